This is an optimization exercise on Yosys and OpenROAD, whose aim is small area, a short achievable clock period and few clock cycles, not a production implementation.
At most, simulation tests tie the RTL to the original design; equivalence was not proved.
Order is by start time. A run may have started before the one above it ended, and the first run may already hold edits.
The series may have gaps, and a smaller design here may also do less where the tests do not look.
Only the layout flow was run in run 1; the RTL was not checked for function there.
No activity file was given, so power comes from the tool's default toggle rates.

[design/flow/config.mk]
export PLATFORM = sky130hd
export DESIGN_NAME = dcache
export DESIGN_NICKNAME = dcache
export VERILOG_FILES = /design/flow/design.v
export SDC_FILE = /design/flow/constraint.sdc
export NUM_CORES = 4
export LEC_CHECK = 0
export CAP_MARGIN = 20
export CORE_MARGIN = 2
export CORE_UTILIZATION = 40
export SLEW_MARGIN = 20
export BUFFER_PORTS_ARGS = -buffer_cell sky130_fd_sc_hd__buf_1
[design/flow/flow/run.sh]
#!/bin/bash
# Standard layout, except that the port buffers are the plain buf_1 cell rather than
# the cell buffer_ports picks by default (a slow delay buffer).
set -e
cd "$(dirname "$0")/.."
echo 'export BUFFER_PORTS_ARGS = -buffer_cell sky130_fd_sc_hd__buf_1' >> config.mk
bash standard.sh > standard.log 2>&1
[design/flow/design.v]
`default_nettype none
package dcache_geom_pkg;
    localparam int ADDR_W = 32;   
    localparam int TAG_W  = 26;
    localparam int IDX_W  = 3;
    localparam int SETS   = 8;
    localparam int WAYS   = 2;
    typedef union packed {
        logic [ADDR_W-1:0] raw;
        struct packed {
            logic [TAG_W-1:0] tag;
            logic [IDX_W-1:0] idx;
            logic             blkoff;    
            logic [1:0]       byteoff;
        } fields;
    } dcache_addr_u;
endpackage
`default_nettype wire
`default_nettype none
package dcache_cpu_pkg;
    typedef logic [31:0] word_t;
    localparam word_t SC_OK_WORD   = 32'd1;
    localparam word_t SC_FAIL_WORD = 32'd0;
endpackage
`default_nettype wire
`default_nettype none
`timescale 1ns/1ps
module dcache_link (
    input  logic        CLK,
    input  logic        nRST,
    input  logic [31:0] addr,
    input  logic        dmemREN,
    input  logic        dmemWEN,
    input  logic        datomic,
    input  logic        commit,
    output logic        sc_ok_r
);
    logic [31:2] link_addr;
    logic        link_valid;
    logic        addr_match;
    assign addr_match = (link_addr == addr[31:2]);
    always_ff @(posedge CLK or negedge nRST) begin
        if (!nRST) begin
            link_valid <= 1'b0;
        end else if (commit) begin
            if (dmemREN && datomic) begin
                link_valid <= 1'b1;    
            end else if (dmemWEN && (datomic || addr_match)) begin
                link_valid <= 1'b0;    
            end
        end
    end
    always_ff @(posedge CLK) begin
        if (dmemREN && datomic) begin
            link_addr <= addr[31:2];
        end
        sc_ok_r <= link_valid && addr_match;
    end
endmodule
`default_nettype wire
`default_nettype none
`timescale 1ns/1ps
import dcache_geom_pkg::*;
import dcache_cpu_pkg::*;
module dcache (
    input  logic                               CLK,
    input  logic                               nRST,
    input  logic                               dmemREN,
    input  logic                               dmemWEN,
    input  logic                               datomic,
    input  logic                               halt,
    input  dcache_geom_pkg::dcache_addr_u      dmemaddr,
    input  dcache_cpu_pkg::word_t              dmemstore,
    output logic                               dhit,
    output dcache_cpu_pkg::word_t              dmemload,
    output logic                               flushed,
    output logic                               dREN,
    output logic                               dWEN,
    output logic [dcache_geom_pkg::ADDR_W-1:0] daddr,
    output dcache_cpu_pkg::word_t              dstore,
    input  dcache_cpu_pkg::word_t              dload,
    input  logic                               dwait
);
    logic sc, sc_chk, sc_ok_r;
    assign sc = dmemWEN && datomic;
    always_ff @(posedge CLK or negedge nRST) begin
        if (!nRST) begin
            sc_chk <= 1'b0;
        end else begin
            sc_chk <= sc && !halt && !dhit;
        end
    end
    assign flushed = halt;
    assign dREN   = dmemREN && !halt;
    assign dWEN   = !halt && (sc_chk ? sc_ok_r : (dmemWEN && !datomic));
    assign daddr  = {dmemaddr.raw[31:2], 2'b00};
    assign dstore = dmemstore;
    assign dhit = !halt && (sc_chk ? (!sc_ok_r || !dwait)
                                   : ((dmemREN || (dmemWEN && !datomic)) && !dwait));
    assign dmemload = sc_chk ? (sc_ok_r ? SC_OK_WORD : SC_FAIL_WORD) : dload;
    dcache_link i_link (
        .CLK, .nRST, .addr(dmemaddr.raw),
        .dmemREN, .dmemWEN, .datomic,
        .commit(dhit), .sc_ok_r
    );
endmodule
`default_nettype wire
[design/flow/standard.sh]
#!/bin/bash
# synth_recipe.tcl (not shown) runs the flow's synth.tcl, then flattens the netlist and writes it again
# the make line also repeats each setting of config.mk as NAME=value (left out here)
make -C /OpenROAD-flow-scripts/flow DESIGN_CONFIG=/design/flow/config.mk WORK_HOME=/design/flow/orfs CLKGATE_MAP_FILE= SYNTH_SCRIPT=/design/flow/synth_recipe.tcl "${@:-finish}"
[design/flow/constraint.sdc]
create_clock -name core_clock -period 11.0 [get_ports {CLK}]
set_input_delay 2.2000 -clock core_clock [delete_from_list [all_inputs] [get_ports {CLK}]]
set_output_delay 2.2000 -clock core_clock [all_outputs]
set_load 0.01 [all_outputs]
==> impl_metrics.xml, run 1 <==
<?xml version="1.0" encoding="UTF-8"?>
<metrics>
  <group name="sta">
    <metric name="tightest_pin_transition" unit="ns">0.980</metric>
    <metric name="timing_max_transition_violations_final" unit="">0</metric>
    <metric name="finalWorstPathRequiredPeriod" unit="ns">5.54</metric>
    <metric name="max_freq" unit="MHz">181</metric>
    <metric name="slew-limit-headroom" unit="%">34.6</metric>
    <metric name="layout_worst_path_cycle_share" unit="%">50.3</metric>
    <metric name="setup_viol" unit="">0</metric>
    <metric name="sum_of_negative_setup_slack" unit="ns">0</metric>
    <metric name="fin_worst_skew" unit="ns">0.00210</metric>
    <metric name="final-hold-violation-count" unit="">0</metric>
    <metric name="setup_repair_after_global_routing_missed_its_margin" unit="">false</metric>
  </group>
  <group name="setup_path">
    <metric name="crit_type" unit="">in -&gt; out</metric>
    <metric name="reg2reg_from" unit="">sc_chk$_DFF_PN0_</metric>
    <metric name="r2r_setup_slack" unit="ns">8.97</metric>
    <metric name="endpoint_kind" unit="">primary output</metric>
    <metric name="critical_path_arrival" unit="ns">3.34</metric>
    <metric name="cp.required" unit="ns">8.80</metric>
    <metric name="worstSetupEndpoint" unit="">dhit</metric>
    <metric name="cp-startpoint" unit="">dmemWEN</metric>
    <metric name="critPathMaxFanout" unit="">4</metric>
    <metric name="reg2reg_depth" unit="">4</metric>
    <metric name="timing.rr.end" unit="">i_link.link_valid$_DFFE_PN0P_</metric>
    <metric name="kind_of_start_point_of_the_critical_path" unit="">input pin</metric>
  </group>
  <group name="yosys">
    <metric name="post_synth_instance_area" unit="µm²">2100</metric>
    <metric name="synth.avg_cell_area" unit="µm²">11.0</metric>
    <metric name="synthesis.instances" unit="">191</metric>
    <metric name="synth_top_area_share" unit="%">42.9</metric>
    <metric name="synthDominantAreaCellType" unit="">edfxtp_1</metric>
    <metric name="synth.ff_latch_count" unit="">33</metric>
    <metric name="distinct_cell_type_count_of_the_synthesized_netlist" unit="">23</metric>
    <metric name="ys_top_cells_by_area" unit="">edfxtp_1, buf_4, nor2b_1</metric>
    <metric name="synth-seq-area-share" unit="%">46.3</metric>
    <metric name="synth_warnings" unit="">2</metric>
  </group>
  <group name="pwr">
    <metric name="totalPowerFinal" unit="W">0.000284</metric>
    <metric name="net_sw_power" unit="W">0.0000740</metric>
    <metric name="power.static_leakage" unit="nW">0.761</metric>
    <metric name="power_frac_comb" unit="%">17.9</metric>
    <metric name="clkPwrFrac" unit="%">29.3</metric>
    <metric name="switching_share" unit="%">26.0</metric>
    <metric name="ir_drop" unit="mV">0.0755</metric>
    <metric name="seq_power_share" unit="%">52.8</metric>
    <metric name="p_per_area" unit="nW/µm²">125</metric>
    <metric name="power_report.internal_total" unit="W">0.000210</metric>
  </group>
  <group name="clock_tree">
    <metric name="clkSlewWorstSetupHoldPaths" unit="ns">0.06</metric>
    <metric name="post-cts-setup-buffer-count" unit="">0</metric>
    <metric name="cts_repair_resize_count" unit="">0</metric>
    <metric name="clock_tree.htree_level_count" unit="">2</metric>
    <metric name="cts-buffers-inserted" unit="">5</metric>
    <metric name="clk_path_buf_depth" unit="">2</metric>
    <metric name="clk_latency" unit="ns">0.28</metric>
    <metric name="cts_hold_repair.buffers" unit="">0</metric>
    <metric name="cts_root_buf" unit="">clkbuf_8</metric>
    <metric name="cts.sink_count" unit="">33</metric>
    <metric name="tritoncts" unit="">built</metric>
  </group>
  <group name="worst_hold_path">
    <metric name="hold_class" unit="">reg -&gt; reg</metric>
    <metric name="hold_path.startpoint" unit="">i_link.link_valid$_DFFE_PN0P_</metric>
  </group>
  <group name="place">
    <metric name="placed_cell_area" unit="µm²">2200</metric>
    <metric name="buffer_ports.inserted" unit="">134</metric>
    <metric name="globalplace.congestion" unit="">0.742</metric>
    <metric name="dp_hpwl" unit="µm">3390</metric>
  </group>
  <group name="floorplan">
    <metric name="fp.dieH" unit="µm">76.4</metric>
    <metric name="core.rowCount" unit="">26</metric>
    <metric name="initial_utilization" unit="%">41.3</metric>
    <metric name="io_pins" unit="">203</metric>
    <metric name="dieWidth" unit="µm">76.4</metric>
    <metric name="design.core.area" unit="µm²">5070</metric>
    <metric name="fp.dieArea" unit="µm²">5840</metric>
  </group>
  <group name="layout">
    <metric name="most_common_cell_after_layout_fill_and_taps_aside" unit="">buf_1</metric>
    <metric name="layout.nets" unit="">369</metric>
    <metric name="ant_cells" unit="">0</metric>
    <metric name="final_layout_size_suffix_gt1_share" unit="%">2.63</metric>
    <metric name="area_growth" unit="%">8.53</metric>
    <metric name="fin_area" unit="µm²">2280</metric>
    <metric name="mostFrequentLayoutCells" unit="">buf_1, nor2b_1, edfxtp_1</metric>
  </group>
  <group name="global_route">
    <metric name="grt_antenna_before_repair" unit="">0</metric>
    <metric name="grt.overflow.total" unit="">0</metric>
    <metric name="largest_net_degree_at_the_start_of_global_routing" unit="">37</metric>
    <metric name="via_count_of_the_first_global_routing_pass" unit="">1376</metric>
    <metric name="global_route_wire_length_before_repair" unit="µm">6470</metric>
    <metric name="globalRouteTotalUtil" unit="%">14.2</metric>
  </group>
  <group name="detailed_routing">
    <metric name="drtPass1Iterations" unit="">3</metric>
    <metric name="remaining_drc_errors" unit="">0</metric>
    <metric name="route.vias.total" unit="">1449</metric>
    <metric name="total_length_of_routed_wires" unit="µm">4210</metric>
    <metric name="drt_iter0_markers" unit="">33</metric>
    <metric name="avgViaCountPerCell" unit="">4.31</metric>
    <metric name="remaining_antenna_violation_count_after_routing" unit="">0</metric>
    <metric name="wire_per_inst" unit="µm">12.5</metric>
  </group>
  <group name="job">
    <metric name="cap_viol_max_count" unit="">0</metric>
  </group>
  <group name="run_status">
    <metric name="run_status" unit="">finished clean</metric>
  </group>
</metrics>
[synth_stat cells, drive strengths merged]
master / count
nor3: 2
nand4: 3
nor4: 6
o311ai: 1
xor2: 20
and2: 2
nor2b: 33
a21o: 1
edfxtp: 30
conb: 1
dfxtp: 1
a21oi: 1
xnor2: 10
o21ai: 1
nand2b: 2
dfrtp: 2
buf: 65
inv: 2
a211oi: 1
clkbuf: 3
nand3: 1
nand2: 3
[through the flow]
| stage | setup WS [ns] | hold WS, ns | util [%] | instances |
|---|---|---|---|---|
| after detailed placement | 5.46 | 0.473 | 43.4 | 329 |
| after global placement | 5.49 | 0.482 | 43.4 | 329 |
| after floorplan | 5.89 | 0.447 | - | 192 |
| after CTS | 5.45 | 0.493 | 44.9 | 336 |
| after global routing | 5.33 | 0.527 | 44.9 | 336 |
| final | 5.46 | 0.483 | 44.9 | 336 |
[area by class of cell]
type	instances	area, µm²
Clock inverter	1	3.75
Multi-Input combinational cell	89	624
Fill cell	512	2800
Tap cell	70	87.6
Inverter	2	7.51
Sequential cell	33	971
Clock buffer	6	72.6
Timing Repair Buffer	135	510
[per-layer routing]
| metal | vias to the layer above | global-route usage [%] | wire (µm) |
|---|---|---|---|
| li1 | 710 | - | - |
| met2 | 121 | 22.7 | 1830 |
| met5 | - | 0 | 0 |
| met4 | 0 | 4.91 | 25 |
| met3 | 5 | 8.89 | 669 |
| met1 | 613 | 15.4 | 1690 |
[how the worst min path moves through the flow]
stage                                   endpoint  slack [ns]  cells past startpoint
final                     i_link.sc_ok_r$_DFF_P_        0.48                      1
after floorplan           i_link.sc_ok_r$_DFF_P_        0.45                      1
after global placement    i_link.sc_ok_r$_DFF_P_        0.48                      1
after CTS                 i_link.sc_ok_r$_DFF_P_        0.49                      1
after detailed placement  i_link.sc_ok_r$_DFF_P_        0.47                      1
after global routing      i_link.sc_ok_r$_DFF_P_        0.53                      1
[logic make-up (layout without fill, tap and decap cells)]
kind of cell,after synthesis,after routing,synth area share [%]
xor gates and xnor gates,30,30,12.5
DFF,33,33,46.3
buffers and inverters,70,144,24.2
other,1,2,0.179
AOI/OAI and AO/OA,5,5,1.61
and+or+nand+nor,52,52,15.3
[power by group through the flow]
| stage | sequential, W | clock, W | combinational [W] |
|---|---|---|---|
| 6_report | 0.000150 | 0.0000833 | 0.0000508 |
| 5_1_grt | 0.000151 | 0.0000901 | 0.0000567 |
| 2_1_floorplan | 0.000151 | 0 | 0.0000481 |
| 3_3_place_gp | 0.000153 | 0 | 0.0000509 |
| 3_5_place_dp | 0.000153 | 0 | 0.0000514 |
| 4_1_cts | 0.000150 | 0.0000865 | 0.0000517 |
[sequential cells by signal, indices dropped and copies added, names as in the netlist]
signal / cells
i_link.link_addr: 30
i_link.link_valid: 1
i_link.sc_ok_r: 1
sc_chk: 1
[worst max-delay path: stages]
cell and delay, ns:
buf_1 0.12, nor2b_1 0.22, nor3_1 0.07, a211oi_1 0.49
buf_1 0.24
==> run 2, diff against run 1 <==
--- a/design/flow/design.v
+++ b/design/flow/design.v
@@ -33,10 +33,10 @@
     input  logic        dmemWEN,
     input  logic        datomic,
     input  logic        commit,
+    output logic        link_valid,
     output logic        sc_ok_r
 );
     logic [31:2] link_addr;
-    logic        link_valid;
     logic        addr_match;
     assign addr_match = (link_addr == addr[31:2]);
     always_ff @(posedge CLK or negedge nRST) begin
@@ -81,13 +81,13 @@
     input  dcache_cpu_pkg::word_t              dload,
     input  logic                               dwait
 );
-    logic sc, sc_chk, sc_ok_r;
+    logic sc, sc_chk, sc_ok_r, link_valid;
     assign sc = dmemWEN && datomic;
     always_ff @(posedge CLK or negedge nRST) begin
         if (!nRST) begin
             sc_chk <= 1'b0;
         end else begin
-            sc_chk <= sc && !halt && !dhit;
+            sc_chk <= sc && link_valid && !halt && !dhit;
         end
     end
     assign flushed = halt;
@@ -96,12 +96,14 @@
     assign daddr  = {dmemaddr.raw[31:2], 2'b00};
     assign dstore = dmemstore;
     assign dhit = !halt && (sc_chk ? (!sc_ok_r || !dwait)
-                                   : ((dmemREN || (dmemWEN && !datomic)) && !dwait));
-    assign dmemload = sc_chk ? (sc_ok_r ? SC_OK_WORD : SC_FAIL_WORD) : dload;
+                                   : ((dmemREN || (dmemWEN && !datomic)) && !dwait
+                                      || sc && !link_valid));
+    assign dmemload[31:1] = (dmemWEN || sc_chk) ? '0 : dload[31:1];
+    assign dmemload[0]    = sc_chk ? sc_ok_r : (!dmemWEN && dload[0]);
     dcache_link i_link (
         .CLK, .nRST, .addr(dmemaddr.raw),
         .dmemREN, .dmemWEN, .datomic,
-        .commit(dhit), .sc_ok_r
+        .commit(dhit), .link_valid, .sc_ok_r
     );
 endmodule
 `default_nettype wire
==> design/flow/flow/run.sh (replaced) <==
#!/bin/bash
# Standard layout, except that the port buffers are the plain buf_1 cell rather than
# the cell buffer_ports picks by default (a slow delay buffer), and repair_timing is
# asked for more setup slack so that it sizes the port-to-port paths, which otherwise
# meet the clock with room to spare and are left at minimum size.
set -e
cd "$(dirname "$0")/.."
cat >> config.mk <<'MK'
export BUFFER_PORTS_ARGS = -buffer_cell sky130_fd_sc_hd__buf_1
export SETUP_SLACK_MARGIN = 5.8
MK
bash standard.sh > standard.log 2>&1
--- a/design/flow/config.mk
+++ b/design/flow/config.mk
@@ -10,3 +10,4 @@
 export CORE_UTILIZATION = 40
 export SLEW_MARGIN = 20
 export BUFFER_PORTS_ARGS = -buffer_cell sky130_fd_sc_hd__buf_1
+export SETUP_SLACK_MARGIN = 5.8
==> run 2 against run 1 <==
Still clean on timing, DRC and antenna. Routed wire length grew 6.8%. Setup slack improved by 0.39 ns. First-iteration DRC count did not move. Via count grew 4.7%. Synthesized cell count grew 2.1%. Maximum frequency rose by 7.6%. Count of clock-buffer cells in the layout unchanged. Clock skew rose by 0.0020 ns. Highest routed layer unchanged.
==> impl_metrics.xml, run 2 <==
<?xml version="1.0" encoding="UTF-8"?>
<metrics>
  <group name="setup_path">
    <metric name="reg2reg_depth" unit="">5</metric>
    <metric name="cp.required" unit="ns">8.80</metric>
    <metric name="r2r_setup_slack" unit="ns">9.24</metric>
    <metric name="critical_path_arrival" unit="ns">2.94</metric>
    <metric name="crit_type" unit="">in -&gt; out</metric>
    <metric name="reg2reg_from" unit="">i_link.link_addr[31]$_DFFE_PP_</metric>
    <metric name="critical-path-slowest-cell" unit="">mux2i_2</metric>
    <metric name="timing.critical_path.slowest_cell_delay" unit="ns">0.22</metric>
    <metric name="timing.rr.end" unit="">i_link.link_valid$_DFFE_PN0P_</metric>
    <metric name="kind_of_start_point_of_the_critical_path" unit="">input pin</metric>
    <metric name="critPathMaxFanout" unit="">7</metric>
    <metric name="worst-path-stages" unit="">5</metric>
    <metric name="timing.critical_path.max_delay_family" unit="">buffers and inverters</metric>
    <metric name="cp_cell_sequence" unit="">buf_6 &gt; mux2i_2 &gt; a221oi_2 &gt; nor3_2 &gt; buf_2</metric>
    <metric name="cp-startpoint" unit="">datomic</metric>
    <metric name="endpoint_kind" unit="">primary output</metric>
    <metric name="critical_path_buf_inv_count" unit="">2</metric>
  </group>
  <group name="yosys">
    <metric name="synth_simple_gate_area_share" unit="%">15.3</metric>
    <metric name="yosys.area_share.xor_xnor" unit="%">12.4</metric>
    <metric name="synth_flop_cell" unit="">edfxtp_1</metric>
    <metric name="synth_top_area_share" unit="%">42.4</metric>
    <metric name="post_synth_instance_area" unit="µm²">2130</metric>
    <metric name="synth.ff_latch_count" unit="">33</metric>
    <metric name="ys_top_cells_by_area" unit="">edfxtp_1, buf_4, and2_1</metric>
    <metric name="compound_gate_portion_of_the_synthesized_area" unit="%">2.24</metric>
    <metric name="synthAdderAreaFrac" unit="%">0</metric>
    <metric name="synth_warnings" unit="">2</metric>
    <metric name="synth-seq-area-share" unit="%">45.6</metric>
    <metric name="synth.avg_cell_area" unit="µm²">10.9</metric>
    <metric name="synth_comb_area_leader" unit="">buffers and inverters</metric>
    <metric name="number_of_flops_mapped_to_enable_cells_by_yosys" unit="">30</metric>
    <metric name="muxShareOfSynthArea" unit="%">0.471</metric>
    <metric name="distinct_cell_type_count_of_the_synthesized_netlist" unit="">26</metric>
    <metric name="netlist_top_cells_count" unit="">buf_4, and2_1, edfxtp_1</metric>
    <metric name="yosys.cell_count.top_type" unit="">buf_4</metric>
    <metric name="synthDominantAreaCellType" unit="">edfxtp_1</metric>
    <metric name="synthesis.instances" unit="">195</metric>
    <metric name="async_flop_share" unit="%">6.06</metric>
  </group>
  <group name="floorplan">
    <metric name="io_pins" unit="">203</metric>
    <metric name="core.rowCount" unit="">26</metric>
    <metric name="fp.dieH" unit="µm">76.9</metric>
    <metric name="dieWidth" unit="µm">76.9</metric>
    <metric name="design.core.area" unit="µm²">5110</metric>
    <metric name="fp.dieArea" unit="µm²">5920</metric>
    <metric name="initial_utilization" unit="%">41.6</metric>
  </group>
  <group name="place">
    <metric name="globalplace.congestion" unit="">0.752</metric>
    <metric name="buffer_ports.inserted" unit="">134</metric>
    <metric name="place_worst_setup_slack" unit="ns">5.48</metric>
    <metric name="dp_hpwl" unit="µm">3440</metric>
  </group>
  <group name="pwr">
    <metric name="totalPowerFinal" unit="W">0.000287</metric>
    <metric name="power.static_leakage" unit="nW">0.820</metric>
    <metric name="p_per_area" unit="nW/µm²">120</metric>
    <metric name="ir_drop" unit="mV">0.0617</metric>
  </group>
  <group name="detailed_routing">
    <metric name="route.vias.total" unit="">1517</metric>
    <metric name="avgViaCountPerCell" unit="">4.40</metric>
    <metric name="remaining_antenna_violation_count_after_routing" unit="">0</metric>
    <metric name="drtPass1Iterations" unit="">4</metric>
    <metric name="wire_per_inst" unit="µm">13.0</metric>
    <metric name="drt_iter0_markers" unit="">33</metric>
    <metric name="remaining_drc_errors" unit="">0</metric>
    <metric name="total_length_of_routed_wires" unit="µm">4500</metric>
  </group>
  <group name="sta">
    <metric name="fin_worst_skew" unit="ns">0.00409</metric>
    <metric name="sum_of_negative_setup_slack" unit="ns">0</metric>
    <metric name="timing_max_transition_violations_final" unit="">0</metric>
    <metric name="setup_repair_after_global_routing_missed_its_margin" unit="">false</metric>
    <metric name="layout_worst_path_cycle_share" unit="%">46.8</metric>
    <metric name="final-hold-violation-count" unit="">0</metric>
    <metric name="max_freq" unit="MHz">194</metric>
    <metric name="finalWorstPathRequiredPeriod" unit="ns">5.14</metric>
    <metric name="setup_viol" unit="">0</metric>
    <metric name="worst_slack" unit="ns">5.86</metric>
  </group>
  <group name="layout">
    <metric name="layout.nets" unit="">378</metric>
    <metric name="area_growth" unit="%">12.1</metric>
    <metric name="max_ffs_per_register" unit="">30</metric>
    <metric name="ant_cells" unit="">0</metric>
    <metric name="fill_cells" unit="">497</metric>
    <metric name="registers.top_by_ff_count" unit="">i_link.link_addr</metric>
    <metric name="final_layout_size_suffix_gt1_share" unit="%">6.91</metric>
    <metric name="most_common_cell_after_layout_fill_and_taps_aside" unit="">buf_1</metric>
    <metric name="mostFrequentLayoutCells" unit="">buf_1, and2_1, edfxtp_1</metric>
  </group>
  <group name="global_route">
    <metric name="via_count_of_the_first_global_routing_pass" unit="">1372</metric>
    <metric name="global_route_wire_length_before_repair" unit="µm">6470</metric>
    <metric name="largest_net_degree_at_the_start_of_global_routing" unit="">33</metric>
    <metric name="grt_antenna_before_repair" unit="">0</metric>
    <metric name="globalRouteTotalUtil" unit="%">13.9</metric>
    <metric name="grt.overflow.total" unit="">0</metric>
  </group>
  <group name="clock_tree">
    <metric name="clk_latency" unit="ns">0.27</metric>
    <metric name="clk_path_buf_depth" unit="">2</metric>
    <metric name="cts_root_buf" unit="">clkbuf_8</metric>
    <metric name="clkSlewWorstSetupHoldPaths" unit="ns">0.06</metric>
    <metric name="cts-buffers-inserted" unit="">5</metric>
    <metric name="cts_hold_repair.buffers" unit="">0</metric>
    <metric name="tritoncts" unit="">built</metric>
    <metric name="clock_tree.htree_level_count" unit="">2</metric>
    <metric name="cts.sink_count" unit="">33</metric>
  </group>
  <group name="worst_hold_path">
    <metric name="hold_class" unit="">reg -&gt; reg</metric>
    <metric name="hold_path.startpoint" unit="">i_link.link_valid$_DFFE_PN0P_</metric>
    <metric name="hold-path-cell-count" unit="">2</metric>
    <metric name="hold_end" unit="">sc_chk$_DFF_PN0_</metric>
  </group>
  <group name="job">
    <metric name="cap_viol_max_count" unit="">0</metric>
  </group>
  <group name="run_status">
    <metric name="run_status" unit="">finished clean</metric>
  </group>
</metrics>
==> run 2: changes by cell type after synthesis, moves of 2 or more <==
cell,previous run,this run
a221oi_1,0,2
and2_1,2,33
nor2_1,0,2
nor2b_1,33,1
==> run 2: stage by stage <==
stage,area (µm²),cells,hold slack (ns),utilization [%]
global placement,2240,334,0.557,43.8
floorplan,2130,196,0.513,-
finish,2380,345,0.575,46.7
detailed placement,2240,334,0.548,43.8
global route,2380,345,0.644,46.7
CTS,2330,342,0.563,45.6
==> run 2: how the worst max path moves through the flow <==
stage / slack, ns / end
after floorplan: 5.96 / dhit
after global placement: 5.53 / dhit
after detailed placement: 5.48 / dhit
after CTS: 5.80 / dhit
after global routing: 5.81 / dmemload[0]
final: 5.86 / dhit
==> run 2: cells by family after synthesis <==
kind of cell              count (synthesis)
other                                     1
xor gates and xnor gates                 30
and+or+nand+nor                          54
DFF                                      33
muxes                                     1
buffers and inverters                    70
AOI/OAI and AO/OA                         6
==> run 2: timing repair <==
| item | in CTS | in global routing |
|---|---|---|
| hold endpoints to repair | 0 | 0 |
| setup endpoints to repair | 1 | 33 |
| gates cloned | 0 | 2 |
| pin swaps | 1 | 2 |
| resized for setup | 3 | 15 |
| setup buffers | 1 | 1 |
==> run 2: worst register-to-register path, stage by stage, from the launching register on <==
cell and delay, ns:
edfxtp_1 0.38, xor2_1 0.16, nor4_1 0.34, nand4_1 0.16, nor4_1 0.40, o311ai_0 0.18
==> run 2: layer usage <==
layer  GRT usage, %  up-vias  wire length, µm
li1               -      739                -
met1           16.2      674             1820
met2           23.2       94             2200
met3           4.94       10              396
met4           5.82        0               86
met5              0        -                0
==> run 2: power by group <==
part	internal (W)	switching, W
clock network	0.0000425	0.0000372
logic	0.0000254	0.0000319
registers	0.000146	0.00000381
total	0.000214	0.0000729
==> run 2: layout make-up <==
| type | instances | area (µm²) | share of cell area [%] |
|---|---|---|---|
| Inverter | 2 | 7.51 | 0.315 |
| Clock buffer | 6 | 72.6 | 3.04 |
| Tap cell | 70 | 87.6 | 3.67 |
| Multi-Input combinational cell | 93 | 676 | 28.3 |
| Sequential cell | 33 | 971 | 40.7 |
| Clock inverter | 1 | 3.75 | 0.157 |
| Timing Repair Buffer | 140 | 567 | 23.8 |
Testbench counts for the RTL of run 2, summed over its fixed seeds: cycles 6,748.
==> run 3, diff against run 2 <==
--- a/design/flow/design.v
+++ b/design/flow/design.v
@@ -81,23 +81,25 @@
     input  dcache_cpu_pkg::word_t              dload,
     input  logic                               dwait
 );
-    logic sc, sc_chk, sc_ok_r, link_valid;
+    logic sc, sc_chk, sc_ok_r, link_valid, halted;
     assign sc = dmemWEN && datomic;
     always_ff @(posedge CLK or negedge nRST) begin
         if (!nRST) begin
             sc_chk <= 1'b0;
+            halted <= 1'b0;
         end else begin
-            sc_chk <= sc && link_valid && !halt && !dhit;
+            sc_chk <= sc && link_valid && !halted && !dhit;
+            halted <= halt;
         end
     end
     assign flushed = halt;
-    assign dREN   = dmemREN && !halt;
-    assign dWEN   = !halt && (sc_chk ? sc_ok_r : (dmemWEN && !datomic));
-    assign daddr  = {dmemaddr.raw[31:2], 2'b00};
+    assign dREN   = dmemREN && !halted;
+    assign dWEN   = !halted && (sc_chk ? sc_ok_r : (dmemWEN && !datomic));
+    assign daddr  = dmemaddr.raw;    
     assign dstore = dmemstore;
-    assign dhit = !halt && (sc_chk ? (!sc_ok_r || !dwait)
-                                   : ((dmemREN || (dmemWEN && !datomic)) && !dwait
-                                      || sc && !link_valid));
+    assign dhit = !halted && (sc_chk ? (!sc_ok_r || !dwait)
+                                     : ((dmemREN || (dmemWEN && !datomic)) && !dwait
+                                        || sc && !link_valid));
     assign dmemload[31:1] = (dmemWEN || sc_chk) ? '0 : dload[31:1];
     assign dmemload[0]    = sc_chk ? sc_ok_r : (!dmemWEN && dload[0]);
     dcache_link i_link (
--- a/design/flow/config.mk
+++ b/design/flow/config.mk
@@ -7,7 +7,7 @@
 export LEC_CHECK = 0
 export CAP_MARGIN = 20
 export CORE_MARGIN = 2
-export CORE_UTILIZATION = 40
+export CORE_UTILIZATION = 65
 export SLEW_MARGIN = 20
 export BUFFER_PORTS_ARGS = -buffer_cell sky130_fd_sc_hd__buf_1
 export SETUP_SLACK_MARGIN = 5.8
==> run 3 against run 2 <==
Sequential cell count increased by 1. Hold slack improved by 0.029 ns. Still clean on timing, DRC and antenna. Critical path type unchanged. Sequential power increased by 3%.
==> impl_metrics.xml, run 3 <==
<?xml version="1.0" encoding="UTF-8"?>
<metrics>
  <group name="run_status">
    <metric name="run_status" unit="">finished clean</metric>
  </group>
  <group name="clock_tree">
    <metric name="cts-buffers-inserted" unit="">5</metric>
    <metric name="cts.sink_count" unit="">34</metric>
    <metric name="cts_root_buf" unit="">clkbuf_4</metric>
    <metric name="tritoncts" unit="">built</metric>
    <metric name="clkSlewWorstSetupHoldPaths" unit="ns">0.09</metric>
    <metric name="clk_latency" unit="ns">0.33</metric>
    <metric name="clock_tree.htree_level_count" unit="">2</metric>
    <metric name="clk_path_buf_depth" unit="">2</metric>
  </group>
  <group name="detailed_routing">
    <metric name="remaining_drc_errors" unit="">0</metric>
    <metric name="remaining_antenna_violation_count_after_routing" unit="">0</metric>
    <metric name="drt_iter0_markers" unit="">69</metric>
    <metric name="drtPass1Iterations" unit="">5</metric>
    <metric name="route.vias.total" unit="">1522</metric>
    <metric name="wire_per_inst" unit="µm">17.3</metric>
    <metric name="avgViaCountPerCell" unit="">4.82</metric>
    <metric name="total_length_of_routed_wires" unit="µm">5460</metric>
  </group>
  <group name="global_route">
    <metric name="grt_antenna_before_repair" unit="">0</metric>
    <metric name="grt.overflow.total" unit="">0</metric>
    <metric name="largest_net_degree_at_the_start_of_global_routing" unit="">32</metric>
    <metric name="via_count_of_the_first_global_routing_pass" unit="">1239</metric>
    <metric name="global_route_wire_length_before_repair" unit="µm">6710</metric>
    <metric name="globalRouteTotalUtil" unit="%">27.2</metric>
  </group>
  <group name="floorplan">
    <metric name="core.rowCount" unit="">20</metric>
    <metric name="fp.dieArea" unit="µm²">3780</metric>
    <metric name="design.core.area" unit="µm²">3100</metric>
    <metric name="io_pins" unit="">203</metric>
    <metric name="fp.dieH" unit="µm">61.5</metric>
    <metric name="dieWidth" unit="µm">61.5</metric>
    <metric name="initial_utilization" unit="%">69.2</metric>
  </group>
  <group name="layout">
    <metric name="seqCellArea" unit="µm²">996</metric>
    <metric name="layout.nets" unit="">374</metric>
    <metric name="registers.top_by_ff_count" unit="">i_link.link_addr</metric>
    <metric name="final_layout_size_suffix_gt1_share" unit="%">6.25</metric>
    <metric name="fill_cells" unit="">243</metric>
    <metric name="postLayoutCoreUtil" unit="%">75.0</metric>
    <metric name="non_filler_cells_in_the_finished_layout" unit="">316</metric>
    <metric name="area_growth" unit="%">8.27</metric>
    <metric name="multi_input_comb_area" unit="µm²">679</metric>
    <metric name="most_common_cell_after_layout_fill_and_taps_aside" unit="">buf_1</metric>
    <metric name="ant_cells" unit="">0</metric>
    <metric name="max_ffs_per_register" unit="">30</metric>
    <metric name="mostFrequentLayoutCells" unit="">buf_1, and2_1, edfxtp_1</metric>
  </group>
  <group name="place">
    <metric name="dp_hpwl" unit="µm">4450</metric>
    <metric name="placed_cells" unit="">306</metric>
    <metric name="place_worst_setup_slack" unit="ns">5.43</metric>
    <metric name="globalplace.congestion" unit="">0.874</metric>
    <metric name="buffer_ports.inserted" unit="">134</metric>
  </group>
  <group name="yosys">
    <metric name="synth.avg_cell_area" unit="µm²">11.0</metric>
    <metric name="synth.ff_latch_count" unit="">34</metric>
    <metric name="synthesis.instances" unit="">195</metric>
    <metric name="netlist_top_cells_count" unit="">buf_4, and2_1, edfxtp_1</metric>
    <metric name="synth_top_area_share" unit="%">41.9</metric>
    <metric name="synth_warnings" unit="">2</metric>
    <metric name="yosys.cell_count.top_type" unit="">buf_4</metric>
    <metric name="number_of_flops_mapped_to_enable_cells_by_yosys" unit="">30</metric>
    <metric name="post_synth_instance_area" unit="µm²">2150</metric>
    <metric name="synth_flop_cell" unit="">edfxtp_1</metric>
    <metric name="synthDominantAreaCellType" unit="">edfxtp_1</metric>
    <metric name="synth-seq-area-share" unit="%">46.4</metric>
    <metric name="async_flop_share" unit="%">8.82</metric>
    <metric name="ys_top_cells_by_area" unit="">edfxtp_1, buf_4, and2_1</metric>
    <metric name="distinct_cell_type_count_of_the_synthesized_netlist" unit="">25</metric>
  </group>
  <group name="pwr">
    <metric name="p_per_area" unit="nW/µm²">120</metric>
    <metric name="power.static_leakage" unit="nW">0.801</metric>
    <metric name="ir_drop" unit="mV">0.0952</metric>
  </group>
  <group name="sta">
    <metric name="layout_worst_path_cycle_share" unit="%">47.0</metric>
    <metric name="worst_slack" unit="ns">5.83</metric>
    <metric name="slew-limit-headroom" unit="%">67.7</metric>
    <metric name="tightest_pin_transition" unit="ns">0.480</metric>
    <metric name="max_freq" unit="MHz">193</metric>
    <metric name="finalWorstPathRequiredPeriod" unit="ns">5.17</metric>
    <metric name="setup_repair_after_global_routing_missed_its_margin" unit="">true</metric>
    <metric name="setup_viol" unit="">0</metric>
    <metric name="final-hold-violation-count" unit="">0</metric>
    <metric name="timing_max_transition_violations_final" unit="">0</metric>
    <metric name="fin_worst_skew" unit="ns">0.00806</metric>
    <metric name="sum_of_negative_setup_slack" unit="ns">0</metric>
  </group>
  <group name="setup_path">
    <metric name="critical-path-slowest-cell" unit="">mux2i_2</metric>
    <metric name="crit_type" unit="">in -&gt; out</metric>
    <metric name="cp_cell_sequence" unit="">buf_6 &gt; mux2i_2 &gt; a221oi_2 &gt; nor3_2 &gt; buf_2</metric>
    <metric name="reg2reg_depth" unit="">5</metric>
    <metric name="timing.rr.end" unit="">i_link.link_valid$_DFFE_PN0P_</metric>
    <metric name="reg2reg_from" unit="">i_link.link_addr[24]$_DFFE_PP_</metric>
    <metric name="critPathMaxFanout" unit="">7</metric>
    <metric name="timing.critical_path.slowest_cell_delay" unit="ns">0.22</metric>
    <metric name="kind_of_start_point_of_the_critical_path" unit="">input pin</metric>
    <metric name="cp.required" unit="ns">8.80</metric>
    <metric name="critical_path_arrival" unit="ns">2.97</metric>
    <metric name="critical_path_buf_inv_count" unit="">2</metric>
    <metric name="r2r_setup_slack" unit="ns">9.10</metric>
    <metric name="timing.critical_path.max_delay_family" unit="">buffers and inverters</metric>
    <metric name="endpoint_kind" unit="">primary output</metric>
  </group>
  <group name="worst_hold_path">
    <metric name="hold-path-cell-count" unit="">2</metric>
    <metric name="hold_class" unit="">reg -&gt; reg</metric>
    <metric name="hold_path.startpoint" unit="">i_link.link_valid$_DFFE_PN0P_</metric>
    <metric name="hold_end" unit="">sc_chk$_DFF_PN0_</metric>
  </group>
  <group name="job">
    <metric name="cap_viol_max_count" unit="">0</metric>
  </group>
</metrics>
==> run 3: changes by cell type in the layout (fill, tap and decap cells not counted), moves of 2 or more <==
cell	previous run	this run
buf_4	4	2
buf_6	3	1
clkbuf_8	5	1
conb_1	2	0
clkbuf_4	0	5
==> run 3: where the power goes <==
group,leakage [nW],internal [W],switching (W)
Clock,0.0326,0.0000315,0.0000390
Sequential,0.324,0.000150,0.00000441
Combinational,0.444,0.0000239,0.0000310
==> run 3: cells by family after synthesis <==
logic type / count (synthesis) / share of synthesized area (%)
mux: 1 / 0.466
simple gates: 54 / 15.1
buf+inv: 70 / 23.6
compound gates: 6 / 2.21
flops: 34 / 46.4
xor+xnor: 30 / 12.2
==> run 3: how the worst max path moves through the flow <==
stage	from	to	slack (ns)	cells past startpoint
6_report	datomic	dhit	5.83	5
5_1_grt	dmemWEN	dmemload[16]	5.78	4
4_1_cts	dwait	dhit	5.82	5
3_5_place_dp	dmemWEN	dmemload[11]	5.43	4
3_3_place_gp	dmemWEN	dmemload[16]	5.12	4
2_1_floorplan	datomic	dhit	5.96	3
==> run 3: tightest hold or removal path: cells and delay by family, from the launching register on <==
family / cells / cell delay, ns
simple gates: 2 / 0.13
flops: 1 / 0.44
==> run 3: area by class of cell <==
| type | instances | area share [%] |
|---|---|---|
| Clock buffer | 8 | 2.53 |
| Timing Repair Buffer | 136 | 22.8 |
| Sequential cell | 34 | 42.8 |
| Tap cell | 44 | 2.37 |
| Inverter | 2 | 0.323 |
| Multi-Input combinational cell | 92 | 29.2 |
==> run 3: what timing repair did <==
item / CTS / global route
pin swaps: 2 / 2
hold buffers: 0 / 0
setup endpoints to repair: 33 / 4
resized for setup: 6 / 6
gates cloned: 1 / 0
setup buffers: 1 / 0
==> run 3: layer usage <==
layer	wire length (µm)	share of wire (%)	vias up	global-route usage (%)
met1	1760	32	650	28.2
li1	-	-	739	-
met3	564	10	17	8.19
met2	3000	55	116	49.5
met4	143	2.6	0	13.1
met5	0	0	-	0
==> run 3: metrics by stage <==
step                      instance area (µm²)  hold WS, ns  power (W)
final                                    2330        0.604   0.000279
after global routing                     2330        0.616   0.000294
after floorplan                          2150        0.513   0.000205
after global placement                   2210        0.548   0.000208
after CTS                                2310        0.578   0.000280
after detailed placement                 2220        0.568   0.000209
Testbench counts for the RTL of run 3, summed over its fixed seeds: cycles 6,748.
==> run 4, diff against run 3 <==
--- a/design/flow/design.v
+++ b/design/flow/design.v
@@ -92,7 +92,7 @@
             halted <= halt;
         end
     end
-    assign flushed = halt;
+    assign flushed = halted;
     assign dREN   = dmemREN && !halted;
     assign dWEN   = !halted && (sc_chk ? sc_ok_r : (dmemWEN && !datomic));
     assign daddr  = dmemaddr.raw;    
==> run 4 against run 3 <==
Die area fell by 0.33%. Global-route usage is 0.19 points higher. Sequential cell count unchanged. Clock skew increased by 0.0058 ns. Core utilization up 1.7 points. Setup slack lost 0.018 ns. First-iteration DRC count increased by 72%. Sequential power hardly changed. Power grew 8.5%. Synthesized area fell by 0.35%. Critical path depth fell by 1. Count of clock-buffer cells in the layout decreased by 1.
==> impl_metrics.xml, run 4 <==
<?xml version="1.0" encoding="UTF-8"?>
<metrics>
  <group name="layout">
    <metric name="fin_area" unit="µm²">2380</metric>
    <metric name="layout.nets" unit="">377</metric>
    <metric name="max_ffs_per_register" unit="">30</metric>
    <metric name="non_filler_cells_in_the_finished_layout" unit="">319</metric>
    <metric name="area_growth" unit="%">11.0</metric>
    <metric name="mostFrequentLayoutCells" unit="">buf_1, and2_1, edfxtp_1</metric>
    <metric name="registers.top_by_ff_count" unit="">i_link.link_addr</metric>
    <metric name="final_layout_size_suffix_gt1_share" unit="%">7.64</metric>
    <metric name="most_common_cell_after_layout_fill_and_taps_aside" unit="">buf_1</metric>
    <metric name="fill_cells" unit="">230</metric>
    <metric name="ant_cells" unit="">0</metric>
  </group>
  <group name="setup_path">
    <metric name="crit_type" unit="">in -&gt; out</metric>
    <metric name="endpoint_kind" unit="">primary output</metric>
    <metric name="reg2reg_from" unit="">i_link.link_addr[10]$_DFFE_PP_</metric>
    <metric name="cp_cell_sequence" unit="">clkbuf_2 &gt; nor2_2 &gt; and2_1 &gt; buf_1</metric>
    <metric name="critical_path_arrival" unit="ns">2.99</metric>
    <metric name="kind_of_start_point_of_the_critical_path" unit="">input pin</metric>
    <metric name="r2r_setup_slack" unit="ns">9.12</metric>
    <metric name="critPathMaxFanout" unit="">8</metric>
    <metric name="critical-path-slowest-cell" unit="">nor2_2</metric>
    <metric name="timing.rr.end" unit="">i_link.link_valid$_DFFE_PN0P_</metric>
    <metric name="cp.required" unit="ns">8.80</metric>
    <metric name="timing.critical_path.slowest_cell_delay" unit="ns">0.28</metric>
    <metric name="reg2reg_depth" unit="">5</metric>
  </group>
  <group name="worst_hold_path">
    <metric name="hold_end" unit="">sc_chk$_DFF_PN0_</metric>
    <metric name="hold-path-cell-count" unit="">2</metric>
    <metric name="hold_path.startpoint" unit="">i_link.link_valid$_DFFE_PN0P_</metric>
    <metric name="hold_class" unit="">reg -&gt; reg</metric>
  </group>
  <group name="pwr">
    <metric name="ir_drop" unit="mV">0.0976</metric>
    <metric name="power.static_leakage" unit="nW">0.826</metric>
    <metric name="p_per_area" unit="nW/µm²">128</metric>
  </group>
  <group name="clock_tree">
    <metric name="cts-buffers-inserted" unit="">5</metric>
    <metric name="cts.sink_count" unit="">34</metric>
    <metric name="clkSlewWorstSetupHoldPaths" unit="ns">0.10</metric>
    <metric name="clock_tree.htree_level_count" unit="">2</metric>
    <metric name="cts_hold_repair.buffers" unit="">0</metric>
    <metric name="clk_latency" unit="ns">0.33</metric>
    <metric name="clk_path_buf_depth" unit="">2</metric>
    <metric name="cts_root_buf" unit="">clkbuf_4</metric>
    <metric name="tritoncts" unit="">built</metric>
  </group>
  <group name="global_route">
    <metric name="largest_net_degree_at_the_start_of_global_routing" unit="">32</metric>
    <metric name="grt.overflow.total" unit="">0</metric>
    <metric name="via_count_of_the_first_global_routing_pass" unit="">1212</metric>
    <metric name="global_route_wire_length_before_repair" unit="µm">6660</metric>
    <metric name="globalRouteTotalUtil" unit="%">27.4</metric>
    <metric name="grt_antenna_before_repair" unit="">0</metric>
  </group>
  <group name="place">
    <metric name="placed_cells" unit="">306</metric>
    <metric name="buffer_ports.inserted" unit="">134</metric>
    <metric name="globalplace.congestion" unit="">0.824</metric>
    <metric name="dp_hpwl" unit="µm">4470</metric>
    <metric name="placed_cell_area" unit="µm²">2220</metric>
    <metric name="place_worst_setup_slack" unit="ns">5.47</metric>
  </group>
  <group name="yosys">
    <metric name="synth.avg_cell_area" unit="µm²">11.0</metric>
    <metric name="synthesis.instances" unit="">194</metric>
    <metric name="synth_flop_cell" unit="">edfxtp_1</metric>
    <metric name="synth_top_area_share" unit="%">42.1</metric>
    <metric name="distinct_cell_type_count_of_the_synthesized_netlist" unit="">25</metric>
    <metric name="post_synth_instance_area" unit="µm²">2140</metric>
    <metric name="synthDominantAreaCellType" unit="">edfxtp_1</metric>
    <metric name="async_flop_share" unit="%">8.82</metric>
    <metric name="ys_top_cells_by_area" unit="">edfxtp_1, buf_4, and2_1</metric>
    <metric name="synth-seq-area-share" unit="%">46.5</metric>
    <metric name="yosys.cell_count.top_type" unit="">buf_4</metric>
    <metric name="synth.ff_latch_count" unit="">34</metric>
    <metric name="netlist_top_cells_count" unit="">buf_4, and2_1, edfxtp_1</metric>
    <metric name="number_of_flops_mapped_to_enable_cells_by_yosys" unit="">30</metric>
    <metric name="synth_warnings" unit="">2</metric>
  </group>
  <group name="sta">
    <metric name="fin_worst_skew" unit="ns">0.0138</metric>
    <metric name="final-hold-violation-count" unit="">0</metric>
    <metric name="fin_worst_hold_slack" unit="ns">0.595</metric>
    <metric name="sum_of_negative_setup_slack" unit="ns">0</metric>
    <metric name="timing_max_transition_violations_final" unit="">0</metric>
    <metric name="layout_worst_path_cycle_share" unit="%">47.2</metric>
    <metric name="finalWorstPathRequiredPeriod" unit="ns">5.19</metric>
    <metric name="slew-limit-headroom" unit="%">68.1</metric>
    <metric name="max_freq" unit="MHz">193</metric>
    <metric name="tightest_pin_transition" unit="ns">0.475</metric>
    <metric name="setup_viol" unit="">0</metric>
    <metric name="worst_slack" unit="ns">5.81</metric>
    <metric name="setup_repair_after_global_routing_missed_its_margin" unit="">true</metric>
  </group>
  <group name="detailed_routing">
    <metric name="route.vias.total" unit="">1545</metric>
    <metric name="remaining_drc_errors" unit="">0</metric>
    <metric name="avgViaCountPerCell" unit="">4.84</metric>
    <metric name="drt_iter0_markers" unit="">119</metric>
    <metric name="total_length_of_routed_wires" unit="µm">5410</metric>
    <metric name="remaining_antenna_violation_count_after_routing" unit="">0</metric>
    <metric name="wire_per_inst" unit="µm">17.0</metric>
    <metric name="drtPass1Iterations" unit="">4</metric>
  </group>
  <group name="job">
    <metric name="cap_viol_max_count" unit="">0</metric>
  </group>
  <group name="floorplan">
    <metric name="initial_utilization" unit="%">69.0</metric>
    <metric name="core.rowCount" unit="">20</metric>
    <metric name="dieWidth" unit="µm">61.4</metric>
    <metric name="design.core.area" unit="µm²">3100</metric>
    <metric name="fp.dieArea" unit="µm²">3770</metric>
    <metric name="io_pins" unit="">203</metric>
    <metric name="fp.dieH" unit="µm">61.4</metric>
  </group>
  <group name="run_status">
    <metric name="run_status" unit="">finished clean</metric>
  </group>
</metrics>
-- run 4: where the power goes --
part           internal (W)  total [W]  switching (W)
combinational     0.0000246  0.0000555      0.0000310
sequential         0.000150   0.000154     0.00000460
clock             0.0000543  0.0000934      0.0000391
-- run 4: worst max-delay path by stage --
| stage | startpoint | to | slack [ns] | cells after the start |
|---|---|---|---|---|
| 2_1_floorplan | datomic | dhit | 5.96 | 3 |
| 3_3_place_gp | dmemWEN | dmemload[6] | 5.10 | 4 |
| 3_5_place_dp | dmemWEN | dmemload[6] | 5.47 | 4 |
| 4_1_cts | dmemWEN | dmemload[28] | 5.72 | 4 |
| 5_1_grt | dmemWEN | dmemload[17] | 5.76 | 4 |
| 6_report | dmemWEN | dmemload[6] | 5.81 | 4 |
-- run 4: kinds of logic (layout without fill, tap and decap cells) --
group | after synthesis | after routing | synth area share (%)
buffers and inverters | 69 | 148 | 23.3
and+or+nand+nor | 54 | 56 | 15.2
DFF | 34 | 34 | 46.5
xor gates and xnor gates | 30 | 30 | 12.3
AOI/OAI and AO/OA | 6 | 6 | 2.22
muxes | 1 | 1 | 0.468
-- run 4: timing repair --
item,4_1_cts,5_1_grt
resized for setup,4,9
cloned,1,1
pin swaps,2,3
setup buffers,1,2
setup endpoints to repair,33,34
-- run 4: metal layers --
| metal | vias up | GRT usage, % | part of all wire, % |
|---|---|---|---|
| li1 | 747 | - | - |
| met1 | 680 | 28.0 | 32 |
| met2 | 108 | 48.6 | 55 |
| met3 | 10 | 10.3 | 10 |
| met4 | 0 | 14.0 | 3.3 |
| met5 | - | 0 | 0 |
-- run 4: critical path: cells and delay by family --
family | cells | cell delay (ns)
buffers and inverters | 2 | 0.32
and+or+nand+nor | 2 | 0.46
-- run 4: final cells by class --
class	count	area [µm²]	area share (%)
clock buffer	7	55.1	2.32
inverter	2	7.51	0.316
timing repair buffer	138	548	23.1
multi-input combinational	93	686	28.8
clock inverter	1	30.0	1.26
tap	44	55.1	2.32
sequential	34	996	41.9
-- run 4: per-stage QoR --
step	util, %	total power [W]
3_3_place_gp	71.4	0.000208
3_5_place_dp	71.5	0.000209
2_1_floorplan	-	0.000205
5_1_grt	76.6	0.000318
6_report	76.6	0.000303
4_1_cts	75.0	0.000303
Testbench counts for the RTL of run 4, summed over its fixed seeds: cycles 6,756.
==> run 5, diff against run 4 <==
--- a/design/flow/design.v
+++ b/design/flow/design.v
@@ -32,7 +32,8 @@
     input  logic        dmemREN,
     input  logic        dmemWEN,
     input  logic        datomic,
-    input  logic        commit,
+    input  logic        active,      
+    input  logic        sc_chk,      
     output logic        link_valid,
     output logic        sc_ok_r
 );
@@ -42,7 +43,7 @@
     always_ff @(posedge CLK or negedge nRST) begin
         if (!nRST) begin
             link_valid <= 1'b0;
-        end else if (commit) begin
+        end else if (active) begin
             if (dmemREN && datomic) begin
                 link_valid <= 1'b1;    
             end else if (dmemWEN && (datomic || addr_match)) begin
@@ -54,7 +55,7 @@
         if (dmemREN && datomic) begin
             link_addr <= addr[31:2];
         end
-        sc_ok_r <= link_valid && addr_match;
+        sc_ok_r <= (link_valid || sc_chk) && addr_match;
     end
 endmodule
 `default_nettype wire
@@ -88,11 +89,11 @@
             sc_chk <= 1'b0;
             halted <= 1'b0;
         end else begin
-            sc_chk <= sc && link_valid && !halted && !dhit;
+            sc_chk <= sc_chk ? (sc_ok_r && dwait) : (sc && link_valid && !halted);
             halted <= halt;
         end
     end
-    assign flushed = halted;
+    assign flushed = halt;
     assign dREN   = dmemREN && !halted;
     assign dWEN   = !halted && (sc_chk ? sc_ok_r : (dmemWEN && !datomic));
     assign daddr  = dmemaddr.raw;    
@@ -105,7 +106,7 @@
     dcache_link i_link (
         .CLK, .nRST, .addr(dmemaddr.raw),
         .dmemREN, .dmemWEN, .datomic,
-        .commit(dhit), .link_valid, .sc_ok_r
+        .active(!halted), .sc_chk, .link_valid, .sc_ok_r
     );
 endmodule
 `default_nettype wire
==> run 5 against run 4 <==
First-iteration DRC count shrank 50%. Via count is 1.8% lower. Register-to-register slack gained 0.34 ns. Final cell count shrank 1.6%.
==> impl_metrics.xml, run 5 <==
<?xml version="1.0" encoding="UTF-8"?>
<metrics>
  <group name="sta">
    <metric name="slew-limit-headroom" unit="%">74.5</metric>
    <metric name="timing_max_transition_violations_final" unit="">0</metric>
    <metric name="finalWorstPathRequiredPeriod" unit="ns">5.13</metric>
    <metric name="setup_viol" unit="">0</metric>
    <metric name="setup_repair_after_global_routing_missed_its_margin" unit="">false</metric>
    <metric name="tightest_pin_transition" unit="ns">0.383</metric>
    <metric name="sum_of_negative_setup_slack" unit="ns">0</metric>
    <metric name="layout_worst_path_cycle_share" unit="%">46.6</metric>
    <metric name="fin_worst_skew" unit="ns">0.00942</metric>
    <metric name="final-hold-violation-count" unit="">0</metric>
    <metric name="max_freq" unit="MHz">195</metric>
  </group>
  <group name="run_status">
    <metric name="run_status" unit="">finished clean</metric>
  </group>
  <group name="detailed_routing">
    <metric name="route.vias.total" unit="">1517</metric>
    <metric name="remaining_antenna_violation_count_after_routing" unit="">0</metric>
    <metric name="total_length_of_routed_wires" unit="µm">5600</metric>
    <metric name="wire_per_inst" unit="µm">17.8</metric>
    <metric name="avgViaCountPerCell" unit="">4.83</metric>
    <metric name="remaining_drc_errors" unit="">0</metric>
    <metric name="drtPass1Iterations" unit="">4</metric>
    <metric name="drt_iter0_markers" unit="">60</metric>
  </group>
  <group name="layout">
    <metric name="final_layout_size_suffix_gt1_share" unit="%">6.67</metric>
    <metric name="ant_cells" unit="">0</metric>
    <metric name="most_common_cell_after_layout_fill_and_taps_aside" unit="">buf_1</metric>
    <metric name="fin_area" unit="µm²">2330</metric>
    <metric name="postLayoutCoreUtil" unit="%">75.2</metric>
    <metric name="layout.nets" unit="">372</metric>
    <metric name="max_ffs_per_register" unit="">30</metric>
    <metric name="mostFrequentLayoutCells" unit="">buf_1, and2_1, edfxtp_1</metric>
    <metric name="area_growth" unit="%">8.62</metric>
    <metric name="registers.top_by_ff_count" unit="">i_link.link_addr</metric>
  </group>
  <group name="global_route">
    <metric name="grt_antenna_before_repair" unit="">0</metric>
    <metric name="globalRouteTotalUtil" unit="%">27.8</metric>
    <metric name="via_count_of_the_first_global_routing_pass" unit="">1252</metric>
    <metric name="largest_net_degree_at_the_start_of_global_routing" unit="">33</metric>
    <metric name="grt.overflow.total" unit="">0</metric>
    <metric name="global_route_wire_length_before_repair" unit="µm">6870</metric>
  </group>
  <group name="yosys">
    <metric name="synth.ff_latch_count" unit="">34</metric>
    <metric name="synth-seq-area-share" unit="%">46.4</metric>
    <metric name="synth_warnings" unit="">2</metric>
    <metric name="synth.avg_cell_area" unit="µm²">11.1</metric>
    <metric name="netlist_top_cells_count" unit="">buf_4, and2_1, edfxtp_1</metric>
    <metric name="distinct_cell_type_count_of_the_synthesized_netlist" unit="">25</metric>
    <metric name="synthDominantAreaCellType" unit="">edfxtp_1</metric>
    <metric name="synth_flop_cell" unit="">edfxtp_1</metric>
    <metric name="yosys.cell_count.top_type" unit="">buf_4</metric>
    <metric name="synthesis.instances" unit="">194</metric>
    <metric name="synth_top_area_share" unit="%">41.9</metric>
    <metric name="number_of_flops_mapped_to_enable_cells_by_yosys" unit="">30</metric>
    <metric name="ys_top_cells_by_area" unit="">edfxtp_1, buf_4, and2_1</metric>
    <metric name="async_flop_share" unit="%">8.82</metric>
    <metric name="post_synth_instance_area" unit="µm²">2150</metric>
  </group>
  <group name="pwr">
    <metric name="ir_drop" unit="mV">0.100</metric>
    <metric name="totalPowerFinal" unit="W">0.000298</metric>
    <metric name="p_per_area" unit="nW/µm²">128</metric>
    <metric name="power.static_leakage" unit="nW">0.777</metric>
  </group>
  <group name="clock_tree">
    <metric name="clk_latency" unit="ns">0.33</metric>
    <metric name="cts.sink_count" unit="">34</metric>
    <metric name="clock_tree.htree_level_count" unit="">2</metric>
    <metric name="cts_hold_repair.buffers" unit="">0</metric>
    <metric name="clk_path_buf_depth" unit="">2</metric>
    <metric name="cts_root_buf" unit="">clkbuf_4</metric>
    <metric name="clkSlewWorstSetupHoldPaths" unit="ns">0.10</metric>
    <metric name="tritoncts" unit="">built</metric>
    <metric name="cts-buffers-inserted" unit="">5</metric>
  </group>
  <group name="floorplan">
    <metric name="fp.dieH" unit="µm">61.5</metric>
    <metric name="initial_utilization" unit="%">69.2</metric>
    <metric name="design.core.area" unit="µm²">3100</metric>
    <metric name="fp.dieArea" unit="µm²">3780</metric>
    <metric name="dieWidth" unit="µm">61.5</metric>
    <metric name="core.rowCount" unit="">20</metric>
    <metric name="io_pins" unit="">203</metric>
  </group>
  <group name="setup_path">
    <metric name="critical-path-slowest-cell" unit="">a221oi_2</metric>
    <metric name="cp.required" unit="ns">8.80</metric>
    <metric name="cp_cell_sequence" unit="">buf_1 &gt; inv_1 &gt; a221oi_2 &gt; nor3b_2 &gt; buf_2</metric>
    <metric name="endpoint_kind" unit="">primary output</metric>
    <metric name="critPathMaxFanout" unit="">3</metric>
    <metric name="critical_path_arrival" unit="ns">2.93</metric>
    <metric name="crit_type" unit="">in -&gt; out</metric>
    <metric name="timing.critical_path.slowest_cell_delay" unit="ns">0.29</metric>
    <metric name="reg2reg_depth" unit="">5</metric>
    <metric name="kind_of_start_point_of_the_critical_path" unit="">input pin</metric>
  </group>
  <group name="place">
    <metric name="placed_cell_area" unit="µm²">2220</metric>
    <metric name="buffer_ports.inserted" unit="">134</metric>
    <metric name="globalplace.congestion" unit="">0.935</metric>
    <metric name="dp_hpwl" unit="µm">4610</metric>
  </group>
  <group name="worst_hold_path">
    <metric name="hold-path-cell-count" unit="">2</metric>
    <metric name="hold_class" unit="">reg -&gt; reg</metric>
  </group>
  <group name="job">
    <metric name="cap_viol_max_count" unit="">0</metric>
  </group>
</metrics>
run 5: cell types whose count changed after synthesis, moves of 2 or more:
| cell | previous run | this run |
|---|---|---|
| xor2_1 | 20 | 10 |
| nand4_1 | 3 | 6 |
| nor4_1 | 6 | 1 |
| nor4_2 | 0 | 2 |
| nor2_1 | 2 | 5 |
| xnor2_1 | 10 | 20 |
run 5: metal layers:
| metal | GRT usage, % | up-vias | wire length, µm |
|---|---|---|---|
| met4 | 14.0 | 0 | 246 |
| met2 | 49.0 | 106 | 3020 |
| met5 | 0 | - | 0 |
| li1 | - | 732 | - |
| met1 | 27.5 | 661 | 1760 |
| met3 | 12.2 | 18 | 571 |
run 5: cell families after synthesis:
logic type                synth area share (%)
AOI/OAI and AO/OA                         2.56
buffers and inverters                     23.6
xor gates and xnor gates                  12.2
and+or+nand+nor                           15.3
DFF                                       46.4
run 5: worst paths after layout:
path	from	to	slack (ns)
worst max register to register	i_link.link_addr[16]$_DFFE_PP_	i_link.link_valid$_DFFE_PN0P_	9.46
worst min-delay path	i_link.link_valid$_DFFE_PN0P_	i_link.sc_ok_r$_DFF_P_	0.55
worst min register to register	i_link.link_valid$_DFFE_PN0P_	i_link.sc_ok_r$_DFF_P_	0.55
min in group asynchronous	nRST	i_link.link_valid$_DFFE_PN0P_	1.66
worst max-delay path	dwait	dhit	5.87
max in group asynchronous	nRST	halted$_DFF_PN0_	9.18
run 5: stage by stage:
step,hold WS (ns),worst slack (ns),cells
6_report,0.554,5.87,314
5_1_grt,0.590,5.79,314
4_1_cts,0.549,5.74,313
3_5_place_dp,0.525,5.47,305
3_3_place_gp,0.512,5.11,305
2_1_floorplan,0.484,6.01,194
run 5: power by group:
part	total [W]	switching, W	internal (W)
registers	0.000154	0.00000449	0.000150
clock network	0.0000873	0.0000391	0.0000482
logic	0.0000564	0.0000316	0.0000248
total	0.000298	0.0000752	0.000223
run 5: worst max-delay path: cells and delay by family:
family / cells / cell delay, ns
buf+inv: 3 / 0.36
simple gates: 1 / 0.07
compound gates: 1 / 0.29
run 5: cell type report:
class                           count  area (µm²)
Sequential cell                    34         996
Fill cell                         235         769
Multi-Input combinational cell     91         679
Timing Repair Buffer              135         520
Tap cell                           44        55.1
Clock buffer                        7        45.0
Clock inverter                      1        30.0
Inverter                            2        7.51
run 5: what timing repair did:
item,4_1_cts,5_1_grt
endpoints found under the hold margin,0,0
pin swaps,1,5
setup buffers,0,0
gates resized for setup,4,9
gates cloned,0,1
setup endpoints to repair,33,33
Testbench counts for the RTL of run 5, summed over its fixed seeds: cycles 6,748.
==> run 6, diff against run 5 <==
==> design/flow/flow/run.sh (replaced) <==
#!/bin/bash
# Standard layout with three changes to how it is built (the constraints are untouched):
#  - port buffers are the plain buf_1 cell rather than the cell buffer_ports picks by
#    default (a slow delay buffer);
#  - repair_timing is asked for more setup slack, so that it sizes the port-to-port
#    paths, which otherwise meet the clock with room to spare and stay at minimum size;
#  - the clock tree for the few flip-flops is built from clkbuf_4 cells, without the
#    dummy loads CTS adds for balancing.
set -e
cd "$(dirname "$0")/.."
cat >> config.mk <<'MK'
export BUFFER_PORTS_ARGS = -buffer_cell sky130_fd_sc_hd__buf_1
export SETUP_SLACK_MARGIN = 5.8
export CTS_ARGS = -sink_clustering_enable -repair_clock_nets -dont_use_dummy_load -buf_list sky130_fd_sc_hd__clkbuf_4 -root_buf sky130_fd_sc_hd__clkbuf_4 -sink_clustering_buffer sky130_fd_sc_hd__clkbuf_4 -tree_buf sky130_fd_sc_hd__clkbuf_4
MK
bash standard.sh > standard.log 2>&1
--- a/design/flow/config.mk
+++ b/design/flow/config.mk
@@ -11,3 +11,4 @@
 export SLEW_MARGIN = 20
 export BUFFER_PORTS_ARGS = -buffer_cell sky130_fd_sc_hd__buf_1
 export SETUP_SLACK_MARGIN = 5.8
+export CTS_ARGS = -sink_clustering_enable -repair_clock_nets -dont_use_dummy_load -buf_list sky130_fd_sc_hd__clkbuf_4 -root_buf sky130_fd_sc_hd__clkbuf_4 -sink_clustering_buffer sky130_fd_sc_hd__clkbuf_4 -tree_buf sky130_fd_sc_hd__clkbuf_4
==> run 6 against run 5 <==
Sequential cell count unchanged. Sequential power about the same. Power decreased by 10%. Global-route usage did not move. Via count grew 0.99%. Clock power is 35% lower. First-iteration DRC count increased by 12%. Routed wire length shrank 0.87%. Final area fell by 1.6%. Setup slack is essentially flat. Critical path type unchanged. Largest cell class unchanged. Highest routed layer unchanged.
==> impl_metrics.xml, run 6 <==
<?xml version="1.0" encoding="UTF-8"?>
<metrics>
  <group name="run_status">
    <metric name="run_status" unit="">finished clean</metric>
  </group>
  <group name="detailed_routing">
    <metric name="drt_iter0_markers" unit="">67</metric>
    <metric name="total_length_of_routed_wires" unit="µm">5550</metric>
    <metric name="drtPass1Iterations" unit="">4</metric>
    <metric name="route.vias.total" unit="">1532</metric>
    <metric name="remaining_antenna_violation_count_after_routing" unit="">0</metric>
    <metric name="wire_per_inst" unit="µm">17.9</metric>
    <metric name="remaining_drc_errors" unit="">0</metric>
    <metric name="avgViaCountPerCell" unit="">4.93</metric>
  </group>
  <group name="setup_path">
    <metric name="critical_path_buf_inv_count" unit="">3</metric>
    <metric name="endpoint_kind" unit="">primary output</metric>
    <metric name="critical-path-slowest-cell" unit="">a221oi_2</metric>
    <metric name="r2r_setup_slack" unit="ns">9.47</metric>
    <metric name="timing.critical_path.slowest_cell_delay" unit="ns">0.29</metric>
    <metric name="kind_of_start_point_of_the_critical_path" unit="">input pin</metric>
    <metric name="timing.critical_path.max_delay_family" unit="">buffers and inverters</metric>
    <metric name="critPathMaxFanout" unit="">3</metric>
    <metric name="cp.required" unit="ns">8.80</metric>
    <metric name="cp_cell_sequence" unit="">buf_1 &gt; inv_1 &gt; a221oi_2 &gt; nor3b_2 &gt; buf_2</metric>
    <metric name="critical_path_arrival" unit="ns">2.93</metric>
    <metric name="crit_type" unit="">in -&gt; out</metric>
  </group>
  <group name="layout">
    <metric name="registers.top_by_ff_count" unit="">i_link.link_addr</metric>
    <metric name="final_layout_size_suffix_gt1_share" unit="%">6.37</metric>
    <metric name="area_growth" unit="%">6.87</metric>
    <metric name="fill_cells" unit="">239</metric>
    <metric name="mostFrequentLayoutCells" unit="">buf_1, and2_1, edfxtp_1</metric>
    <metric name="max_ffs_per_register" unit="">30</metric>
    <metric name="most_common_cell_after_layout_fill_and_taps_aside" unit="">buf_1</metric>
    <metric name="fin_area" unit="µm²">2300</metric>
    <metric name="multi_input_comb_area" unit="µm²">679</metric>
    <metric name="ant_cells" unit="">0</metric>
    <metric name="seqCellArea" unit="µm²">996</metric>
    <metric name="layout.nets" unit="">372</metric>
  </group>
  <group name="yosys">
    <metric name="synth_comb_area_leader" unit="">buffers and inverters</metric>
    <metric name="async_flop_share" unit="%">8.82</metric>
    <metric name="synth.ff_latch_count" unit="">34</metric>
    <metric name="number_of_flops_mapped_to_enable_cells_by_yosys" unit="">30</metric>
    <metric name="compound_gate_portion_of_the_synthesized_area" unit="%">2.56</metric>
    <metric name="synth_flop_cell" unit="">edfxtp_1</metric>
    <metric name="synth_top_area_share" unit="%">41.9</metric>
    <metric name="netlist_top_cells_count" unit="">buf_4, and2_1, edfxtp_1</metric>
    <metric name="yosys.cell_count.top_type" unit="">buf_4</metric>
    <metric name="yosys.area_share.xor_xnor" unit="%">12.2</metric>
    <metric name="synth_simple_gate_area_share" unit="%">15.3</metric>
    <metric name="ys_top_cells_by_area" unit="">edfxtp_1, buf_4, and2_1</metric>
    <metric name="muxShareOfSynthArea" unit="%">0</metric>
    <metric name="distinct_cell_type_count_of_the_synthesized_netlist" unit="">25</metric>
    <metric name="synthDominantAreaCellType" unit="">edfxtp_1</metric>
    <metric name="synth-seq-area-share" unit="%">46.4</metric>
    <metric name="synth_warnings" unit="">2</metric>
    <metric name="synthesis.instances" unit="">194</metric>
    <metric name="synthAdderAreaFrac" unit="%">0</metric>
    <metric name="post_synth_instance_area" unit="µm²">2150</metric>
    <metric name="synth.avg_cell_area" unit="µm²">11.1</metric>
  </group>
  <group name="sta">
    <metric name="finalWorstPathRequiredPeriod" unit="ns">5.13</metric>
    <metric name="timing_max_transition_violations_final" unit="">0</metric>
    <metric name="max_freq" unit="MHz">195</metric>
    <metric name="slew-limit-headroom" unit="%">74.4</metric>
    <metric name="setup_viol" unit="">0</metric>
    <metric name="final-hold-violation-count" unit="">0</metric>
    <metric name="tightest_pin_transition" unit="ns">0.384</metric>
    <metric name="layout_worst_path_cycle_share" unit="%">46.6</metric>
    <metric name="sum_of_negative_setup_slack" unit="ns">0</metric>
    <metric name="setup_repair_after_global_routing_missed_its_margin" unit="">false</metric>
    <metric name="fin_worst_skew" unit="ns">0.0253</metric>
  </group>
  <group name="clock_tree">
    <metric name="cts-buffers-inserted" unit="">5</metric>
    <metric name="clk_latency" unit="ns">0.33</metric>
    <metric name="tritoncts" unit="">built</metric>
    <metric name="clock_tree.htree_level_count" unit="">2</metric>
    <metric name="cts_root_buf" unit="">clkbuf_4</metric>
    <metric name="clkSlewWorstSetupHoldPaths" unit="ns">0.10</metric>
    <metric name="cts.sink_count" unit="">34</metric>
    <metric name="clk_path_buf_depth" unit="">2</metric>
  </group>
  <group name="pwr">
    <metric name="ir_drop" unit="mV">0.0963</metric>
    <metric name="power.static_leakage" unit="nW">0.761</metric>
    <metric name="p_per_area" unit="nW/µm²">116</metric>
  </group>
  <group name="global_route">
    <metric name="groute.layer.met1.usage" unit="%">27.4</metric>
    <metric name="grtUsageMet2" unit="%">49.2</metric>
    <metric name="grt_use_met3" unit="%">12.2</metric>
    <metric name="globalRoute.busiestLayer" unit="">met2</metric>
    <metric name="grt_antenna_before_repair" unit="">0</metric>
    <metric name="via_count_of_the_first_global_routing_pass" unit="">1255</metric>
    <metric name="globalRouteTotalUtil" unit="%">27.8</metric>
    <metric name="grt.overflow.total" unit="">0</metric>
    <metric name="global_route_wire_length_before_repair" unit="µm">6870</metric>
    <metric name="largest_net_degree_at_the_start_of_global_routing" unit="">33</metric>
  </group>
  <group name="place">
    <metric name="placed_cell_area" unit="µm²">2220</metric>
    <metric name="dp_hpwl" unit="µm">4610</metric>
    <metric name="globalplace.congestion" unit="">0.935</metric>
    <metric name="buffer_ports.inserted" unit="">134</metric>
  </group>
  <group name="job">
    <metric name="cap_viol_max_count" unit="">0</metric>
  </group>
  <group name="floorplan">
    <metric name="io_pins" unit="">203</metric>
    <metric name="design.core.area" unit="µm²">3100</metric>
    <metric name="core.rowCount" unit="">20</metric>
    <metric name="fp.dieH" unit="µm">61.5</metric>
    <metric name="initial_utilization" unit="%">69.2</metric>
    <metric name="dieWidth" unit="µm">61.5</metric>
    <metric name="fp.dieArea" unit="µm²">3780</metric>
  </group>
  <group name="worst_hold_path">
    <metric name="hold_class" unit="">reg -&gt; reg</metric>
  </group>
</metrics>
==> run 6: cell types whose count changed in the layout (fill, tap and decap cells not counted), sizes merged <==
cell,previous run,this run
clkbuf,7,5
bufinv,1,0
==> run 6: routing by layer <==
layer	vias to the layer above	routed length, µm
met5	-	0
met3	20	592
met2	116	2990
met1	664	1720
li1	732	-
met4	0	249
==> run 6: logic make-up (layout without fill, tap and decap cells) <==
kind of cell | after synthesis | count (layout)
flops | 34 | 34
buf+inv | 70 | 142
compound gates | 7 | 7
xor+xnor | 30 | 30
simple gates | 53 | 54
==> run 6: cell type report <==
class | count | share of cell area, %
clock buffers | 5 | 1.63
well taps | 44 | 2.40
inverters | 2 | 0.327
repair buffers | 135 | 22.7
multi-input cells | 91 | 29.6
flip-flops and latches | 34 | 43.4
==> run 6: per-stage QoR <==
stage / std cells / hold WS [ns] / total power [W] / util, % / setup slack, ns
after floorplan: 194 / 0.484 / 0.000207 / - / 6.01
after global placement: 305 / 0.512 / 0.000210 / 71.4 / 5.11
after detailed placement: 305 / 0.525 / 0.000212 / 71.5 / 5.47
after CTS: 310 / 0.549 / 0.000268 / 72.9 / 5.74
after global routing: 311 / 0.590 / 0.000281 / 74.0 / 5.79
final: 311 / 0.552 / 0.000267 / 74.0 / 5.87
==> run 6: final timing paths <==
kind | start | depth (start not counted) | endpoint
min reg2reg | i_link.link_valid$_DFFE_PN0P_ | 2 | i_link.sc_ok_r$_DFF_P_
max | dwait | 5 | dhit
min | i_link.link_valid$_DFFE_PN0P_ | 2 | i_link.sc_ok_r$_DFF_P_
max in group asynchronous | nRST | 1 | halted$_DFF_PN0_
max reg2reg | i_link.link_addr[16]$_DFFE_PP_ | 5 | i_link.link_valid$_DFFE_PN0P_
min in group asynchronous | nRST | 1 | i_link.link_valid$_DFFE_PN0P_
==> run 6: repair_timing <==
action | 4_1_cts | 5_1_grt
resized for setup | 4 | 9
pin swaps | 1 | 5
setup endpoints to repair | 33 | 33
hold endpoints to repair | 0 | 0
gates cloned | 0 | 1
hold buffers | 0 | 0
setup buffers | 0 | 0
==> run 6: report_power, final <==
part           total (W)  leakage (nW)  switching, W  internal [W]
registers       0.000154         0.325    0.00000447      0.000150
logic          0.0000563         0.413     0.0000316     0.0000248
clock network  0.0000566        0.0230     0.0000353     0.0000213
==> run 6: worst min-delay path, cell delays in order (launching register included) <==
cell and delay [ns]:
dfrtp_1 0.39, nor2_1 0.06, nor2_1 0.07
==> run 7, diff against run 6 <==
--- a/design/flow/design.v
+++ b/design/flow/design.v
@@ -87,11 +87,12 @@
     always_ff @(posedge CLK or negedge nRST) begin
         if (!nRST) begin
             sc_chk <= 1'b0;
-            halted <= 1'b0;
         end else begin
             sc_chk <= sc_chk ? (sc_ok_r && dwait) : (sc && link_valid && !halted);
-            halted <= halt;
         end
+    end
+    always_ff @(posedge CLK) begin
+        halted <= halt;
     end
     assign flushed = halt;
     assign dREN   = dmemREN && !halted;
==> run 7 against run 6 <==
Core utilization decreased by 0.44 points. Still clean. Hold slack gained 0.0094 ns. Final area down 0.60%. Clock power decreased by 2%. Count of clock-buffer cells in the layout did not move. Die area shrank 0.23%.
==> impl_metrics.xml, run 7 <==
<?xml version="1.0" encoding="UTF-8"?>
<metrics>
  <group name="yosys">
    <metric name="synth.ff_latch_count" unit="">34</metric>
    <metric name="yosys.area_share.xor_xnor" unit="%">12.3</metric>
    <metric name="yosys.cell_count.top_type" unit="">buf_4</metric>
    <metric name="synth.avg_cell_area" unit="µm²">11.0</metric>
    <metric name="synth_simple_gate_area_share" unit="%">15.3</metric>
    <metric name="netlist_top_cells_count" unit="">buf_4, and2_1, edfxtp_1</metric>
    <metric name="synth_top_area_share" unit="%">42.0</metric>
    <metric name="synthesis.instances" unit="">194</metric>
    <metric name="synth_flop_cell" unit="">edfxtp_1</metric>
    <metric name="compound_gate_portion_of_the_synthesized_area" unit="%">2.57</metric>
    <metric name="synthAdderAreaFrac" unit="%">0</metric>
    <metric name="ys_top_cells_by_area" unit="">edfxtp_1, buf_4, and2_1</metric>
    <metric name="synth-seq-area-share" unit="%">46.2</metric>
    <metric name="synth_comb_area_leader" unit="">buffers and inverters</metric>
    <metric name="distinct_cell_type_count_of_the_synthesized_netlist" unit="">25</metric>
    <metric name="post_synth_instance_area" unit="µm²">2140</metric>
    <metric name="synth_warnings" unit="">2</metric>
    <metric name="number_of_flops_mapped_to_enable_cells_by_yosys" unit="">30</metric>
    <metric name="synthDominantAreaCellType" unit="">edfxtp_1</metric>
    <metric name="muxShareOfSynthArea" unit="%">0</metric>
    <metric name="async_flop_share" unit="%">5.88</metric>
  </group>
  <group name="clock_tree">
    <metric name="cts.sink_count" unit="">34</metric>
    <metric name="cts_root_buf" unit="">clkbuf_4</metric>
    <metric name="clk_path_buf_depth" unit="">2</metric>
    <metric name="clkSlewWorstSetupHoldPaths" unit="ns">0.08</metric>
    <metric name="clk_latency" unit="ns">0.32</metric>
    <metric name="cts_hold_repair.buffers" unit="">0</metric>
    <metric name="clock_tree.htree_level_count" unit="">2</metric>
    <metric name="post-cts-setup-buffer-count" unit="">0</metric>
    <metric name="tritoncts" unit="">built</metric>
    <metric name="cts-buffers-inserted" unit="">5</metric>
  </group>
  <group name="setup_path">
    <metric name="endpoint_kind" unit="">primary output</metric>
    <metric name="r2r_setup_slack" unit="ns">9.45</metric>
    <metric name="cp_cell_sequence" unit="">buf_6 &gt; a21boi_2 &gt; a221oi_1 &gt; nor3b_1 &gt; buf_2</metric>
    <metric name="timing.rr.end" unit="">i_link.link_valid$_DFFE_PN0P_</metric>
    <metric name="critPathMaxFanout" unit="">5</metric>
    <metric name="crit_type" unit="">in -&gt; out</metric>
    <metric name="reg2reg_from" unit="">i_link.link_addr[13]$_DFFE_PP_</metric>
    <metric name="critical_path_buf_inv_count" unit="">2</metric>
    <metric name="reg2reg_depth" unit="">5</metric>
    <metric name="timing.critical_path.slowest_cell_delay" unit="ns">0.27</metric>
    <metric name="critical_path_arrival" unit="ns">2.97</metric>
    <metric name="timing.critical_path.max_delay_family" unit="">compound AO/OA/AOI/OAI gates</metric>
    <metric name="cp.required" unit="ns">8.80</metric>
    <metric name="kind_of_start_point_of_the_critical_path" unit="">input pin</metric>
    <metric name="critical-path-slowest-cell" unit="">a221oi_1</metric>
  </group>
  <group name="run_status">
    <metric name="run_status" unit="">finished clean</metric>
  </group>
  <group name="global_route">
    <metric name="via_count_of_the_first_global_routing_pass" unit="">1334</metric>
    <metric name="grt_antenna_before_repair" unit="">0</metric>
    <metric name="largest_net_degree_at_the_start_of_global_routing" unit="">31</metric>
    <metric name="groute.layer.met1.usage" unit="%">29.1</metric>
    <metric name="grtUsageMet2" unit="%">47.9</metric>
    <metric name="grt.overflow.total" unit="">0</metric>
    <metric name="global_route_wire_length_before_repair" unit="µm">6960</metric>
    <metric name="globalRouteTotalUtil" unit="%">28.0</metric>
    <metric name="grt_use_met3" unit="%">14.3</metric>
    <metric name="globalRoute.busiestLayer" unit="">met2</metric>
  </group>
  <group name="worst_hold_path">
    <metric name="hold_class" unit="">reg -&gt; reg</metric>
    <metric name="hold-path-cell-count" unit="">1</metric>
    <metric name="hold_end" unit="">sc_chk$_DFF_PN0_</metric>
    <metric name="hold_path.startpoint" unit="">halted$_DFF_P_</metric>
  </group>
  <group name="floorplan">
    <metric name="core.rowCount" unit="">20</metric>
    <metric name="fp.dieH" unit="µm">61.4</metric>
    <metric name="fp.dieArea" unit="µm²">3770</metric>
    <metric name="design.core.area" unit="µm²">3100</metric>
    <metric name="io_pins" unit="">203</metric>
    <metric name="initial_utilization" unit="%">69.1</metric>
    <metric name="dieWidth" unit="µm">61.4</metric>
  </group>
  <group name="layout">
    <metric name="final_layout_size_suffix_gt1_share" unit="%">5.62</metric>
    <metric name="max_ffs_per_register" unit="">30</metric>
    <metric name="mostFrequentLayoutCells" unit="">buf_1, and2_1, edfxtp_1</metric>
    <metric name="non_filler_cells_in_the_finished_layout" unit="">311</metric>
    <metric name="area_growth" unit="%">6.48</metric>
    <metric name="ant_cells" unit="">0</metric>
    <metric name="registers.top_by_ff_count" unit="">i_link.link_addr</metric>
    <metric name="layout.nets" unit="">372</metric>
    <metric name="most_common_cell_after_layout_fill_and_taps_aside" unit="">buf_1</metric>
  </group>
  <group name="sta">
    <metric name="tightest_pin_transition" unit="ns">0.378</metric>
    <metric name="fin_worst_skew" unit="ns">0.00701</metric>
    <metric name="setup_repair_after_global_routing_missed_its_margin" unit="">false</metric>
    <metric name="finalWorstPathRequiredPeriod" unit="ns">5.17</metric>
    <metric name="max_freq" unit="MHz">193</metric>
    <metric name="worst_slack" unit="ns">5.83</metric>
    <metric name="setup_viol" unit="">0</metric>
    <metric name="layout_worst_path_cycle_share" unit="%">47.0</metric>
    <metric name="timing_max_transition_violations_final" unit="">0</metric>
    <metric name="sum_of_negative_setup_slack" unit="ns">0</metric>
    <metric name="slew-limit-headroom" unit="%">74.8</metric>
    <metric name="final-hold-violation-count" unit="">0</metric>
  </group>
  <group name="detailed_routing">
    <metric name="drt_iter0_markers" unit="">64</metric>
    <metric name="wire_per_inst" unit="µm">17.6</metric>
    <metric name="remaining_antenna_violation_count_after_routing" unit="">0</metric>
    <metric name="avgViaCountPerCell" unit="">4.87</metric>
    <metric name="route.vias.total" unit="">1516</metric>
    <metric name="total_length_of_routed_wires" unit="µm">5470</metric>
    <metric name="remaining_drc_errors" unit="">0</metric>
    <metric name="drtPass1Iterations" unit="">4</metric>
  </group>
  <group name="pwr">
    <metric name="totalPowerFinal" unit="W">0.000265</metric>
    <metric name="p_per_area" unit="nW/µm²">116</metric>
    <metric name="ir_drop" unit="mV">0.0807</metric>
    <metric name="power.static_leakage" unit="nW">0.755</metric>
  </group>
  <group name="place">
    <metric name="placed_cells" unit="">305</metric>
    <metric name="place_worst_setup_slack" unit="ns">5.45</metric>
    <metric name="globalplace.congestion" unit="">0.811</metric>
    <metric name="buffer_ports.inserted" unit="">134</metric>
    <metric name="dp_hpwl" unit="µm">4550</metric>
  </group>
  <group name="job">
    <metric name="cap_viol_max_count" unit="">0</metric>
  </group>
</metrics>
run 7: cell types whose count changed after synthesis:
cell | previous run | this run
dfrtp_1 | 3 | 2
dfxtp_1 | 1 | 2
run 7: cell families (layout without fill, tap and decap cells):
| logic type | Yosys count | in the layout |
|---|---|---|
| xor gates and xnor gates | 30 | 30 |
| DFF | 34 | 34 |
| buffers and inverters | 70 | 142 |
| AOI/OAI and AO/OA | 7 | 7 |
| and+or+nand+nor | 53 | 54 |
run 7: layer usage:
| layer | routed length (µm) | vias up | share of wire (%) |
|---|---|---|---|
| met5 | 0 | - | 0 |
| met4 | 120 | 0 | 2.2 |
| met3 | 670 | 16 | 12 |
| met2 | 2860 | 107 | 52 |
| met1 | 1820 | 664 | 33 |
| li1 | - | 729 | - |
run 7: power breakdown:
| part | internal (W) | leakage [nW] | switching (W) |
|---|---|---|---|
| clock | 0.0000213 | 0.0230 | 0.0000342 |
| combinational | 0.0000246 | 0.411 | 0.0000311 |
| sequential | 0.000150 | 0.322 | 0.00000439 |
run 7: stage by stage:
stage	util, %	hold slack [ns]	cell area, µm²
3_5_place_dp	71.3	0.549	2210
2_1_floorplan	-	0.473	2140
6_report	73.5	0.562	2280
4_1_cts	73.1	0.552	2270
5_1_grt	73.5	0.594	2280
3_3_place_gp	71.2	0.525	2210
run 7: layout make-up:
type,count,area [µm²]
multi-input combinational,91,668
timing repair buffer,135,523
tap,44,55.1
clock buffer,5,37.5
inverter,2,7.51
fill,242,821
sequential,34,991
run 7: timing repair:
item / CTS / global route
gates resized for setup: 6 / 5
pin swaps: 2 / 1
endpoints found under the setup margin: 33 / 17
cloned: 1 / 0
run 7: how the worst max path moves through the flow:
stage                     startpoint      endpoint  slack (ns)  cells after the start
after floorplan              dmemWEN  dmemload[10]        6.01                      3
after global placement       dmemWEN  dmemload[19]        5.11                      4
after detailed placement     dmemWEN  dmemload[16]        5.45                      4
after CTS                    dmemWEN  dmemload[31]        5.77                      4
after global routing           dwait          dhit        5.81                      5
final                        dmemWEN          dhit        5.83                      5
run 7: worst register-to-register path, stage by stage, from the launching register on:
cell and delay, ns:
edfxtp_1 0.41, xnor2_1 0.16, nand4_1 0.13, nor4_1 0.33
nand4_1 0.17, a31o_1 0.25
Testbench counts for the RTL of run 7, summed over its fixed seeds: cycles 6,748.
==> run 8, diff against run 7 <==
--- a/design/flow/design.v
+++ b/design/flow/design.v
@@ -91,9 +91,7 @@
             sc_chk <= sc_chk ? (sc_ok_r && dwait) : (sc && link_valid && !halted);
         end
     end
-    always_ff @(posedge CLK) begin
-        halted <= halt;
-    end
+    assign halted = halt;
     assign flushed = halt;
     assign dREN   = dmemREN && !halted;
     assign dWEN   = !halted && (sc_chk ? sc_ok_r : (dmemWEN && !datomic));
==> run 8 against run 7 <==
Final area down 1.2%. Register-to-register slack about the same. Maximum frequency decreased by 0.22%.
==> impl_metrics.xml, run 8 <==
<?xml version="1.0" encoding="UTF-8"?>
<metrics>
  <group name="clock_tree">
    <metric name="tritoncts" unit="">built</metric>
    <metric name="cts-buffers-inserted" unit="">5</metric>
    <metric name="clock_tree.htree_level_count" unit="">2</metric>
    <metric name="clk_latency" unit="ns">0.31</metric>
    <metric name="clkSlewWorstSetupHoldPaths" unit="ns">0.09</metric>
    <metric name="cts_hold_repair.buffers" unit="">0</metric>
    <metric name="cts_root_buf" unit="">clkbuf_4</metric>
    <metric name="clk_path_buf_depth" unit="">2</metric>
    <metric name="cts.sink_count" unit="">33</metric>
  </group>
  <group name="sta">
    <metric name="timing_max_transition_violations_final" unit="">0</metric>
    <metric name="fin_worst_skew" unit="ns">0.0117</metric>
    <metric name="max_freq" unit="MHz">193</metric>
    <metric name="finalWorstPathRequiredPeriod" unit="ns">5.18</metric>
    <metric name="setup_viol" unit="">0</metric>
    <metric name="tightest_pin_transition" unit="ns">0.376</metric>
    <metric name="sum_of_negative_setup_slack" unit="ns">0</metric>
    <metric name="slew-limit-headroom" unit="%">74.9</metric>
    <metric name="setup_repair_after_global_routing_missed_its_margin" unit="">true</metric>
    <metric name="final-hold-violation-count" unit="">0</metric>
    <metric name="layout_worst_path_cycle_share" unit="%">47.1</metric>
  </group>
  <group name="floorplan">
    <metric name="initial_utilization" unit="%">69.0</metric>
    <metric name="core.rowCount" unit="">20</metric>
    <metric name="design.core.area" unit="µm²">3080</metric>
    <metric name="fp.dieArea" unit="µm²">3740</metric>
    <metric name="dieWidth" unit="µm">61.2</metric>
    <metric name="io_pins" unit="">203</metric>
    <metric name="fp.dieH" unit="µm">61.2</metric>
  </group>
  <group name="layout">
    <metric name="most_common_cell_after_layout_fill_and_taps_aside" unit="">buf_1</metric>
    <metric name="final_layout_size_suffix_gt1_share" unit="%">5.64</metric>
    <metric name="postLayoutCoreUtil" unit="%">73.3</metric>
    <metric name="mostFrequentLayoutCells" unit="">buf_1, and2_1, edfxtp_1</metric>
    <metric name="layout.nets" unit="">371</metric>
    <metric name="area_growth" unit="%">6.25</metric>
    <metric name="max_ffs_per_register" unit="">30</metric>
    <metric name="ant_cells" unit="">0</metric>
    <metric name="fill_cells" unit="">253</metric>
    <metric name="registers.top_by_ff_count" unit="">i_link.link_addr</metric>
  </group>
  <group name="place">
    <metric name="dp_hpwl" unit="µm">4530</metric>
    <metric name="globalplace.congestion" unit="">0.802</metric>
    <metric name="buffer_ports.inserted" unit="">134</metric>
  </group>
  <group name="setup_path">
    <metric name="critical-path-slowest-cell" unit="">nor3b_1</metric>
    <metric name="cp.required" unit="ns">8.80</metric>
    <metric name="timing.critical_path.slowest_cell_delay" unit="ns">0.23</metric>
    <metric name="cp_cell_sequence" unit="">buf_4 &gt; a21boi_2 &gt; a221oi_1 &gt; nor3b_1 &gt; buf_2</metric>
    <metric name="crit_type" unit="">in -&gt; out</metric>
    <metric name="endpoint_kind" unit="">primary output</metric>
    <metric name="critical_path_arrival" unit="ns">2.98</metric>
    <metric name="r2r_setup_slack" unit="ns">9.44</metric>
    <metric name="critPathMaxFanout" unit="">5</metric>
    <metric name="kind_of_start_point_of_the_critical_path" unit="">input pin</metric>
  </group>
  <group name="global_route">
    <metric name="grt.overflow.total" unit="">0</metric>
    <metric name="via_count_of_the_first_global_routing_pass" unit="">1291</metric>
    <metric name="globalRouteTotalUtil" unit="%">27.1</metric>
    <metric name="largest_net_degree_at_the_start_of_global_routing" unit="">33</metric>
    <metric name="grt_antenna_before_repair" unit="">0</metric>
    <metric name="global_route_wire_length_before_repair" unit="µm">6800</metric>
  </group>
  <group name="yosys">
    <metric name="synth_flop_cell" unit="">edfxtp_1</metric>
    <metric name="synth_top_area_share" unit="%">42.4</metric>
    <metric name="number_of_flops_mapped_to_enable_cells_by_yosys" unit="">30</metric>
    <metric name="ys_top_cells_by_area" unit="">edfxtp_1, buf_4, and2_1</metric>
    <metric name="synth.ff_latch_count" unit="">33</metric>
    <metric name="synth-seq-area-share" unit="%">45.7</metric>
    <metric name="yosys.cell_count.top_type" unit="">buf_4</metric>
    <metric name="synth.avg_cell_area" unit="µm²">11.0</metric>
    <metric name="netlist_top_cells_count" unit="">buf_4, and2_1, edfxtp_1</metric>
    <metric name="async_flop_share" unit="%">6.06</metric>
    <metric name="synth_warnings" unit="">2</metric>
    <metric name="synthDominantAreaCellType" unit="">edfxtp_1</metric>
    <metric name="distinct_cell_type_count_of_the_synthesized_netlist" unit="">25</metric>
    <metric name="synthesis.instances" unit="">193</metric>
    <metric name="post_synth_instance_area" unit="µm²">2120</metric>
  </group>
  <group name="detailed_routing">
    <metric name="drtPass1Iterations" unit="">4</metric>
    <metric name="route.vias.total" unit="">1512</metric>
    <metric name="remaining_antenna_violation_count_after_routing" unit="">0</metric>
    <metric name="avgViaCountPerCell" unit="">4.88</metric>
    <metric name="drt_iter0_markers" unit="">66</metric>
    <metric name="remaining_drc_errors" unit="">0</metric>
    <metric name="total_length_of_routed_wires" unit="µm">5330</metric>
    <metric name="wire_per_inst" unit="µm">17.2</metric>
  </group>
  <group name="worst_hold_path">
    <metric name="hold_class" unit="">reg -&gt; reg</metric>
  </group>
  <group name="job">
    <metric name="cap_viol_max_count" unit="">0</metric>
  </group>
  <group name="pwr">
    <metric name="ir_drop" unit="mV">0.0817</metric>
    <metric name="p_per_area" unit="nW/µm²">115</metric>
    <metric name="power.static_leakage" unit="nW">0.744</metric>
  </group>
  <group name="run_status">
    <metric name="run_status" unit="">finished clean</metric>
  </group>
</metrics>
[run 8: critical path, delay by kind of cell]
family / cells / cell delay, ns
buf+inv: 2 / 0.31
compound gates: 2 / 0.24
simple gates: 1 / 0.23
[run 8: logic make-up (layout without fill, tap and decap cells)]
group | count (synthesis) | count (layout) | synth area share, %
simple gates | 53 | 54 | 15.4
flops | 33 | 33 | 45.7
compound gates | 7 | 7 | 2.59
xor+xnor | 30 | 30 | 12.4
buf+inv | 70 | 142 | 23.9
[run 8: metal layers]
metal | track usage (%) | up-vias | share of wire (%)
met5 | 7.14 | - | 0.56
met4 | 13.7 | 2 | 3.2
met3 | 12.4 | 13 | 13
met2 | 44.7 | 107 | 50
met1 | 28.8 | 663 | 33
li1 | - | 727 | -
[run 8: through the flow]
stage | power (W) | cell area, µm² | worst slack, ns | std cells | hold WS, ns
floorplan | 0.000203 | 2120 | 6.01 | 193 | 0.484
global placement | 0.000206 | 2190 | 5.11 | 304 | 0.541
detailed placement | 0.000207 | 2190 | 5.43 | 304 | 0.548
CTS | 0.000260 | 2240 | 5.72 | 309 | 0.573
global route | 0.000274 | 2260 | 5.76 | 310 | 0.586
finish | 0.000259 | 2260 | 5.82 | 310 | 0.568
[run 8: timing repair]
action / 4_1_cts / 5_1_grt
setup buffers: 0 / 0
cloned: 0 / 1
setup endpoints to repair: 33 / 33
pin swaps: 1 / 3
resized for setup: 4 / 6
[run 8: worst paths after layout]
| check | from | end | depth (start not counted) |
|---|---|---|---|
| worst min register to register | i_link.sc_ok_r$_DFF_P_ | sc_chk$_DFF_PN0_ | 2 |
| worst max register to register | i_link.link_addr[12]$_DFFE_PP_ | i_link.link_valid$_DFFE_PN0P_ | 5 |
| min in group asynchronous | nRST | i_link.link_valid$_DFFE_PN0P_ | 1 |
| worst min-delay path | i_link.sc_ok_r$_DFF_P_ | sc_chk$_DFF_PN0_ | 2 |
| worst max-delay path | dmemWEN | dhit | 5 |
| max in group asynchronous | nRST | sc_chk$_DFF_PN0_ | 1 |
[run 8: cell type report]
class | instances | area [µm²] | area share [%]
timing repair buffer | 135 | 517 | 22.9
inverter | 2 | 7.51 | 0.333
multi-input combinational | 91 | 668 | 29.6
sequential | 33 | 971 | 43.0
tap | 44 | 55.1 | 2.44
clock buffer | 5 | 37.5 | 1.66
[run 8: power by group]
| part | leakage [nW] | internal [W] | switching (W) |
|---|---|---|---|
| Sequential | 0.313 | 0.000146 | 0.00000400 |
| Clock | 0.0230 | 0.0000213 | 0.0000328 |
| Combinational | 0.407 | 0.0000244 | 0.0000311 |
| Total | 0.744 | 0.000192 | 0.0000679 |
Testbench counts for the RTL of run 8, summed over its fixed seeds: cycles 6,748.
==> run 9, diff against run 8 <==
==> design/flow/run.sh (new file) <==
#!/bin/bash
# synth_recipe.tcl (not shown) runs the flow's synth.tcl, then flattens the netlist and writes it again
# the make line also repeats each setting of config.mk as NAME=value (left out here)
make -C /OpenROAD-flow-scripts/flow DESIGN_CONFIG=/design/flow/config.mk WORK_HOME=/design/flow/orfs CLKGATE_MAP_FILE= SYNTH_SCRIPT=/design/flow/synth_recipe.tcl finish
==> design/flow/config.mk (replaced) <==
export PLATFORM = sky130hd
export DESIGN_NAME = dcache
export DESIGN_NICKNAME = dcache
export VERILOG_FILES = /design/flow/design.v
export SDC_FILE = /design/flow/constraint.sdc
export NUM_CORES = 4
export LEC_CHECK = 0
export CAP_MARGIN = 20
export CORE_MARGIN = 2
export CORE_UTILIZATION = 65
export SETUP_SLACK_MARGIN = 5
export SLEW_MARGIN = 20
removed: design/flow/flow/run.sh
removed: design/flow/standard.sh
==> run 9 against run 8 <==
The run now fails in global placement. Synthesized area unchanged. Synthesized cell count did not move.
==> impl_metrics.xml, run 9 <==
<?xml version="1.0" encoding="UTF-8"?>
<metrics>
  <group name="place">
    <metric name="buffer_ports.inserted" unit="">134</metric>
  </group>
  <group name="yosys">
    <metric name="synthDominantAreaCellType" unit="">edfxtp_1</metric>
    <metric name="netlist_top_cells_count" unit="">buf_4, and2_1, edfxtp_1</metric>
    <metric name="synth.avg_cell_area" unit="µm²">11.0</metric>
    <metric name="compound_gate_portion_of_the_synthesized_area" unit="%">2.59</metric>
    <metric name="synth_warnings" unit="">2</metric>
    <metric name="post_synth_instance_area" unit="µm²">2120</metric>
    <metric name="number_of_flops_mapped_to_enable_cells_by_yosys" unit="">30</metric>
    <metric name="synthesis.instances" unit="">193</metric>
    <metric name="synth-seq-area-share" unit="%">45.7</metric>
    <metric name="ys_top_cells_by_area" unit="">edfxtp_1, buf_4, and2_1</metric>
    <metric name="muxShareOfSynthArea" unit="%">0</metric>
    <metric name="yosys.area_share.xor_xnor" unit="%">12.4</metric>
    <metric name="yosys.cell_count.top_type" unit="">buf_4</metric>
    <metric name="synth_simple_gate_area_share" unit="%">15.4</metric>
    <metric name="async_flop_share" unit="%">6.06</metric>
    <metric name="synthAdderAreaFrac" unit="%">0</metric>
    <metric name="distinct_cell_type_count_of_the_synthesized_netlist" unit="">25</metric>
    <metric name="synth_top_area_share" unit="%">42.4</metric>
    <metric name="synth_flop_cell" unit="">edfxtp_1</metric>
    <metric name="synth_comb_area_leader" unit="">buffers and inverters</metric>
    <metric name="synth.ff_latch_count" unit="">33</metric>
  </group>
  <group name="floorplan">
    <metric name="initial_utilization" unit="%">69.0</metric>
    <metric name="core.rowCount" unit="">20</metric>
    <metric name="dieWidth" unit="µm">61.2</metric>
    <metric name="fp.dieH" unit="µm">61.2</metric>
    <metric name="io_pins" unit="">203</metric>
  </group>
  <group name="run_status">
    <metric name="run_status" unit="">aborted with a tool error</metric>
    <metric name="error_message" unit="">[ERROR GPL-0301] Utilization 104.327 % exceeds 100%.</metric>
    <metric name="stop_stage" unit="">global placement</metric>
  </group>
</metrics>
==> run 9: cell counts after synthesis <==
No cell type changed its count.
==> run 9: kinds of logic after synthesis <==
kind of cell,after synthesis
AOI/OAI and AO/OA,7
xor gates and xnor gates,30
buffers and inverters,70
DFF,33
and+or+nand+nor,53
==> run 10, diff against run 9 <==
--- a/design/flow/config.mk
+++ b/design/flow/config.mk
@@ -7,6 +7,6 @@
 export LEC_CHECK = 0
 export CAP_MARGIN = 20
 export CORE_MARGIN = 2
-export CORE_UTILIZATION = 65
+export CORE_UTILIZATION = 40
 export SETUP_SLACK_MARGIN = 5
 export SLEW_MARGIN = 20
==> run 10 against run 9 <==
Synthesized area unchanged. The run now finishes clean. Synthesized cell count did not move.
==> impl_metrics.xml, run 10 <==
<?xml version="1.0" encoding="UTF-8"?>
<metrics>
  <group name="run_status">
    <metric name="run_status" unit="">finished clean</metric>
  </group>
  <group name="setup_path">
    <metric name="critical_path_arrival" unit="ns">3.53</metric>
    <metric name="timing.critical_path.max_delay_family" unit="">buffers and inverters</metric>
    <metric name="endpoint_kind" unit="">primary output</metric>
    <metric name="kind_of_start_point_of_the_critical_path" unit="">input pin</metric>
    <metric name="timing.critical_path.slowest_cell_delay" unit="ns">0.53</metric>
    <metric name="worst-path-stages" unit="">6</metric>
    <metric name="critical_path_buf_inv_count" unit="">3</metric>
    <metric name="critical-path-slowest-cell" unit="">clkdlybuf4s50_1</metric>
    <metric name="cp.required" unit="ns">8.80</metric>
    <metric name="crit_type" unit="">in -&gt; out</metric>
    <metric name="reg2reg_depth" unit="">5</metric>
    <metric name="cp_cell_sequence" unit="">clkdlybuf4s50_1 &gt; inv_1 &gt; a21boi_0 &gt; a221oi_1 &gt; nor3b_1 &gt; dlygate4sd2_1</metric>
    <metric name="critPathMaxFanout" unit="">5</metric>
  </group>
  <group name="clock_tree">
    <metric name="cts-buffers-inserted" unit="">5</metric>
    <metric name="clock_tree.htree_level_count" unit="">2</metric>
    <metric name="clkSlewWorstSetupHoldPaths" unit="ns">0.07</metric>
    <metric name="cts.sink_count" unit="">33</metric>
    <metric name="clk_latency" unit="ns">0.28</metric>
    <metric name="clk_path_buf_depth" unit="">2</metric>
    <metric name="tritoncts" unit="">built</metric>
    <metric name="cts_hold_repair.buffers" unit="">0</metric>
    <metric name="cts_root_buf" unit="">clkbuf_8</metric>
  </group>
  <group name="floorplan">
    <metric name="design.core.area" unit="µm²">5110</metric>
    <metric name="dieWidth" unit="µm">76.9</metric>
    <metric name="fp.dieH" unit="µm">76.9</metric>
    <metric name="io_pins" unit="">203</metric>
    <metric name="fp.dieArea" unit="µm²">5910</metric>
    <metric name="core.rowCount" unit="">26</metric>
    <metric name="initial_utilization" unit="%">41.6</metric>
  </group>
  <group name="yosys">
    <metric name="synth_top_area_share" unit="%">42.4</metric>
    <metric name="synth-seq-area-share" unit="%">45.7</metric>
    <metric name="synthesis.instances" unit="">193</metric>
    <metric name="post_synth_instance_area" unit="µm²">2120</metric>
    <metric name="synth.avg_cell_area" unit="µm²">11.0</metric>
    <metric name="distinct_cell_type_count_of_the_synthesized_netlist" unit="">25</metric>
    <metric name="yosys.cell_count.top_type" unit="">buf_4</metric>
    <metric name="async_flop_share" unit="%">6.06</metric>
    <metric name="ys_top_cells_by_area" unit="">edfxtp_1, buf_4, and2_1</metric>
    <metric name="synth.ff_latch_count" unit="">33</metric>
    <metric name="synth_flop_cell" unit="">edfxtp_1</metric>
    <metric name="synthDominantAreaCellType" unit="">edfxtp_1</metric>
    <metric name="netlist_top_cells_count" unit="">buf_4, and2_1, edfxtp_1</metric>
    <metric name="number_of_flops_mapped_to_enable_cells_by_yosys" unit="">30</metric>
    <metric name="synth_warnings" unit="">2</metric>
  </group>
  <group name="sta">
    <metric name="timing_max_transition_violations_final" unit="">0</metric>
    <metric name="setup_repair_after_global_routing_missed_its_margin" unit="">false</metric>
    <metric name="max_freq" unit="MHz">174</metric>
    <metric name="setup_viol" unit="">0</metric>
    <metric name="tightest_pin_transition" unit="ns">0.383</metric>
    <metric name="sum_of_negative_setup_slack" unit="ns">0</metric>
    <metric name="fin_worst_skew" unit="ns">0.00534</metric>
    <metric name="worst_slack" unit="ns">5.27</metric>
    <metric name="slew-limit-headroom" unit="%">74.5</metric>
    <metric name="fin_worst_hold_slack" unit="ns">0.556</metric>
    <metric name="layout_worst_path_cycle_share" unit="%">52.1</metric>
    <metric name="final-hold-violation-count" unit="">0</metric>
    <metric name="finalWorstPathRequiredPeriod" unit="ns">5.73</metric>
  </group>
  <group name="detailed_routing">
    <metric name="route.vias.total" unit="">1524</metric>
    <metric name="total_length_of_routed_wires" unit="µm">5650</metric>
    <metric name="wire_per_inst" unit="µm">16.6</metric>
    <metric name="avgViaCountPerCell" unit="">4.48</metric>
    <metric name="drt_iter0_markers" unit="">42</metric>
    <metric name="drtPass1Iterations" unit="">4</metric>
    <metric name="remaining_drc_errors" unit="">0</metric>
    <metric name="remaining_antenna_violation_count_after_routing" unit="">0</metric>
  </group>
  <group name="worst_hold_path">
    <metric name="hold-path-cell-count" unit="">2</metric>
    <metric name="hold_class" unit="">reg -&gt; reg</metric>
  </group>
  <group name="layout">
    <metric name="registers.top_by_ff_count" unit="">i_link.link_addr</metric>
    <metric name="mostFrequentLayoutCells" unit="">clkdlybuf4s50_1, and2_1, edfxtp_1</metric>
    <metric name="layout.nets" unit="">372</metric>
    <metric name="most_common_cell_after_layout_fill_and_taps_aside" unit="">clkdlybuf4s50_1</metric>
    <metric name="area_growth" unit="%">50.6</metric>
    <metric name="max_ffs_per_register" unit="">30</metric>
    <metric name="final_layout_size_suffix_gt1_share" unit="%">4.44</metric>
    <metric name="ant_cells" unit="">0</metric>
    <metric name="non_filler_cells_in_the_finished_layout" unit="">340</metric>
  </group>
  <group name="job">
    <metric name="cap_viol_max_count" unit="">0</metric>
  </group>
  <group name="place">
    <metric name="dp_hpwl" unit="µm">4560</metric>
    <metric name="globalplace.congestion" unit="">0.781</metric>
    <metric name="place_worst_setup_slack" unit="ns">4.99</metric>
    <metric name="placed_cells" unit="">331</metric>
    <metric name="buffer_ports.inserted" unit="">134</metric>
  </group>
  <group name="pwr">
    <metric name="power.static_leakage" unit="nW">1.14</metric>
    <metric name="ir_drop" unit="mV">0.101</metric>
    <metric name="p_per_area" unit="nW/µm²">109</metric>
  </group>
  <group name="global_route">
    <metric name="grt.overflow.total" unit="">0</metric>
    <metric name="globalRouteTotalUtil" unit="%">18.9</metric>
    <metric name="grt_antenna_before_repair" unit="">0</metric>
    <metric name="via_count_of_the_first_global_routing_pass" unit="">1555</metric>
    <metric name="largest_net_degree_at_the_start_of_global_routing" unit="">33</metric>
    <metric name="global_route_wire_length_before_repair" unit="µm">8640</metric>
  </group>
</metrics>
-- run 10: kinds of logic after synthesis --
kind of cell           share of synthesized area, %
AO/OA/AOI/OAI                                  2.59
XOR/XNOR                                       12.4
buffers and inverters                          23.9
flip-flops                                     45.7
AND/OR/NAND/NOR                                15.4
-- run 10: area by class of cell --
class / count / area [µm²]
clock inverter: 2 / 33.8
sequential: 33 / 971
inverter: 2 / 7.51
multi-input combinational: 90 / 653
timing repair buffer: 137 / 1370
tap: 70 / 87.6
clock buffer: 6 / 72.6
fill: 421 / 1910
-- run 10: layer usage --
metal  share of wire, %  global-route usage [%]
met1                 36                    20.7
met2                 47                    29.0
met3                 11                    8.24
met4                5.9                    13.5
met5                  0                    2.73
-- run 10: through the flow --
step / area [µm²] / total power (W) / utilization [%]
6_report: 3200 / 0.000349 / 62.6
5_1_grt: 3200 / 0.000365 / 62.6
4_1_cts: 3170 / 0.000351 / 62.1
3_5_place_dp: 3070 / 0.000241 / 60.1
3_3_place_gp: 3070 / 0.000241 / 60.1
2_1_floorplan: 2120 / 0.000203 / -
-- run 10: path summary, 6_finish.rpt --
kind                                                start                            end  slack (ns)
setup / recovery                                  datomic                           dhit        5.27
hold / removal                     i_link.sc_ok_r$_DFF_P_               sc_chk$_DFF_PN0_        0.56
setup reg to reg           i_link.link_addr[12]$_DFFE_PP_  i_link.link_valid$_DFFE_PN0P_        9.43
hold reg to reg                    i_link.sc_ok_r$_DFF_P_               sc_chk$_DFF_PN0_        0.56
max in group asynchronous                            nRST               sc_chk$_DFF_PN0_        8.80
min in group asynchronous                            nRST  i_link.link_valid$_DFFE_PN0P_        2.08
-- run 10: what timing repair did --
item,CTS,global route
setup endpoints to repair,1,32
pin swaps,0,1
gates cloned,0,1
setup buffers,0,0
resized for setup,1,7
-- run 10: power breakdown --
part	internal, W	switching [W]	total [W]
Sequential	0.000146	0.00000400	0.000150
Combinational	0.0000569	0.0000321	0.0000890
Clock	0.0000669	0.0000432	0.000110
Total	0.000270	0.0000793	0.000349
-- run 10: worst min-delay path, cell delays in order (launching register included) --
cell and delay (ns):
dfxtp_1 0.33, nand3_1 0.10, o31ai_1 0.08

==> what the ideal ports hide <==
The results above use ideal ports. As a check the final layouts listed here were re-extracted and re-timed, cells and wires unchanged. Step 1: set_driving_cell puts a clkbuf_16 on CLK and a buf_2 on each other input, an assumption about the parent block. Step 2 moves the port delays by t, midway between the first and last clock arrival at a register: inputs arrive t later, outputs are due t later. That takes back most of the time a late clock gives input paths. Slacks: ideal / step 1 / step 2; pairs: ideal / step 1.
run	t (ns)	slack for setup (ns)	worst data-port slew with drivers (ns)	cell pins on the clock port's net
run 1	0.300	5.465 / 5.418 / 5.418	0.09	1
run 2	0.292	5.856 / 5.799 / 5.799	0.09	1
run 3	0.354	5.829 / 5.780 / 5.780	0.12	1
run 4	0.348	5.811 / 5.786 / 5.786	0.12	1
run 5	0.346	5.875 / 5.810 / 5.810	0.12	1
run 6	0.339	5.875 / 5.813 / 5.813	0.12	1
run 7	0.342	5.832 / 5.791 / 5.791	0.13	1
run 8	0.330	5.821 / 5.793 / 5.793	0.14	1
run 10	0.301	5.268 / 5.237 / 5.237	0.12	1
After both steps setup and hold are still met in every run listed. For run 5, which loses most, drivers alone change the setup slack by -0.065 ns; drivers and shift together by -0.065 ns.
